This design comes from an exercise in tuning for small area on the open sky130 flow, not from production work.
Where RTL was checked, it was by simulation tests only, not by an equivalence proof against the original.
Order is by start time. A run may have started before the one above it ended, and the first run may already hold edits.
Some runs may be left out. An edit can pass the tests and still lose a function that they never use.
Function not checked in runs 3, 8 and 10 to 13: the RTL went through the layout flow alone.
Power and IR drop assume default switching activity.

===== flow/design.v =====
module yrow_delta_integrator #(
  parameter int DATA_W     = 24,
  parameter int ENTRIES    = 5,
  parameter int ADDR_W     = 16,
  parameter int FIFO_DEPTH = 4
) (
  input  logic                     clk,
  input  logic                     rst_n,
  input  logic                     chng_valid,
  output logic                     chng_ready,
  input  logic [ADDR_W-1:0]        chng_row,
  input  logic [ADDR_W-1:0]        chng_col,
  input  logic [DATA_W-1:0]        chng_real,
  input  logic [DATA_W-1:0]        chng_img,
  input  logic                     filt_EN,
  output logic                     op_rd_req,
  output logic [ADDR_W-1:0]        op_y_row,
  input  logic [ENTRIES*2*DATA_W-1:0] ymem_data,
  input  logic                     yMemDataReady,
  output logic                     op_wr_en,
  output logic [ENTRIES*2*DATA_W-1:0] op_wr_data,
  output logic [2*DATA_W-1:0]      op_yVal1,
  output logic [2*DATA_W-1:0]      op_yVal2,
  output logic                     op_EX_EN,
  input  logic                     exModDone,
  output logic                     op_Done,
  output logic                     op_colErr
);
  localparam int ENT_W  = 2 * DATA_W;
  localparam int ROW_W  = ENTRIES * ENT_W;
  localparam int WORD_W = ADDR_W + 3 + 2 * DATA_W;
  localparam logic [2:0] S_IDLE    = 3'b000;
  localparam logic [2:0] S_FETCH   = 3'b001;
  localparam logic [2:0] S_UPDATE  = 3'b011;
  localparam logic [2:0] S_WRITE   = 3'b010;
  localparam logic [2:0] S_NOTIFY  = 3'b110;
  localparam logic [2:0] S_WAIT_EX = 3'b111;
  localparam logic [2:0] S_EX_SEEN = 3'b101;
  function automatic logic [DATA_W-1:0] sat_add(input logic [DATA_W-1:0] a,
                                                input logic [DATA_W-1:0] b);
    logic [DATA_W-1:0] sum;
    logic              ovf;
    sum = a + b;
    ovf = (a[DATA_W-1] == b[DATA_W-1]) && (sum[DATA_W-1] != a[DATA_W-1]);
    sat_add = ovf ? {a[DATA_W-1], {(DATA_W-1){~a[DATA_W-1]}}} : sum;
  endfunction
  logic [2:0] state_q, state_d;
  logic [WORD_W-1:0] fifo_q [FIFO_DEPTH];
  logic [2:0]        wr_ptr_q, rd_ptr_q;
  logic              done_q, col_err_q;
  logic [ADDR_W-1:0] row_q;
  logic [2:0]        col_q;
  logic [DATA_W-1:0] dre_q, dim_q;
  logic [ROW_W-1:0]  row_buf_q;
  logic              empty_s, full_s, push_s, pop_s, col_ok_s, idle_s;
  logic              in_err_s;
  logic [WORD_W-1:0] push_word_s, head_s;
  logic [ENT_W-1:0]  old_ent_s, new_ent_s;
  assign empty_s  = (wr_ptr_q == rd_ptr_q);
  assign full_s   = (wr_ptr_q == {~rd_ptr_q[2], rd_ptr_q[1:0]});
  assign idle_s   = (state_q == S_IDLE);
  assign push_s   = chng_valid & ~full_s;
  assign pop_s    = idle_s & filt_EN & ~empty_s;
  assign in_err_s = (chng_col >= ADDR_W'(ENTRIES));
  assign push_word_s = {chng_row, chng_col[2] | in_err_s, chng_col[1] | in_err_s,
                        chng_col[0], chng_real, chng_img};
  assign head_s   = fifo_q[rd_ptr_q[1:0]];
  assign col_ok_s = ~(head_s[2*DATA_W+2] & head_s[2*DATA_W+1]);
  always_ff @(posedge clk) begin
    for (int i = 0; i < FIFO_DEPTH; i++) begin
      if (push_s && wr_ptr_q[1:0] == 2'(i)) fifo_q[i] <= push_word_s;
    end
  end
  always_ff @(posedge clk or negedge rst_n) begin
    if (!rst_n) begin
      wr_ptr_q  <= 3'd0;
      rd_ptr_q  <= 3'd0;
      state_q   <= S_IDLE;
      done_q    <= 1'b1;
      col_err_q <= 1'b0;
    end else begin
      if (push_s) wr_ptr_q <= wr_ptr_q + 3'd1;
      if (pop_s)  rd_ptr_q <= rd_ptr_q + 3'd1;
      state_q   <= state_d;
      done_q    <= idle_s & empty_s;
      col_err_q <= col_err_q | (pop_s & ~col_ok_s);
    end
  end
  always_comb begin
    state_d = state_q;
    case (state_q)
      S_IDLE:    state_d = (pop_s && col_ok_s) ? S_FETCH : S_IDLE;
      S_FETCH:   state_d = yMemDataReady ? S_UPDATE : S_FETCH;
      S_UPDATE:  state_d = S_WRITE;
      S_WRITE:   state_d = S_NOTIFY;
      S_NOTIFY:  state_d = S_WAIT_EX;
      S_WAIT_EX: state_d = exModDone ? S_EX_SEEN : S_WAIT_EX;
      S_EX_SEEN: state_d = S_IDLE;
      default:   state_d = S_IDLE;
    endcase
  end
  always_ff @(posedge clk) begin
    if (pop_s) begin
      row_q <= head_s[2*DATA_W+3 +: ADDR_W];
      col_q <= head_s[2*DATA_W +: 3];
      dre_q <= head_s[DATA_W +: DATA_W];
      dim_q <= head_s[0 +: DATA_W];
    end
    if (state_q == S_FETCH) row_buf_q <= ymem_data;
  end
  always_comb begin
    old_ent_s = {ENT_W{1'b0}};
    for (int k = 0; k < ENTRIES; k++) begin
      old_ent_s = old_ent_s |
                  ((col_q == 3'(k)) ? row_buf_q[k*ENT_W +: ENT_W] : {ENT_W{1'b0}});
    end
    new_ent_s = {sat_add(old_ent_s[DATA_W +: DATA_W], dre_q),
                 sat_add(old_ent_s[0 +: DATA_W], dim_q)};
  end
  for (genvar k = 0; k < ENTRIES; k++) begin : g_wr
    assign op_wr_data[k*ENT_W +: ENT_W] = (col_q == 3'(k)) ? new_ent_s
                                                           : row_buf_q[k*ENT_W +: ENT_W];
  end
  assign chng_ready = ~full_s;
  assign op_rd_req  = (state_q == S_FETCH);
  assign op_wr_en   = (state_q == S_WRITE);
  assign op_EX_EN   = (state_q == S_NOTIFY);
  assign op_y_row   = row_q;
  assign op_yVal1   = old_ent_s;
  assign op_yVal2   = new_ent_s;
  assign op_Done    = done_q;
  assign op_colErr  = col_err_q;
endmodule

===== flow/run.sh =====
#!/bin/bash
# synth_recipe.tcl (not shown) runs the flow's synth.tcl, then flattens the netlist and writes it again
# the make line also repeats each setting of config.mk as NAME=value (left out here)
make -C /OpenROAD-flow-scripts/flow DESIGN_CONFIG=/design/flow/config.mk WORK_HOME=/design/flow/orfs CLKGATE_MAP_FILE= SYNTH_SCRIPT=/design/flow/synth_recipe.tcl finish

===== flow/config.mk =====
export PLATFORM = sky130hd
export DESIGN_NAME = yrow_delta_integrator
export DESIGN_NICKNAME = yrow_delta_integrator
export VERILOG_FILES = /design/flow/design.v
export SDC_FILE = /design/flow/constraint.sdc
export NUM_CORES = 4
export LEC_CHECK = 0
export ABC_AREA = 1
export CAP_MARGIN = 20
export CORE_MARGIN = 2
export CORE_UTILIZATION = 40
export SLEW_MARGIN = 20

===== flow/constraint.sdc =====
create_clock -name core_clock -period 7.0 [get_ports {clk}]
set_input_delay 1.4000 -clock core_clock [delete_from_list [all_inputs] [get_ports {clk}]]
set_output_delay 1.4000 -clock core_clock [all_outputs]
set_load 0.01 [all_outputs]

==> results.ini, run 1 <==
[status]
status=complete, no violations

[synthesis]
synth_edf_count=575
yosysTopAreaCellShare=0.6168
ys_seq_area_frac=0.6266
synth.ff_latch_count=586
synthArstFlopShare=0.01877
yosys_warnings=2
synthCells=2760
ys.flop_type=edfxtp_1
synth_common_cells=1084 x nand2_1, 575 x edfxtp_1, 215 x inv_1, 122 x a21oi_1, 103 x a22o_1
synthTopCellsByArea=edfxtp_1 62%, nand2_1 15%, a22o_1 3.2%
yosysMostFrequentCell=nand2_1
synth_top_area_cell=edfxtp_1
mappedNetlistArea_sq_um=28000
avgSynthCellArea_sq_um=10.14
synth_cell_type_count=48

[critical_path]
cp_slowest_cell=clkdlybuf4s50_1
cp-end-kind=output port
max_stage_delay_ns=0.65
worst_setup_path_start_kind=register
path_cells=inv_2 -> nand3_2 -> clkinv_2 -> buf_12 -> buf_4 -> a22o_1 -> a21oi_1 -> nand3_2 -> ha_2 -> nand2_1 -> nor2_1 -> nand2_1 -> nor2_1 -> nand2_1 -> nand3_2 -> nand3_4 -> nand2_1 -> nand2_1 -> o21ai_1 -> clkdlybuf4s50_1
r2r_slack_ns=3.63
reg2regPathDepth=9
required_ns=5.60
path_common_cell=nand2_1
timing.rr.start=rd_ptr_q[0]
crit_type=reg -> out
r2r_end=state_q[0]
worstPathMaxFanout=27
cp.arrival_ns=5.41

[cells_and_area]
fin_util=0.5585
drive_above_1_share=0.07431
nets=3833
fillers=6027
syn_to_final_growth_pct=37.54

[grt]
grt_pass1_wl_um=171800
overflow=0
grt_max_degree=147
first_global_vias=22440
grt_antenna_before_repair=29
gr-usage-all-layers=0.3404

[floorplan]
die_h_um=268.6
boundaryPins=684
die_x_um=268.6
coreArea_sq_um=68950
num_rows=96
start_util=0.4061
die_area_sq_um=72120

[clocking]
cts_tree=done
cts_sinks=586
clkTransAtPathRegs_ns=0.06
htree_levels=3
cts_made_buffers=67
clk_latency_ns=0.64
clockBufferDepth=3
clock-root-buffer=clkbuf_16
cts_hold_buf=0

[timing]
period_share=0.9735
grt_setup_unrepaired=false
layout_min_cycle_time_ns=6.815
fmax_ghz=0.1467
drv_slew=0
worst_pin_slew_ns=1.029
relSlewSlack=0.3142
hold_ws_ns=0.4977
fin_skew_ns=0.04071
setup-violations-final=0
timing_hold_violations_final=0

[drt]
ant_nets=0
wl_per_cell_um=28.46
first_iter_violations=3057
post-route-drc-count=0
vias=24270
viasPerCell=5.451
drt-total-wl_um=126700
dr.pass1.iters=6

[pwr]
leakage_nw=15.32
ir_worst_vdd_mv=0.3332
cellPowerDensity_nw_per_um2=478.3

[min_path]
hold_start=col_err_q
hold_depth=1
holdCritPathClass=reg -> reg
holdPathEnd=col_err_q

[placement]
place.gp.congestion=0.9991
dpl.hpwl_um=98020
io_buffers=683

[flow_run]
drv_cap=0

==> report_power, final <==
part           internal, mW  total, mW  switching, mW  leakage [nW]
sequential             4.87       5.32          0.448          5.39
combinational          3.44       9.57           6.13          8.88
clock                  2.05       3.53           1.48          1.05
total                  10.4       18.4           8.06          15.3
==> per-layer routing <==
layer	up-vias	GRT usage	share of wire
met5	-	0	0.00073
met4	14	0.1201	0.031
met3	196	0.09005	0.10
met1	11910	0.4852	0.43
li1	10800	-	-
met2	1353	0.5008	0.44
==> per-stage QoR <==
| stage | cell area [sq um] | cells | total power [mW] | worst slack [ns] | setup TNS (ns) |
|---|---|---|---|---|---|
| 2_1_floorplan | 28010 | 2760 | 9.776 | -0.4712 | -0.4712 |
| 3_3_place_gp | 36080 | 4307 | 14.68 | 0.5935 | 0 |
| 3_5_place_dp | 36080 | 4307 | 14.71 | 0.6049 | 0 |
| 4_1_cts | 38330 | 4428 | 18.26 | 0.06042 | 0 |
| 5_1_grt | 38490 | 4448 | 19.17 | 0.001830 | 0 |
| 6_report | 38500 | 4452 | 18.42 | 0.1852 | 0 |
==> flip-flops by register name (all words and copies together), names as in the netlist <==
signal / count
fifo_q: 268
col_err_q: 1
rd_ptr_q: 3
wr_ptr_q: 3
dim_q: 24
done_q: 1
row_q: 16
state_q: 3
dre_q: 24
row_buf_q: 240
col_q: 3
==> how the worst max path moves through the flow <==
stage | start | endpoint | slack, ns | cells after the start
final | col_q[1] | op_wr_data[99] | 0.19 | 20
after global routing | col_q[1] | op_wr_data[176] | 0.002 | 20
after CTS | col_q[1] | op_wr_data[176] | 0.06 | 21
after detailed placement | col_q[0] | op_wr_data[119] | 0.60 | 18
after global placement | col_q[0] | op_wr_data[119] | 0.59 | 18
after floorplan | state_q[0] | op_rd_req | -0.47 | 2
==> layout make-up <==
type	count	area (sq um)	share of cell area
repair buffers	742	7400	0.1922
clock buffers	92	1790	0.04650
diodes	22	55.05	0.001430
inverters	225	854.6	0.02219
multi-input cells	1829	9283	0.2411
clock inverters	25	414.1	0.01076
flip-flops and latches	586	17540	0.4556
well taps	931	1165	0.03025
==> logic make-up (layout without fill, tap and decap cells) <==
logic type      Yosys count  count (layout)  synth area share
compound gates          406             406           0.09381
other cells               0              22                 0
flops                   586             586            0.6266
simple gates           1340            1341            0.1972
fa+ha+maj                56              56           0.02556
buf+inv                 346            1084           0.04863
xor+xnor                 26              26          0.008134
==> placed cells by master, fill, tap and decap left out, types with 25 or more instances in the layout <==
cell / Yosys / routed
nand3_1: 81 / 75
nor2_1: 85 / 79
nand2_1: 1084 / 1081
o21ai_0: 80 / 77
inv_1: 215 / 211
edfxtp_1: 575 / 575
clkbuf_16: 0 / 67
ha_1: 54 / 46
a21oi_1: 122 / 121
buf_4: 6 / 49
nand2_2: 22 / 25
a22o_1: 103 / 103
clkdlybuf4s50_1: 0 / 681
o21ai_1: 42 / 45
==> critical path, delay by kind of cell, from the launching register on <==
kind | cells | cell delay (ns)
DFF | 1 | 0.53
buffers and inverters | 5 | 1.21
AOI/OAI and AO/OA | 3 | 0.77
and+or+nand+nor | 11 | 1.78
adders and majority gates | 1 | 0.46
==> timing repair <==
item | in CTS | in global routing
pin swaps | 0 | 2
cloned | 0 | 1
setup buffers | 4 | 1
resized for setup | 4 | 23
endpoints found under the setup margin | 7 | 176
==> inputs of run 2 (changes only) <==
==> flow/flow/run.sh (new file) <==
#!/bin/bash
# Standard ORFS layout (standard.sh), with the port buffers made of
# the smallest plain buffer instead of the cell buffer_ports picks by default.
set -euo pipefail
export BUFFER_PORTS_ARGS="-buffer_cell sky130_fd_sc_hd__buf_1"
bash standard.sh > standard.log 2>&1
==> flow/standard.sh (new file) <==
#!/bin/bash
# synth_recipe.tcl (not shown) runs the flow's synth.tcl, then flattens the netlist and writes it again
# the make line also repeats each setting of config.mk as NAME=value (left out here)
make -C /OpenROAD-flow-scripts/flow DESIGN_CONFIG=/design/flow/config.mk WORK_HOME=/design/flow/orfs CLKGATE_MAP_FILE= SYNTH_SCRIPT=/design/flow/synth_recipe.tcl "${@:-finish}"
removed: flow/run.sh
==> results.ini, run 2 <==
[status]
status=complete, no violations

[pwr]
swShare=0.4667
power.total_mw=16.47
intPower_mw=8.785
leakage_nw=13.29
pwr-share-seq=0.319
clkPwrFrac=0.203
cellPowerDensity_nw_per_um2=487.2
p_comb_frac=0.478
switching_power_mw=7.688
ir_worst_vdd_mv=0.2699

[floorplan]
die_area_sq_um=72120
num_rows=96
boundaryPins=684
start_util=0.4061
coreArea_sq_um=68950
die_h_um=268.6
die_x_um=268.6

[drt]
drt-total-wl_um=116200
ant_nets=0
viasPerCell=5.358
post-route-drc-count=0
wl_per_cell_um=26.23
dr.pass1.iters=6
vias=23750
first_iter_violations=2975

[clocking]
clockBufferDepth=3
cts_tree=done
cts_made_buffers=67
clkTransAtPathRegs_ns=0.06
cts_sinks=586
htree_levels=3
clk_latency_ns=0.62
cts_hold_buf=0
post_cts_buffers=0
clock-root-buffer=clkbuf_16

[cells_and_area]
reg_top3=fifo_q x268, row_buf_q x240
drive_above_1_share=0.06502
syn_to_final_growth_pct=20.78
nets=3810
largest_reg_flops=268
top_register=fifo_q
final_cell_area_sq_um=33810
final_common_cell=nand2_1
fin_util=0.4904
final_cell_mix=1081 x nand2_1, 676 x buf_1, 575 x edfxtp_1, 211 x inv_1, 122 x a21oi_1

[critical_path]
r2r_end=state_q[0]
timing.rr.start=rd_ptr_q[0]
worst_setup_path_start_kind=register
crit_type=reg -> out
worstPathMaxFanout=36
cp-end-kind=output port
cp.arrival_ns=5.43
reg2regPathDepth=9
required_ns=5.60
r2r_slack_ns=3.55

[min_path]
hold_depth=1
holdCritPathClass=reg -> reg
hold_start=col_err_q
holdPathEnd=col_err_q

[synthesis]
yosysTopAreaCellShare=0.6168
synth_edf_count=575
synthTopCellsByArea=edfxtp_1 62%, nand2_1 15%, a22o_1 3.2%
ys.flop_type=edfxtp_1
synth_common_cells=1084 x nand2_1, 575 x edfxtp_1, 215 x inv_1, 122 x a21oi_1, 103 x a22o_1
yosysMostFrequentCell=nand2_1
mappedNetlistArea_sq_um=28000
synth.ff_latch_count=586
ys_seq_area_frac=0.6266
avgSynthCellArea_sq_um=10.14
yosys_warnings=2
synthCells=2760
synthArstFlopShare=0.01877
synth_top_area_cell=edfxtp_1
synth_cell_type_count=48

[grt]
first_global_vias=21450
use_met3=0.1089
grt_antenna_before_repair=54
overflow=0
gr-usage-all-layers=0.3097
grt_max_degree=168
grtUsageMet1=0.4278
grt_pass1_wl_um=157100
use_met2=0.4430
grt.busiest_layer=met2

[timing]
fmax_ghz=0.1464
finalSetupTns_ns=0
period_share=0.9758
worst_pin_slew_ns=1.099
relSlewSlack=0.2676
grt_setup_unrepaired=false
layout_min_cycle_time_ns=6.830
fin_skew_ns=0.01761
drv_slew=0
timing_hold_violations_final=0
hold_ws_ns=0.4757
setup-violations-final=0

[flow_run]
drv_cap=0

[placement]
placed_cell_area_sq_um=31630
io_buffers=683
place.gp.congestion=0.9997
dpl.hpwl_um=87220

[run 2: cell types whose count changed in the layout (fill, tap and decap cells not counted), moves of 5 or more]
| cell | before | now |
|---|---|---|
| a221oi_2 | 5 | 0 |
| clkinv_1 | 7 | 18 |
| clkdlybuf4s50_1 | 681 | 0 |
| clkbuf_1 | 23 | 11 |
| nand3_1 | 75 | 80 |
| buf_1 | 0 | 676 |
| buf_4 | 49 | 36 |
| a221oi_1 | 13 | 18 |
[run 2: area by class of cell]
| class | instances | area (sq um) |
|---|---|---|
| Fill cell | 6579 | 35130 |
| Sequential cell | 586 | 17540 |
| Tap cell | 931 | 1165 |
| Multi-Input combinational cell | 1829 | 9195 |
| Clock inverter | 37 | 305.3 |
| Inverter | 225 | 855.8 |
| Timing Repair Buffer | 719 | 2930 |
| Clock buffer | 80 | 1757 |
| Antenna cell | 25 | 62.56 |
[run 2: critical path, stage by stage (launching register included)]
cell and delay [ns]:
edfxtp_1 0.60, inv_2 0.08, nand3_2 0.13, clkinv_4 0.25
a22o_1 0.31, a21oi_1 0.37, nand3_1 0.47, ha_1 0.53
nand2_1 0.10, nand2_1 0.08, nand3_1 0.07, nand2_1 0.07
a21oi_1 0.32, nand4_4 0.50, nand3_1 0.35, nand2_2 0.23
nand2_1 0.11, nand2_1 0.09, buf_1 0.14
[run 2: layer usage]
metal	wire, um	vias up
met1	48180	11350
met5	271	-
met2	49200	1298
li1	-	10790
met4	4964	40
met3	13630	271
[run 2: through the flow]
stage               setup WS (ns)  std cells
floorplan                 -0.4712       2760
global placement           0.6739       4288
detailed placement         0.6400       4288
CTS                       0.04328       4405
global route              0.05239       4423
finish                     0.1696       4432
[run 2: repair_timing]
action | in CTS | in global routing
cloned | 0 | 1
resized for setup | 2 | 5
endpoints found under the setup margin | 7 | 218
[run 2: how the worst max path moves through the flow]
stage,from,to,slack [ns],cells past startpoint
2_1_floorplan,state_q[0],op_rd_req,-0.47,2
3_3_place_gp,col_q[0],op_wr_data[74],0.67,18
3_5_place_dp,col_q[0],op_wr_data[74],0.64,18
4_1_cts,col_q[0],op_wr_data[191],0.04,17
5_1_grt,col_q[1],op_wr_data[19],0.05,20
6_report,col_q[1],op_wr_data[68],0.17,18
[run 2: logic make-up (layout without fill, tap and decap cells)]
group / Yosys count / in the layout / synth area share
other cells: 0 / 25 / 0
compound gates: 406 / 406 / 0.09381
flops: 586 / 586 / 0.6266
simple gates: 1340 / 1341 / 0.1972
buf+inv: 346 / 1061 / 0.04863
fa+ha+maj: 56 / 56 / 0.02556
xor+xnor: 26 / 26 / 0.008134
[run 2: power by group through the flow]
| stage | clock, mW | combinational [mW] | sequential, mW |
|---|---|---|---|
| 2_1_floorplan | 0 | 4.55 | 5.22 |
| 3_3_place_gp | 0 | 7.66 | 5.30 |
| 3_5_place_dp | 0 | 7.66 | 5.31 |
| 4_1_cts | 3.40 | 7.69 | 5.24 |
| 5_1_grt | 3.52 | 8.43 | 5.30 |
| 6_report | 3.34 | 7.87 | 5.26 |
==> inputs of run 3 (changes only) <==
--- a/flow/design.v
+++ b/flow/design.v
@@ -39,9 +39,7 @@
   function automatic logic [DATA_W-1:0] sat_add(input logic [DATA_W-1:0] a,
                                                 input logic [DATA_W-1:0] b);
-    logic [DATA_W-1:0] sum;
-    logic              ovf;
-    sum = a + b;
-    ovf = (a[DATA_W-1] == b[DATA_W-1]) && (sum[DATA_W-1] != a[DATA_W-1]);
-    sat_add = ovf ? {a[DATA_W-1], {(DATA_W-1){~a[DATA_W-1]}}} : sum;
+    logic [DATA_W:0] sum;
+    sum = {a[DATA_W-1], a} + {b[DATA_W-1], b};
+    sat_add = (sum[DATA_W] ^ sum[DATA_W-1]) ? {sum[DATA_W], {(DATA_W-1){~sum[DATA_W]}}} : sum[DATA_W-1:0];
   endfunction
   logic [2:0] state_q, state_d;
@@ -50,5 +48,5 @@
   logic              done_q, col_err_q;
   logic [ADDR_W-1:0] row_q;
-  logic [2:0]        col_q;
+  logic [ENTRIES-1:0] sel_q;    
   logic [DATA_W-1:0] dre_q, dim_q;
   logic [ROW_W-1:0]  row_buf_q;
@@ -103,5 +101,5 @@
     if (pop_s) begin
       row_q <= head_s[2*DATA_W+3 +: ADDR_W];
-      col_q <= head_s[2*DATA_W +: 3];
+      for (int k = 0; k < ENTRIES; k++) sel_q[k] <= (head_s[2*DATA_W +: 3] == 3'(k));
       dre_q <= head_s[DATA_W +: DATA_W];
       dim_q <= head_s[0 +: DATA_W];
@@ -112,6 +110,5 @@
     old_ent_s = {ENT_W{1'b0}};
     for (int k = 0; k < ENTRIES; k++) begin
-      old_ent_s = old_ent_s |
-                  ((col_q == 3'(k)) ? row_buf_q[k*ENT_W +: ENT_W] : {ENT_W{1'b0}});
+      old_ent_s = old_ent_s | ({ENT_W{sel_q[k]}} & row_buf_q[k*ENT_W +: ENT_W]);
     end
     new_ent_s = {sat_add(old_ent_s[DATA_W +: DATA_W], dre_q),
@@ -119,6 +116,6 @@
   end
   for (genvar k = 0; k < ENTRIES; k++) begin : g_wr
-    assign op_wr_data[k*ENT_W +: ENT_W] = (col_q == 3'(k)) ? new_ent_s
-                                                           : row_buf_q[k*ENT_W +: ENT_W];
+    assign op_wr_data[k*ENT_W +: ENT_W] = ({ENT_W{sel_q[k]}} & new_ent_s) |
+                                          ({ENT_W{~sel_q[k]}} & row_buf_q[k*ENT_W +: ENT_W]);
   end
   assign chng_ready = ~full_s;
==> flow/flow/run.sh (replaced) <==
#!/bin/bash
# Standard ORFS layout (standard.sh) with two changes:
#  - port buffers use the smallest plain buffer (buf_1) instead of the cell
#    buffer_ports picks by default;
#  - clock tree synthesis without dummy loads.
set -euo pipefail
export BUFFER_PORTS_ARGS="-buffer_cell sky130_fd_sc_hd__buf_1"
export CTS_ARGS="-sink_clustering_enable -repair_clock_nets -sink_clustering_size 30 -sink_clustering_max_diameter 100 -dont_use_dummy_load"
bash standard.sh > standard.log 2>&1
--- a/flow/config.mk
+++ b/flow/config.mk
@@ -6,7 +6,9 @@
 export NUM_CORES = 4
 export LEC_CHECK = 0
-export ABC_AREA = 1
+export ABC_AREA = 0
 export CAP_MARGIN = 20
 export CORE_MARGIN = 2
-export CORE_UTILIZATION = 40
+export CORE_UTILIZATION = 55
+export CTS_CLUSTER_DIAMETER = 100
+export CTS_CLUSTER_SIZE = 30
 export SLEW_MARGIN = 20
==> results.ini, run 3 <==
[synthesis]
synthTopCellsByArea=edfxtp_1 66%, a21oi_1 5.6%, nor2_1 4.5%
mappedNetlistArea_sq_um=26270
synthCells=2063
ys_seq_area_frac=0.6701
yosysMostFrequentCell=edfxtp_1
ys.flop_type=edfxtp_1
synth_top_area_cell=edfxtp_1
synth_edf_count=577
synth_common_cells=577 x edfxtp_1, 315 x nor2_1, 295 x a21oi_1, 118 x clkbuf_1, 114 x a222oi_1
synthArstFlopShare=0.01871
synth_cell_type_count=69
synth.ff_latch_count=588
yosys_warnings=2
avgSynthCellArea_sq_um=12.73
yosysTopAreaCellShare=0.6596

[timing]
fmax_ghz=0.1463
drv_slew=0
timing_hold_violations_final=0
layout_min_cycle_time_ns=6.833
relSlewSlack=0.2736
period_share=0.9762
fin_skew_ns=0.09982
setup-violations-final=0
finalSetupTns_ns=0
worst_pin_slew_ns=1.090

[critical_path]
path_cells=buf_12 -> buf_4 -> a222oi_1 -> nand2_1 -> ha_1 -> and3_1 -> and2_1 -> nand4_1 -> and2_1 -> or3_1 -> a211oi_4 -> buf_4 -> nor2_2 -> buf_4 -> a31oi_1 -> buf_1
cp-end-kind=output port
worst_setup_path_start_kind=register
required_ns=5.60
cp.arrival_ns=5.43
cp_slowest_cell=ha_1
path_common_cell=buf_4
crit_type=reg -> out
r2r_slack_ns=3.85
worstPathMaxFanout=66
max_stage_delay_ns=0.47

[status]
status=complete, no violations

[grt]
gr-usage-all-layers=0.3742
grt_pass1_wl_um=132700
grt_max_degree=160
first_global_vias=19060
overflow=0
grt_antenna_before_repair=45

[floorplan]
die_h_um=222.5
boundaryPins=684
die_x_um=222.5
num_rows=80
start_util=0.5536
coreArea_sq_um=47450
die_area_sq_um=49520

[flow_run]
drv_cap=0

[placement]
dpl.hpwl_um=72420
placed_cell_area_sq_um=29550
place.gp.congestion=1.071
io_buffers=683

[drt]
dr.pass1.iters=8
vias=21460
drt-total-wl_um=96770
first_iter_violations=3590
wl_per_cell_um=29.06
post-route-drc-count=0
ant_nets=0
viasPerCell=6.446

[cells_and_area]
drive_above_1_share=0.05935
fillers=3753
syn_to_final_growth_pct=16.05
final_cell_area_sq_um=30480
final_cell_mix=679 x buf_1, 577 x edfxtp_1, 313 x nor2_1, 280 x a21oi_1, 114 x a222oi_1
reg_top3=fifo_q x268, row_buf_q x240
largest_reg_flops=268
top_register=fifo_q
final_common_cell=buf_1
nets=3067

[pwr]
leakage_nw=10.06
ir_worst_vdd_mv=0.2983
cellPowerDensity_nw_per_um2=408.8

[clocking]
htree_levels=1
clk_latency_ns=0.63
clock-root-buffer=clkbuf_16
cts_tree=done
clockBufferDepth=3
cts_made_buffers=26
cts_sinks=588
clkTransAtPathRegs_ns=0.11

[min_path]
holdCritPathClass=reg -> reg

==> run 3: changes by cell type after synthesis, sizes merged, moves of 49 or more <==
cell / before / now
a21oi: 122 / 295
o21ai: 131 / 29
a22oi: 0 / 49
inv: 223 / 63
nand2: 1122 / 113
nand3: 87 / 12
a22o: 103 / 1
a222oi: 0 / 114
nor2: 93 / 315
==> run 3: final timing paths <==
check	startpoint	end	cells past startpoint
max	sel_q[1]	op_wr_data[142]	16
max in group asynchronous	rst_n	state_q[1]	1
min reg2reg	rd_ptr_q[2]	rd_ptr_q[2]	1
min in group asynchronous	rst_n	wr_ptr_q[0]	1
min	rd_ptr_q[2]	rd_ptr_q[2]	1
max reg2reg	state_q[1]	row_buf_q[160]	3
==> run 3: stage by stage <==
step                      instances    util  hold WS (ns)  setup WS [ns]  power (mW)
after floorplan                2063       -        0.4617        -0.8320       8.248
after global routing           3324  0.6422        0.5142       -0.01802       12.92
after global placement         3260  0.6227        0.4571         0.5535       10.48
after CTS                      3286  0.6368        0.4991        0.01922       12.20
final                          3330  0.6425        0.5030         0.1667       12.46
after detailed placement       3260  0.6227        0.4824         0.4359       10.54
==> run 3: kinds of logic (layout without fill, tap and decap cells) <==
group	after synthesis	count (layout)	synth area share
other	0	36	0
xor gates and xnor gates	44	44	0.01467
and+or+nand+nor	507	507	0.07969
AOI/OAI and AO/OA	634	634	0.1663
adders and majority gates	60	60	0.02915
DFF	588	588	0.6701
muxes	23	23	0.009765
buffers and inverters	207	823	0.03025
==> run 3: worst max-delay path: cells and delay by family (launching register included) <==
| family | cells | cell delay (ns) |
|---|---|---|
| AOI/OAI and AO/OA | 3 | 0.89 |
| and+or+nand+nor | 7 | 1.59 |
| adders and majority gates | 1 | 0.47 |
| DFF | 1 | 0.46 |
| buffers and inverters | 5 | 1.40 |
==> run 3: report_power, final <==
part	internal (mW)	leakage (nW)	total, mW	switching [mW]
clock network	0.665	0.321	1.69	1.02
registers	4.71	5.38	5.01	0.303
logic	1.74	4.36	5.76	4.02
==> run 3: timing repair <==
action                                  4_1_cts  5_1_grt
pin swaps                                     0        2
setup buffers                                 0        6
hold buffers                                  0        0
endpoints found under the setup margin       18      160
gates resized for setup                       5       21
gates cloned                                  0        1
==> run 3: final cells by class <==
class | instances | area, sq um | area share
repair inverters | 1 | 5.005 | 0.0001642
multi-input cells | 1268 | 8023 | 0.2632
inverters | 64 | 246.5 | 0.008086
diodes | 36 | 90.09 | 0.002955
repair buffers | 732 | 3095 | 0.1015
flip-flops and latches | 588 | 17600 | 0.5775
clock buffers | 26 | 650.6 | 0.02134
well taps | 615 | 769.5 | 0.02524
==> run 3: metal layers <==
metal | GRT usage | vias to the layer above | routed length, um | part of all wire
li1 | - | 9228 | - | -
met1 | 0.5230 | 10330 | 36370 | 0.38
met2 | 0.5395 | 1689 | 43130 | 0.45
met3 | 0.1215 | 198 | 13370 | 0.14
met4 | 0.1628 | 18 | 3777 | 0.039
met5 | 0 | - | 124 | 0.0013
==> inputs of run 4 (changes only) <==
--- a/flow/design.v
+++ b/flow/design.v
@@ -39,7 +39,9 @@
   function automatic logic [DATA_W-1:0] sat_add(input logic [DATA_W-1:0] a,
                                                 input logic [DATA_W-1:0] b);
-    logic [DATA_W:0] sum;
-    sum = {a[DATA_W-1], a} + {b[DATA_W-1], b};
-    sat_add = (sum[DATA_W] ^ sum[DATA_W-1]) ? {sum[DATA_W], {(DATA_W-1){~sum[DATA_W]}}} : sum[DATA_W-1:0];
+    logic [DATA_W-1:0] sum;
+    logic              ovf;
+    sum = a + b;
+    ovf = (a[DATA_W-1] == b[DATA_W-1]) && (sum[DATA_W-1] != a[DATA_W-1]);
+    sat_add = ovf ? {a[DATA_W-1], {(DATA_W-1){~a[DATA_W-1]}}} : sum;
   endfunction
   logic [2:0] state_q, state_d;
==> flow/flow/run.sh (replaced) <==
#!/bin/bash
# Standard ORFS layout (standard.sh), with the port buffers made of
# the smallest plain buffer instead of the cell buffer_ports picks by default.
set -euo pipefail
export BUFFER_PORTS_ARGS="-buffer_cell sky130_fd_sc_hd__buf_1"
bash standard.sh > standard.log 2>&1
--- a/flow/config.mk
+++ b/flow/config.mk
@@ -9,5 +9,5 @@
 export CAP_MARGIN = 20
 export CORE_MARGIN = 2
-export CORE_UTILIZATION = 55
+export CORE_UTILIZATION = 40
 export CTS_CLUSTER_DIAMETER = 100
 export CTS_CLUSTER_SIZE = 30
==> results.ini, run 4 <==
[placement]
dpl.hpwl_um=81410
dpl_worst_slack_ns=0.7668
io_buffers=683
dpl.cell_count=3412
place.gp.congestion=1.013

[grt]
gr-usage-all-layers=0.3012
grt_pass1_wl_um=145100
first_global_vias=19020
grt_max_degree=91
grt_antenna_before_repair=42
overflow=0

[pwr]
ir_worst_vdd_mv=0.2202
cellPowerDensity_nw_per_um2=389.6
leakage_nw=10.18
power.total_mw=12.12

[synthesis]
synth_cell_type_count=83
mappedNetlistArea_sq_um=26330
synthCells=1943
synth.ff_latch_count=588
synthArstFlopShare=0.01871
synth_common_cells=577 x edfxtp_1, 234 x a21oi_1, 231 x nor2_1, 115 x mux2_2, 113 x a222oi_1
avgSynthCellArea_sq_um=13.55
synth_top_area_cell=edfxtp_1
yosys_warnings=2
ys.flop_type=edfxtp_1
ys_seq_area_frac=0.6685
synthTopCellsByArea=edfxtp_1 66%, mux2_2 4.9%, a21oi_1 4.4%
yosysMostFrequentCell=edfxtp_1
synth_edf_count=577
yosysTopAreaCellShare=0.6580

[drt]
wl_per_cell_um=30.59
post-route-drc-count=0
drt-total-wl_um=106800
highest_layer=met5
drt-met1-wl_um=45690
wl_met2_um=48430
ant_nets=0
dr.pass1.iters=8
dr_wl_met3_um=9317
vias=20570
viasPerCell=5.888
first_iter_violations=2863

[clocking]
clock-root-buffer=clkbuf_16
htree_levels=1
cts_made_buffers=31
cts_hold_buf=0
cts_sinks=588
clkTransAtPathRegs_ns=0.11
clk_latency_ns=0.64
cts_tree=done
clockBufferDepth=3

[floorplan]
die_area_sq_um=67900
coreArea_sq_um=65510
boundaryPins=684
die_x_um=260.6
die_h_um=260.6
num_rows=94
start_util=0.4020

[critical_path]
crit_type=reg -> out
worst_setup_path_start_kind=register
cp-end-kind=output port
required_ns=5.60
cp.arrival_ns=5.36
worstPathMaxFanout=52

[timing]
relSlewSlack=0.3446
grt_setup_unrepaired=true
finalSetupTns_ns=0
fmax_ghz=0.1479
timing_hold_violations_final=0
period_share=0.9661
drv_slew=0
worst_slack_ns=0.2374
setup-violations-final=0
fin_skew_ns=0.03471
layout_min_cycle_time_ns=6.763
worst_pin_slew_ns=0.9831

[cells_and_area]
final_cell_mix=683 x buf_1, 577 x edfxtp_1, 234 x a21oi_1, 231 x nor2_1, 115 x mux2_2
fillers=6048
top_register=fifo_q
nets=2963
largest_reg_flops=268
final_common_cell=buf_1
drive_above_1_share=0.09367
reg_top3=fifo_q x268, row_buf_q x240
fin_util=0.4749
fin_cells=3493
syn_to_final_growth_pct=18.14

[min_path]
holdCritPathClass=reg -> reg

[status]
status=complete, no violations

[flow_run]
drv_cap=0

run 4: cell types whose count changed after synthesis, sizes merged, moves of 9 or more:
| cell | delta |
|---|---|
| nand2 | -9 |
| o221ai | -10 |
| o31ai | +9 |
| a31oi | -30 |
| o21ai | +10 |
| clkbuf | -22 |
| inv | -14 |
| buf | -9 |
| a21oi | -46 |
| a211oi | -15 |
| mux2 | +95 |
| nor2 | -81 |
run 4: power by group:
part	switching [mW]	internal [mW]	leakage (nW)
registers	0.298	4.70	5.38
clock network	1.24	0.912	0.504
logic	3.45	1.52	4.30
run 4: critical path, cell delays in order (launching register included):
cell      delay, ns
edfxtp_1       0.45
buf_12         0.23
buf_4          0.23
a222oi_1       0.35
nand2_1        0.32
ha_1           0.52
nand4_1        0.20
nor4_1         0.37
nor4b_1        0.28
nand3b_1       0.24
nand4_2        0.44
a21oi_2        0.61
mux2_2         0.30
buf_1          0.16
run 4: cells by family after synthesis:
family                     synth area share
buffers and inverters               0.02362
DFF                                  0.6685
xor gates and xnor gates            0.01297
adders and majority gates           0.02718
and+or+nand+nor                     0.06871
AOI/OAI and AO/OA                    0.1491
muxes                               0.04999
run 4: area by class of cell:
cell class	count	area, sq um	share of cell area
Timing Repair Buffer	717	2963	0.09524
Clock buffer	38	802.0	0.02578
Sequential cell	588	17600	0.5659
Antenna cell	24	60.06	0.001931
Inverter	50	190.2	0.006113
Clock inverter	19	226.5	0.007280
Multi-Input combinational cell	1193	8183	0.2630
Tap cell	864	1081	0.03475
run 4: what timing repair did:
action	4_1_cts	5_1_grt
endpoints found under the setup margin	0	10
resized for setup	0	2
setup buffers	0	0
run 4: routing by layer:
metal,track usage,up-vias
met5,0,-
met1,0.4349,10340
met2,0.4531,1109
li1,-,8943
met3,0.05624,160
met4,0.1114,14
run 4: final timing paths:
check | from | endpoint | slack (ns) | cells after the start
setup / recovery | sel_q[1] | op_wr_data[99] | 0.24 | 13
hold / removal | col_err_q | col_err_q | 0.49 | 1
setup reg to reg | rd_ptr_q[0] | state_q[0] | 3.75 | 7
hold reg to reg | col_err_q | col_err_q | 0.49 | 1
max in group asynchronous | rst_n | state_q[1] | 5.84 | 1
min in group asynchronous | rst_n | state_q[2] | 0.73 | 1
run 4: metrics by stage:
stage,cell area (sq um),hold slack [ns]
after floorplan,26350,0.4604
after global placement,29940,0.4608
after detailed placement,30000,0.4625
after CTS,31030,0.4893
after global routing,31100,0.5120
final,31110,0.4950
==> inputs of run 5 (changes only) <==
--- a/flow/design.v
+++ b/flow/design.v
@@ -39,9 +39,7 @@
   function automatic logic [DATA_W-1:0] sat_add(input logic [DATA_W-1:0] a,
                                                 input logic [DATA_W-1:0] b);
-    logic [DATA_W-1:0] sum;
-    logic              ovf;
-    sum = a + b;
-    ovf = (a[DATA_W-1] == b[DATA_W-1]) && (sum[DATA_W-1] != a[DATA_W-1]);
-    sat_add = ovf ? {a[DATA_W-1], {(DATA_W-1){~a[DATA_W-1]}}} : sum;
+    logic [DATA_W:0] sum;
+    sum = {a[DATA_W-1], a} + {b[DATA_W-1], b};
+    sat_add = (sum[DATA_W] ^ sum[DATA_W-1]) ? {sum[DATA_W], {(DATA_W-1){~sum[DATA_W]}}} : sum[DATA_W-1:0];
   endfunction
   logic [2:0] state_q, state_d;
@@ -106,4 +104,6 @@
       dre_q <= head_s[DATA_W +: DATA_W];
       dim_q <= head_s[0 +: DATA_W];
+    end else if (state_q == S_UPDATE) begin
+      {dre_q, dim_q} <= new_ent_s;
     end
     if (state_q == S_FETCH) row_buf_q <= ymem_data;
@@ -118,5 +118,5 @@
   end
   for (genvar k = 0; k < ENTRIES; k++) begin : g_wr
-    assign op_wr_data[k*ENT_W +: ENT_W] = ({ENT_W{sel_q[k]}} & new_ent_s) |
+    assign op_wr_data[k*ENT_W +: ENT_W] = ({ENT_W{sel_q[k]}} & {dre_q, dim_q}) |
                                           ({ENT_W{~sel_q[k]}} & row_buf_q[k*ENT_W +: ENT_W]);
   end
@@ -127,5 +127,5 @@
   assign op_y_row   = row_q;
   assign op_yVal1   = old_ent_s;
-  assign op_yVal2   = new_ent_s;
+  assign op_yVal2   = {dre_q, dim_q};
   assign op_Done    = done_q;
   assign op_colErr  = col_err_q;
==> flow/flow/run.sh (replaced) <==
#!/bin/bash
# Standard ORFS layout (standard.sh) with these changes:
#  - before floorplanning, the combinational logic of the synthesized netlist
#    is re-mapped for area with OpenROAD's restructure (ABC), onto the
#    platform library less its don't-use cells; registers are untouched;
#  - port buffers use the smallest plain buffer (buf_1) instead of the cell
#    buffer_ports picks by default;
#  - clock tree synthesis without dummy loads.
# Every tool's output goes to a log in this folder (standard.log, ORFS logs
# under orfs/logs).
set -euo pipefail
here=$(pwd)
python3 flow/filter_lib.py "$FLOW_HOME/platforms/sky130hd/lib/sky130_fd_sc_hd__tt_025C_1v80.lib" \
  "$here/rs_lib.lib" > filter_lib.log 2>&1
mkdir -p "$here/rs_work"
export RS_LIB="$here/rs_lib.lib"
export RS_WORK="$here/rs_work"
export PRE_FLOORPLAN_TCL="$here/flow/restructure.tcl"
export BUFFER_PORTS_ARGS="-buffer_cell sky130_fd_sc_hd__buf_1"
export CTS_ARGS="-sink_clustering_enable -repair_clock_nets -sink_clustering_size 25 -sink_clustering_max_diameter 100 -dont_use_dummy_load"
bash standard.sh > standard.log 2>&1
==> flow/flow/filter_lib.py (new file) <==
# Copy a liberty file without the cells the platform marks don't-use
# (probe and lpflow cells), for the area restructuring step to map onto.
import re, sys
src, dst = sys.argv[1], sys.argv[2]
drop = re.compile(r'^\s*cell\s*\(\s*"?sky130_fd_sc_hd__(probe|lpflow_)')
out, skip, depth = [], False, 0
for line in open(src):
    if not skip and drop.match(line):
        skip, depth = True, 0
    if skip:
        depth += line.count('{') - line.count('}')
        if depth <= 0 and '}' in line:
            skip = False
        continue
    out.append(line)
open(dst, 'w').writelines(out)
==> flow/flow/restructure.tcl (new file) <==
# PRE_FLOORPLAN hook: re-map the combinational logic of the synthesized
# netlist for area (registers are left as synthesis made them).
report_design_area
restructure -target area -liberty_file $::env(RS_LIB) \
  -tielo_port sky130_fd_sc_hd__conb_1/LO -tiehi_port sky130_fd_sc_hd__conb_1/HI \
  -work_dir $::env(RS_WORK) -abc_logfile $::env(RS_WORK)/abc.log
report_design_area
--- a/flow/config.mk
+++ b/flow/config.mk
@@ -9,6 +9,6 @@
 export CAP_MARGIN = 20
 export CORE_MARGIN = 2
-export CORE_UTILIZATION = 40
+export CORE_UTILIZATION = 55
 export CTS_CLUSTER_DIAMETER = 100
-export CTS_CLUSTER_SIZE = 30
+export CTS_CLUSTER_SIZE = 25
 export SLEW_MARGIN = 20
==> results.ini, run 5 <==
[floorplan]
die_h_um=215.5
die_x_um=215.5
num_rows=77
start_util=0.5561

[synthesis]
avgSynthCellArea_sq_um=14.80
yosys_warnings=2
mappedNetlistArea_sq_um=24590
synthCells=1662

[status]
status=stopped before the end
haltStage=floorplan
error_line=[ERROR EST-0104] inconsistent parasitics state

==> inputs of run 6 (changes only) <==
==> flow/flow/run.sh (replaced) <==
#!/bin/bash
# Standard ORFS layout (standard.sh) with these changes:
#  - at the end of floorplanning, the combinational logic of the synthesized netlist
#    is re-mapped for area with OpenROAD's restructure (ABC), onto the
#    platform library less its don't-use cells; registers are untouched;
#  - port buffers use the smallest plain buffer (buf_1) instead of the cell
#    buffer_ports picks by default;
#  - clock tree synthesis without dummy loads;
#  - after global routing, cells off the critical paths are sized down
#    (repair_timing -recover_power 100).
# Every tool's output goes to a log in this folder (standard.log, ORFS logs
# under orfs/logs).
set -euo pipefail
here=$(pwd)
python3 flow/filter_lib.py "$FLOW_HOME/platforms/sky130hd/lib/sky130_fd_sc_hd__tt_025C_1v80.lib" \
  "$here/rs_lib.lib" > filter_lib.log 2>&1
mkdir -p "$here/rs_work"
export RS_LIB="$here/rs_lib.lib"
export RS_WORK="$here/rs_work"
export POST_FLOORPLAN_TCL="$here/flow/restructure.tcl"
export BUFFER_PORTS_ARGS="-buffer_cell sky130_fd_sc_hd__buf_1"
export CTS_ARGS="-sink_clustering_enable -repair_clock_nets -sink_clustering_size 25 -sink_clustering_max_diameter 100 -dont_use_dummy_load"
export RECOVER_POWER=100
bash standard.sh > standard.log 2>&1
--- a/flow/flow/restructure.tcl
+++ b/flow/flow/restructure.tcl
@@ -1,3 +1,3 @@
-# PRE_FLOORPLAN hook: re-map the combinational logic of the synthesized
+# POST_FLOORPLAN hook: re-map the combinational logic of the synthesized
 # netlist for area (registers are left as synthesis made them).
 report_design_area
==> results.ini, run 6 <==
[floorplan]
die_area_sq_um=50060
die_x_um=223.7
coreArea_sq_um=47750
die_h_um=223.7
num_rows=80
start_util=0.5562
boundaryPins=684

[drt]
viasPerCell=6.407
drt-total-wl_um=82340
dr.pass1.iters=8
ant_nets=0
wl_per_cell_um=27.10
post-route-drc-count=0
vias=19470
first_iter_violations=2174

[status]
status=failed layout checks
so_faults=capacitance limit, slew limit

[placement]
dpl.hpwl_um=56870
io_buffers=683
dpl.cell_count=2998
place.gp.congestion=0.9008
placed_cell_area_sq_um=28270
dpl_worst_slack_ns=0.3635

[timing]
setup-violations-final=0
drv_slew=674
fmax_ghz=0.1580
finalSetupTns_ns=0
fin_skew_ns=0.06515
worst_pin_slew_ns=4.161
worst_slack_ns=0.6706
relSlewSlack=-1.774
grt_setup_unrepaired=false
period_share=0.9042
layout_min_cycle_time_ns=6.329
hold_ws_ns=0.4932
timing_hold_violations_final=0

[cells_and_area]
drive_above_1_share=0.02694
largest_reg_flops=268
syn_to_final_growth_pct=8.934
nets=2741
final_cell_area_sq_um=28930
reg_top3=fifo_q x268, row_buf_q x240
fin_cells=3038
top_register=fifo_q
final_common_cell=buf_1
fin_util=0.6058
fillers=3981
final_cell_mix=679 x buf_1, 577 x edfxtp_1, 277 x o22a_1, 131 x nor2_1, 109 x nand2_1

[synthesis]
synth.ff_latch_count=588
avgSynthCellArea_sq_um=14.82
yosys_warnings=2
synth_compound_area_frac=0.1206
synth_top_area_cell=edfxtp_1
synth_common_cells=577 x edfxtp_1, 242 x mux2_2, 175 x nand2_1, 113 x a222oi_1, 81 x clkbuf_1
synthAdderAreaFrac=0.02789
yosysTopAreaCellShare=0.6525
yosysMostFrequentCell=edfxtp_1
ys.flop_type=edfxtp_1
synth_cell_type_count=69
synthTopCellsByArea=edfxtp_1 65%, mux2_2 10%, a222oi_1 4.3%
synthArstFlopShare=0.01871
synthCells=1792
synth_xor_area_frac=0.01517
synth_edf_count=577
ys_seq_area_frac=0.6629
mappedNetlistArea_sq_um=26550
muxShareOfSynthArea=0.1045
synth_comb_area_leader=compound AO/OA/AOI/OAI gates
yosys.area_share.simple=0.04971

[pwr]
clkPwrFrac=0.138
leakage_nw=8.968
ir_worst_vdd_mv=0.3174
power.total_mw=12.72
p_comb_frac=0.414
cellPowerDensity_nw_per_um2=439.8
switching_power_mw=5.214
pwr-share-seq=0.448
swShare=0.4099
intPower_mw=7.507

[clocking]
htree_levels=1
cts_sinks=588
cts_tree=done
clockBufferDepth=3
cts_made_buffers=28
clock-root-buffer=clkbuf_16
clkTransAtPathRegs_ns=0.10
clk_latency_ns=0.63

[critical_path]
path_common_cell=nor2_1
cp-end-kind=register
worst_setup_path_start_kind=register
worstPathMaxFanout=9
cp.arrival_ns=6.68
crit_type=reg -> reg
required_ns=7.35
max_stage_delay_ns=0.58
cp_slowest_cell=edfxtp_1

[grt]
grt_pass1_wl_um=118100
grt_antenna_before_repair=11
first_global_vias=18410
gr-usage-all-layers=0.3139
grt_max_degree=82
overflow=0

[flow_run]
drv_cap=15

[min_path]
holdCritPathClass=reg -> reg

[run 6: worst max-delay path, delay by kind of cell, from the launching register on]
kind,cells,cell delay [ns]
AND/OR/NAND/NOR,15,2.45
AO/OA/AOI/OAI,10,2.30
buffers and inverters,4,0.72
flip-flops,1,0.58
[run 6: cell type report]
class                      instances  area [sq um]  area share
antenna                           10         25.02   0.0008651
clock buffer                      28         700.7     0.02422
inverter                          45         173.9    0.006012
multi-input combinational       1031          6868      0.2374
sequential                       588         17600      0.6085
tap                              615         769.5     0.02660
timing repair buffer             721          2786     0.09633
[run 6: final timing paths]
check / from / end / slack (ns) / depth (start not counted)
min in group asynchronous: rst_n / rd_ptr_q[0] / 0.76 / 1
hold reg to reg: col_err_q / col_err_q / 0.49 / 1
hold / removal: col_err_q / col_err_q / 0.49 / 1
setup / recovery: sel_q[4] / dre_q[17] / 0.67 / 29
max in group asynchronous: rst_n / wr_ptr_q[0] / 5.82 / 1
setup reg to reg: sel_q[4] / dre_q[17] / 0.67 / 29
[run 6: power groups by stage]
stage,combinational (mW),clock (mW),sequential [mW]
after global routing,5.71,1.89,5.78
after CTS,5.25,1.79,5.63
after global placement,5.18,0,5.68
after detailed placement,5.22,0,5.70
after floorplan,4.14,0,5.44
final,5.27,1.76,5.70
[run 6: logic make-up after synthesis]
| kind of cell | count (synthesis) |
|---|---|
| AO/OA/AOI/OAI | 418 |
| buffers and inverters | 128 |
| flip-flops | 588 |
| XOR/XNOR | 46 |
| AND/OR/NAND/NOR | 308 |
| adder cells (fa/ha/maj) | 58 |
| multiplexers | 246 |
[run 6: layer usage]
| layer | global-route usage | vias to the layer above | share of wire |
|---|---|---|---|
| li1 | - | 8563 | - |
| met1 | 0.4248 | 9860 | 0.40 |
| met2 | 0.5267 | 898 | 0.49 |
| met3 | 0.06034 | 134 | 0.079 |
| met4 | 0.07849 | 10 | 0.023 |
| met5 | 0 | - | 0.00077 |
[run 6: timing repair]
item / 4_1_cts / 5_1_grt
resized for setup: 0 / 2
endpoints found under the setup margin: 0 / 18
hold buffers: 0 / 0
setup buffers: 0 / 2
==> inputs of run 7 (changes only) <==
--- a/flow/flow/run.sh
+++ b/flow/flow/run.sh
@@ -6,7 +6,5 @@
 #  - port buffers use the smallest plain buffer (buf_1) instead of the cell
 #    buffer_ports picks by default;
-#  - clock tree synthesis without dummy loads;
-#  - after global routing, cells off the critical paths are sized down
-#    (repair_timing -recover_power 100).
+#  - clock tree synthesis without dummy loads.
 # Every tool's output goes to a log in this folder (standard.log, ORFS logs
 # under orfs/logs).
@@ -21,4 +19,3 @@
 export BUFFER_PORTS_ARGS="-buffer_cell sky130_fd_sc_hd__buf_1"
 export CTS_ARGS="-sink_clustering_enable -repair_clock_nets -sink_clustering_size 25 -sink_clustering_max_diameter 100 -dont_use_dummy_load"
-export RECOVER_POWER=100
 bash standard.sh > standard.log 2>&1
==> results.ini, run 7 <==
[drt]
ant_nets=0
viasPerCell=6.410
vias=19470
wl_per_cell_um=27.05
first_iter_violations=2230
drt-total-wl_um=82160
dr.pass1.iters=8
post-route-drc-count=0

[grt]
grt.busiest_layer=met2
use_met3=0.06034
grt_pass1_wl_um=118100
gr-usage-all-layers=0.3139
grtUsageMet1=0.4248
use_met2=0.5267
grt_antenna_before_repair=11
overflow=0
grt_max_degree=82
first_global_vias=18410

[synthesis]
synth_common_cells=577 x edfxtp_1, 242 x mux2_2, 175 x nand2_1, 113 x a222oi_1, 81 x clkbuf_1
synthArstFlopShare=0.01871
mappedNetlistArea_sq_um=26550
yosysTopAreaCellShare=0.6525
yosysMostFrequentCell=edfxtp_1
synth_cell_type_count=69
synthCells=1792
synth_top_area_cell=edfxtp_1
yosys_warnings=2
synthTopCellsByArea=edfxtp_1 65%, mux2_2 10%, a222oi_1 4.3%
avgSynthCellArea_sq_um=14.82
ys_seq_area_frac=0.6629
synth.ff_latch_count=588
synth_edf_count=577
ys.flop_type=edfxtp_1

[placement]
place.gp.congestion=0.9008
dpl.hpwl_um=56870
io_buffers=683
placed_cell_area_sq_um=28270
dpl_worst_slack_ns=0.3635

[critical_path]
max_stage_delay_ns=0.57
worstPathMaxFanout=11
crit_type=reg -> reg
worst_setup_path_start_kind=register
cp_slowest_cell=edfxtp_1
path_common_cell=nor2_1
cp.arrival_ns=6.67
required_ns=7.33
cp-end-kind=register

[cells_and_area]
register_area_sq_um=17600
final_cell_mix=683 x buf_1, 577 x edfxtp_1, 277 x o22a_1, 129 x nor2_1, 109 x nand2_1
top_register=fifo_q
fillers=3967
drive_above_1_share=0.03647
multiInputGateArea_sq_um=6904
syn_to_final_growth_pct=9.301
final_cell_area_sq_um=29020
nets=2741
final_common_cell=buf_1
reg_top3=fifo_q x268, row_buf_q x240
largest_reg_flops=268

[floorplan]
coreArea_sq_um=47750
start_util=0.5562
die_h_um=223.7
die_area_sq_um=50060
die_x_um=223.7
boundaryPins=684
num_rows=80

[clocking]
cts_sinks=588
clockBufferDepth=3
htree_levels=1
clkTransAtPathRegs_ns=0.09
cts_hold_buf=0
cts_made_buffers=28
cts_tree=done
clock-root-buffer=clkbuf_16
clk_latency_ns=0.63

[min_path]
holdCritPathClass=reg -> reg

[timing]
setup-violations-final=0
fmax_ghz=0.1577
timing_hold_violations_final=0
grt_setup_unrepaired=false
worst_pin_slew_ns=1.117
layout_min_cycle_time_ns=6.342
drv_slew=0
period_share=0.9060
worst_slack_ns=0.6583
finalSetupTns_ns=0
relSlewSlack=0.2556
fin_skew_ns=0.05972

[flow_run]
drv_cap=0

[pwr]
cellPowerDensity_nw_per_um2=437.6
leakage_nw=9.022
ir_worst_vdd_mv=0.3200

[status]
status=complete, no violations

## run 7: repair_timing
| item | 4_1_cts | 5_1_grt |
|---|---|---|
| setup buffers | 0 | 2 |
| gates resized for setup | 0 | 2 |
| endpoints found under the setup margin | 0 | 18 |
## run 7: per-stage QoR
step / power, mW / util / cells / hold slack [ns]
2_1_floorplan: 9.577 / - / 1792 / 0.4617
3_3_place_gp: 10.86 / 0.5922 / 2998 / 0.4630
3_5_place_dp: 10.93 / 0.5922 / 2998 / 0.4672
4_1_cts: 12.67 / 0.6069 / 3026 / 0.4897
5_1_grt: 13.36 / 0.6077 / 3034 / 0.5395
6_report: 12.70 / 0.6079 / 3037 / 0.4892
## run 7: cell type report
class                   instances  area share
well taps                     615     0.02651
diodes                          9   0.0007760
inverters                      45    0.005992
repair buffers                721     0.09816
clock buffers                  28     0.02414
flip-flops and latches        588      0.6065
multi-input cells            1031      0.2379
## run 7: logic make-up (layout without fill, tap and decap cells)
| logic type | Yosys count | after routing | synth area share |
|---|---|---|---|
| adders and majority gates | 58 | 0 | 0.02789 |
| AOI/OAI and AO/OA | 418 | 709 | 0.1206 |
| buffers and inverters | 128 | 794 | 0.01927 |
| muxes | 246 | 0 | 0.1045 |
| DFF | 588 | 588 | 0.6629 |
| and+or+nand+nor | 308 | 313 | 0.04971 |
| xor gates and xnor gates | 46 | 9 | 0.01517 |
| other | 0 | 9 | 0 |
## run 7: final timing paths
kind / from / end / slack [ns] / depth (start not counted)
min: col_err_q / col_err_q / 0.49 / 1
min in group asynchronous: rst_n / rd_ptr_q[0] / 0.77 / 1
max reg2reg: sel_q[4] / dre_q[7] / 0.66 / 29
min reg2reg: col_err_q / col_err_q / 0.49 / 1
max in group asynchronous: rst_n / rd_ptr_q[1] / 5.77 / 1
max: sel_q[4] / dre_q[7] / 0.66 / 29
## run 7: worst max-delay path, delay by kind of cell, from the launching register on
family                 cells  cell delay, ns
DFF                        1            0.57
AOI/OAI and AO/OA         10            2.28
buffers and inverters      4            0.72
and+or+nand+nor           15            2.47
## run 7: power breakdown
group	switching, mW	total (mW)	leakage, nW	internal [mW]
combinational	3.48	5.29	3.28	1.81
clock	1.05	1.76	0.345	0.714
sequential	0.691	5.65	5.40	4.96
total	5.22	12.7	9.02	7.48
## run 7: layer usage
layer	vias up	part of all wire
met5	-	0.00073
met4	10	0.025
met3	139	0.080
met2	919	0.49
met1	9831	0.40
li1	8568	-
==> inputs of run 8 (changes only) <==
--- a/flow/design.v
+++ b/flow/design.v
@@ -104,6 +104,4 @@
       dre_q <= head_s[DATA_W +: DATA_W];
       dim_q <= head_s[0 +: DATA_W];
-    end else if (state_q == S_UPDATE) begin
-      {dre_q, dim_q} <= new_ent_s;
     end
     if (state_q == S_FETCH) row_buf_q <= ymem_data;
@@ -118,5 +116,5 @@
   end
   for (genvar k = 0; k < ENTRIES; k++) begin : g_wr
-    assign op_wr_data[k*ENT_W +: ENT_W] = ({ENT_W{sel_q[k]}} & {dre_q, dim_q}) |
+    assign op_wr_data[k*ENT_W +: ENT_W] = ({ENT_W{sel_q[k]}} & new_ent_s) |
                                           ({ENT_W{~sel_q[k]}} & row_buf_q[k*ENT_W +: ENT_W]);
   end
@@ -127,5 +125,5 @@
   assign op_y_row   = row_q;
   assign op_yVal1   = old_ent_s;
-  assign op_yVal2   = {dre_q, dim_q};
+  assign op_yVal2   = new_ent_s;
   assign op_Done    = done_q;
   assign op_colErr  = col_err_q;
==> results.ini, run 8 <==
[timing]
timing_hold_violations_final=0
worst_pin_slew_ns=1.220
drv_slew=0
grt_setup_unrepaired=true
layout_min_cycle_time_ns=7.555
relSlewSlack=0.1867
fmax_ghz=0.1324
fin_skew_ns=0.05234
setup-violations-final=192
worst_slack_ns=-0.5548
period_share=1.079

[pwr]
swShare=0.4145
switching_power_mw=6.232
intPower_mw=8.803
pwr-share-seq=0.340
cellPowerDensity_nw_per_um2=467.3
p_comb_frac=0.545
clkPwrFrac=0.115
ir_worst_vdd_mv=0.2839
leakage_nw=11.00

[critical_path]
max_stage_delay_ns=0.51
critPathBufInv=9
path_delay_family=compound AO/OA/AOI/OAI gates
cp_slowest_cell=a222oi_1
cp-end-kind=output port
crit_type=reg -> out
r2r_slack_ns=3.51
worstPathMaxFanout=6
cp.arrival_ns=6.15
worst_setup_path_start_kind=register
required_ns=5.60

[synthesis]
synth.ff_latch_count=588
synthCells=2063
synth_common_cells=577 x edfxtp_1, 315 x nor2_1, 295 x a21oi_1, 118 x clkbuf_1, 114 x a222oi_1
synthTopCellsByArea=edfxtp_1 66%, a21oi_1 5.6%, nor2_1 4.5%
ys_seq_area_frac=0.6701
synth_cell_type_count=69
avgSynthCellArea_sq_um=12.73
synth_top_area_cell=edfxtp_1
ys.flop_type=edfxtp_1
mappedNetlistArea_sq_um=26270
yosysMostFrequentCell=edfxtp_1
synthArstFlopShare=0.01871
synth_edf_count=577
yosysTopAreaCellShare=0.6596
yosys_warnings=2

[cells_and_area]
reg_top3=fifo_q x268, row_buf_q x240
syn_to_final_growth_pct=22.48
nets=2998
top_register=fifo_q
final_common_cell=edfxtp_1
fin_cells=3305
drive_above_1_share=0.2266
largest_reg_flops=268
final_cell_mix=577 x edfxtp_1, 523 x buf_1, 168 x buf_4, 154 x o22a_1, 142 x nor2_1
fillers=3586

[grt]
first_global_vias=19350
use_met2=0.5563
grtUsageMet1=0.4689
overflow=0
grt.busiest_layer=met2
grt_max_degree=167
grt_antenna_before_repair=21
grt_pass1_wl_um=126800
gr-usage-all-layers=0.3444
use_met3=0.05528

[clocking]
clk_latency_ns=0.62
cts_sinks=588
cts_tree=done
clock-root-buffer=clkbuf_16
clockBufferDepth=3
clkTransAtPathRegs_ns=0.10
cts_made_buffers=27
htree_levels=1

[placement]
dpl.cell_count=3148
dpl.hpwl_um=61590
dpl_worst_slack_ns=-0.4829
io_buffers=683
place.gp.congestion=0.9232

[drt]
ant_nets=0
post-route-drc-count=0
drt-total-wl_um=90760
first_iter_violations=2916
vias=21070
dr.pass1.iters=8
viasPerCell=6.375
wl_per_cell_um=27.46

[floorplan]
die_x_um=222.5
boundaryPins=684
die_area_sq_um=49520
coreArea_sq_um=47450
die_h_um=222.5
start_util=0.5536
num_rows=80

[status]
status=failed layout checks
so_faults=setup timing

[min_path]
holdCritPathClass=reg -> reg

[flow_run]
drv_cap=0

==> run 8: changes by cell type after synthesis, moves of 7 or more <==
cell | previous run | this run
a22oi_2 | 10 | 0
mux2_2 | 242 | 21
clkbuf_1 | 81 | 118
o211ai_1 | 21 | 8
a211oi_2 | 1 | 11
a31oi_1 | 5 | 40
o221ai_1 | 3 | 11
nor2_1 | 62 | 315
nand2_1 | 175 | 113
a21oi_1 | 59 | 295
a22oi_1 | 77 | 49
o21ai_0 | 70 | 26
a21o_1 | 15 | 22
inv_1 | 17 | 63
==> run 8: logic make-up after synthesis <==
kind of cell	Yosys count	synth area share
muxes	23	0.009765
xor gates and xnor gates	44	0.01467
DFF	588	0.6701
buffers and inverters	207	0.03025
adders and majority gates	60	0.02915
AOI/OAI and AO/OA	634	0.1663
and+or+nand+nor	507	0.07969
==> run 8: routing by layer <==
metal | share of wire | up-vias
met4 | 0.048 | 4
met2 | 0.48 | 1312
met3 | 0.091 | 250
li1 | - | 9019
met1 | 0.39 | 10480
met5 | 0.00024 | -
==> run 8: stage by stage <==
step | cell area, sq um | hold slack (ns) | setup TNS, ns | utilization | power (mW)
floorplan | 26280 | 0.4617 | -18.14 | - | 8.248
global placement | 28900 | 0.4538 | -6.868 | 0.6091 | 11.32
detailed placement | 28900 | 0.4512 | -27.98 | 0.6091 | 11.37
CTS | 31220 | 0.4727 | -45.49 | 0.6580 | 14.20
global route | 32170 | 0.5061 | -124.14 | 0.6780 | 15.65
finish | 32170 | 0.4656 | -61.57 | 0.6781 | 15.03
==> run 8: cell type report <==
class,count,area [sq um],share of cell area
antenna,20,50.05,0.001556
clock buffer,27,675.6,0.02100
inverter,117,508.0,0.01579
multi-input combinational,1019,7421,0.2307
sequential,588,17600,0.5472
tap,615,769.5,0.02392
timing repair buffer,919,5145,0.1599
==> run 8: power by group through the flow <==
stage	sequential (mW)	clock (mW)	combinational [mW]
after floorplan	5.00	0	3.25
after global placement	5.15	0	6.17
after detailed placement	5.17	0	6.20
after CTS	5.10	1.74	7.36
after global routing	5.17	1.85	8.63
final	5.12	1.73	8.19
==> run 8: final timing paths <==
check	start	endpoint	cells past startpoint
worst max register to register	rd_ptr_q[0]	fifo_q[1][12]	9
worst max-delay path	sel_q[1]	op_wr_data[157]	34
max in group asynchronous	rst_n	state_q[1]	1
worst min-delay path	col_err_q	col_err_q	1
worst min register to register	col_err_q	col_err_q	1
min in group asynchronous	rst_n	rd_ptr_q[0]	1
==> run 8: worst register-to-register path: stages, from the launching register on <==
cell      delay [ns]
dfrtp_1         0.51
clkinv_1        0.33
o221ai_1        0.33
or2_0           0.20
nand2_1         0.16
nor2_1          0.16
clkinv_1        0.22
nor2_4          0.38
buf_12          0.25
buf_4           0.52
==> run 8: repair_timing <==
action	4_1_cts	5_1_grt
cloned	3	1
pin swaps	26	47
setup buffers	90	35
gates resized for setup	392	201
setup endpoints to repair	276	276
hold buffers	0	0
==> inputs of run 9 (changes only) <==
--- a/flow/design.v
+++ b/flow/design.v
@@ -104,4 +104,6 @@
       dre_q <= head_s[DATA_W +: DATA_W];
       dim_q <= head_s[0 +: DATA_W];
+    end else if (state_q == S_UPDATE) begin
+      {dre_q, dim_q} <= new_ent_s;
     end
     if (state_q == S_FETCH) row_buf_q <= ymem_data;
@@ -116,5 +118,5 @@
   end
   for (genvar k = 0; k < ENTRIES; k++) begin : g_wr
-    assign op_wr_data[k*ENT_W +: ENT_W] = ({ENT_W{sel_q[k]}} & new_ent_s) |
+    assign op_wr_data[k*ENT_W +: ENT_W] = ({ENT_W{sel_q[k]}} & {dre_q, dim_q}) |
                                           ({ENT_W{~sel_q[k]}} & row_buf_q[k*ENT_W +: ENT_W]);
   end
@@ -125,5 +127,5 @@
   assign op_y_row   = row_q;
   assign op_yVal1   = old_ent_s;
-  assign op_yVal2   = new_ent_s;
+  assign op_yVal2   = {dre_q, dim_q};
   assign op_Done    = done_q;
   assign op_colErr  = col_err_q;
--- a/flow/config.mk
+++ b/flow/config.mk
@@ -7,8 +7,8 @@
 export LEC_CHECK = 0
 export ABC_AREA = 0
-export CAP_MARGIN = 20
+export CAP_MARGIN = 0
 export CORE_MARGIN = 2
 export CORE_UTILIZATION = 55
 export CTS_CLUSTER_DIAMETER = 100
 export CTS_CLUSTER_SIZE = 25
-export SLEW_MARGIN = 20
+export SLEW_MARGIN = 0
==> results.ini, run 9 <==
[status]
status=complete, no violations

[synthesis]
synthArstFlopShare=0.01871
synthAdderAreaFrac=0.02789
synth_cell_type_count=69
ys_seq_area_frac=0.6629
synth_comb_area_leader=compound AO/OA/AOI/OAI gates
synthCells=1792
synth_edf_count=577
yosys_warnings=2
synth_top_area_cell=edfxtp_1
avgSynthCellArea_sq_um=14.82
synth_common_cells=577 x edfxtp_1, 242 x mux2_2, 175 x nand2_1, 113 x a222oi_1, 81 x clkbuf_1
synth.ff_latch_count=588
yosys.area_share.simple=0.04971
ys.flop_type=edfxtp_1
mappedNetlistArea_sq_um=26550
muxShareOfSynthArea=0.1045
synthTopCellsByArea=edfxtp_1 65%, mux2_2 10%, a222oi_1 4.3%
synth_compound_area_frac=0.1206
yosysMostFrequentCell=edfxtp_1
yosysTopAreaCellShare=0.6525
synth_xor_area_frac=0.01517

[critical_path]
cp-end-kind=register
timing.rr.start=sel_q[4]
required_ns=7.33
crit_type=reg -> reg
cp.arrival_ns=6.67
path_common_cell=nor2_1
worst_setup_path_start_kind=register
cp_slowest_cell=edfxtp_1
r2r_slack_ns=0.66
reg2regPathDepth=29
r2r_end=dre_q[7]
max_stage_delay_ns=0.57
worstPathMaxFanout=11

[cells_and_area]
top_register=fifo_q
fillers=3966
reg_top3=fifo_q x268, row_buf_q x240
final_cell_mix=683 x buf_1, 577 x edfxtp_1, 277 x o22a_1, 129 x nor2_1, 109 x nand2_1
fin_cells=3038
syn_to_final_growth_pct=9.306
drive_above_1_share=0.03647
final_common_cell=buf_1
largest_reg_flops=268
nets=2741

[floorplan]
die_area_sq_um=50060
num_rows=80
boundaryPins=684
die_h_um=223.7
die_x_um=223.7
start_util=0.5562
coreArea_sq_um=47750

[clocking]
cts_tree=done
clkTransAtPathRegs_ns=0.09
htree_levels=1
cts_sinks=588
clockBufferDepth=3
cts_made_buffers=28
clk_latency_ns=0.63
clock-root-buffer=clkbuf_16

[grt]
gr-usage-all-layers=0.3139
grt_pass1_wl_um=118100
grt_antenna_before_repair=11
overflow=0
grt_max_degree=82
first_global_vias=18410

[drt]
drt-total-wl_um=82150
viasPerCell=6.411
vias=19480
wl_per_cell_um=27.04
dr.pass1.iters=8
ant_nets=0
post-route-drc-count=0
first_iter_violations=2230

[timing]
finalSetupTns_ns=0
relSlewSlack=0.1765
period_share=0.9054
worst_pin_slew_ns=1.235
setup-violations-final=0
fmax_ghz=0.1578
timing_hold_violations_final=0
fin_skew_ns=0.06209
grt_setup_unrepaired=false
layout_min_cycle_time_ns=6.338
drv_slew=0

[min_path]
hold_depth=1
holdPathEnd=col_err_q
hold_start=col_err_q
holdCritPathClass=reg -> reg

[placement]
dpl.cell_count=2998
dpl.hpwl_um=56870
place.gp.congestion=0.9008
io_buffers=683

[flow_run]
drv_cap=0

[pwr]
ir_worst_vdd_mv=0.3199
leakage_nw=9.022
cellPowerDensity_nw_per_um2=437.6

-- run 9: changes by cell type after synthesis, sizes merged, moves of 36 or more --
cell,before,now
nand2,113,175
mux2,21,243
clkbuf,118,82
a21oi,295,59
nor2,315,63
inv,63,18
o21ai,29,71
a22oi,49,87
-- run 9: worst max-delay path: cells and delay by family, from the launching register on --
kind	cells	cell delay, ns
AND/OR/NAND/NOR	15	2.47
AO/OA/AOI/OAI	10	2.27
buffers and inverters	4	0.72
flip-flops	1	0.57
-- run 9: worst max path at each step --
stage	cells past startpoint	startpoint	end
after floorplan	2	state_q[2]	op_rd_req
after detailed placement	28	sel_q[4]	dre_q[3]
after global routing	29	sel_q[4]	dre_q[12]
final	29	sel_q[4]	dre_q[7]
after global placement	28	sel_q[4]	dre_q[3]
after CTS	28	sel_q[4]	dre_q[7]
-- run 9: cells by family (layout without fill, tap and decap cells) --
group           count (synthesis)  after routing
other cells                     0             10
mux                           246              0
compound gates                418            709
simple gates                  308            313
buf+inv                       128            794
fa+ha+maj                      58              0
xor+xnor                       46              9
flops                         588            588
-- run 9: area by class of cell --
| class | count | area [sq um] | share of cell area |
|---|---|---|---|
| repair buffers | 721 | 2849 | 0.09816 |
| diodes | 10 | 25.02 | 0.0008621 |
| clock buffers | 28 | 700.7 | 0.02414 |
| multi-input cells | 1031 | 6904 | 0.2379 |
| well taps | 615 | 769.5 | 0.02651 |
| flip-flops and latches | 588 | 17600 | 0.6065 |
| inverters | 45 | 172.7 | 0.005949 |
-- run 9: per-stage QoR --
step                      instance area, sq um  setup slack [ns]  power (mW)  utilization  hold slack (ns)
final                                    29030            0.6625       12.70       0.6079           0.4890
after global routing                     29020            0.1009       13.36       0.6077           0.5395
after CTS                                28980            0.2777       12.67       0.6069           0.4897
after detailed placement                 28270            0.3635       10.93       0.5922           0.4672
after global placement                   28270            0.5816       10.86       0.5922           0.4630
after floorplan                          26560             1.483       9.577            -           0.4617
-- run 9: power breakdown --
group	total (mW)	switching, mW	leakage (nW)	internal (mW)
Combinational	5.29	3.48	3.28	1.81
Clock	1.76	1.05	0.345	0.714
Sequential	5.65	0.691	5.40	4.96
Total	12.7	5.22	9.02	7.48
-- run 9: repair_timing --
action / in CTS / in global routing
resized for setup: 0 / 2
setup buffers: 0 / 2
endpoints found under the setup margin: 0 / 18
hold buffers: 0 / 0
-- run 9: metal layers --
| metal | GRT usage | wire length (um) | up-vias |
|---|---|---|---|
| met4 | 0.07849 | 2069 | 10 |
| li1 | - | - | 8565 |
| met3 | 0.06034 | 6520 | 131 |
| met5 | 0 | 60 | - |
| met1 | 0.4248 | 33160 | 9852 |
| met2 | 0.5267 | 40350 | 918 |
==> inputs of run 10 (changes only) <==
--- a/flow/design.v
+++ b/flow/design.v
@@ -53,5 +53,6 @@
   logic              empty_s, full_s, push_s, pop_s, col_ok_s, idle_s;
   logic              in_err_s;
-  logic [WORD_W-1:0] push_word_s, head_s;
+  logic [WORD_W-1:0] push_word_s;
+  logic [WORD_W-1:0] head_s;
   logic [ENT_W-1:0]  old_ent_s, new_ent_s;
   assign empty_s  = (wr_ptr_q == rd_ptr_q);
@@ -63,5 +64,9 @@
   assign push_word_s = {chng_row, chng_col[2] | in_err_s, chng_col[1] | in_err_s,
                         chng_col[0], chng_real, chng_img};
-  assign head_s   = fifo_q[rd_ptr_q[1:0]];
+  always_comb begin
+    head_s = {WORD_W{1'b0}};
+    for (int i = 0; i < FIFO_DEPTH; i++)
+      head_s = head_s | ({WORD_W{rd_ptr_q[1:0] == 2'(i)}} & fifo_q[i]);
+  end
   assign col_ok_s = ~(head_s[2*DATA_W+2] & head_s[2*DATA_W+1]);
   always_ff @(posedge clk) begin
--- a/flow/config.mk
+++ b/flow/config.mk
@@ -7,8 +7,8 @@
 export LEC_CHECK = 0
 export ABC_AREA = 0
-export CAP_MARGIN = 0
+export CAP_MARGIN = 20
 export CORE_MARGIN = 2
 export CORE_UTILIZATION = 55
 export CTS_CLUSTER_DIAMETER = 100
 export CTS_CLUSTER_SIZE = 25
-export SLEW_MARGIN = 0
+export SLEW_MARGIN = 20
==> results.ini, run 10 <==
[synthesis]
synth.ff_latch_count=588
yosys_warnings=2
synthCells=1721
synth_xor_area_frac=0.01389
ys_seq_area_frac=0.6648
synth_comb_area_leader=compound AO/OA/AOI/OAI gates
yosysTopAreaCellShare=0.6543
synth_top_area_cell=edfxtp_1
synthArstFlopShare=0.01871
yosysMostFrequentCell=edfxtp_1
synth_common_cells=577 x edfxtp_1, 240 x mux2_2, 162 x a22oi_1, 115 x nand2_1, 79 x clkbuf_1
synthTopCellsByArea=edfxtp_1 65%, mux2_2 10%, a22oi_1 4.6%
synth_cell_type_count=79
synthAdderAreaFrac=0.02797
synth_compound_area_frac=0.1299
synth_edf_count=577
avgSynthCellArea_sq_um=15.39
ys.flop_type=edfxtp_1
mappedNetlistArea_sq_um=26480
yosys.area_share.simple=0.04248
muxShareOfSynthArea=0.1024

[grt]
overflow=0
first_global_vias=19250
grt.busiest_layer=met2
grt_pass1_wl_um=122700
grt_max_degree=66
grtUsageMet1=0.4111
use_met2=0.5589
use_met3=0.08021
gr-usage-all-layers=0.3317
grt_antenna_before_repair=17

[flow_run]
drv_cap=0

[drt]
viasPerCell=6.562
vias=19800
dr.pass1.iters=6
post-route-drc-count=0
drt-total-wl_um=86500
wl_per_cell_um=28.66
ant_nets=0
first_iter_violations=2199

[status]
status=complete, no violations

[timing]
fin_skew_ns=0.03662
finalSetupTns_ns=0
drv_slew=0
period_share=0.8170
setup-violations-final=0
relSlewSlack=0.2708
grt_setup_unrepaired=false
fmax_ghz=0.1749
worst_pin_slew_ns=1.094
hold_ws_ns=0.5180
timing_hold_violations_final=0
layout_min_cycle_time_ns=5.719

[critical_path]
required_ns=7.46
worstPathMaxFanout=19
worst_setup_path_start_kind=register
cp.arrival_ns=6.18
crit_type=reg -> reg
cp-end-kind=register

[placement]
dpl.hpwl_um=59830
placed_cell_area_sq_um=28460
io_buffers=683
place.gp.congestion=0.9082
dpl.cell_count=2980

[clocking]
htree_levels=1
clkTransAtPathRegs_ns=0.10
clk_latency_ns=0.61
clock-root-buffer=clkbuf_16
clockBufferDepth=3
cts_made_buffers=27
post_cts_buffers=0
cts_hold_buf=0
cts_sinks=588
post_cts_resized=0
cts_tree=done

[floorplan]
num_rows=80
die_x_um=223.4
coreArea_sq_um=47650
boundaryPins=684
start_util=0.5558
die_h_um=223.4
die_area_sq_um=49920

[cells_and_area]
final_common_cell=buf_1
reg_top3=fifo_q x268, row_buf_q x240
fin_cells=3018
fin_util=0.6121
largest_reg_flops=268
final_cell_area_sq_um=29160
final_cell_mix=683 x buf_1, 577 x edfxtp_1, 246 x o22a_1, 113 x nor2_1, 101 x nand2_1
drive_above_1_share=0.04097
top_register=fifo_q
syn_to_final_growth_pct=10.14
nets=2720

[min_path]
holdCritPathClass=reg -> reg

[pwr]
ir_worst_vdd_mv=0.3022
cellPowerDensity_nw_per_um2=454.5
leakage_nw=9.046

==> run 10: changes by cell type in the layout (fill, tap and decap cells not counted), sizes merged, moves of 31 or more <==
| cell | before | now |
|---|---|---|
| a211oi | 36 | 4 |
| a31oi | 9 | 40 |
| a32o | 0 | 33 |
| a32oi | 1 | 33 |
| o21ai | 71 | 37 |
| o22a | 277 | 246 |
| o22ai | 70 | 19 |
==> run 10: path summary, 6_finish.rpt <==
kind | startpoint | to | slack [ns] | cells past startpoint
min in group asynchronous | rst_n | col_err_q | 0.76 | 1
worst max register to register | sel_q[3] | dre_q[21] | 1.28 | 22
max in group asynchronous | rst_n | rd_ptr_q[1] | 5.75 | 1
worst min-delay path | rd_ptr_q[2] | rd_ptr_q[2] | 0.52 | 1
worst max-delay path | sel_q[3] | dre_q[21] | 1.28 | 22
worst min register to register | rd_ptr_q[2] | rd_ptr_q[2] | 0.52 | 1
==> run 10: cell type report <==
cell class	count	area, sq um
fillers	3891	18480
flip-flops and latches	588	17610
multi-input cells	991	6949
repair buffers	733	2934
well taps	615	769.5
clock buffers	27	675.6
inverters	53	201.4
diodes	11	27.53
==> run 10: metrics by stage <==
| stage | worst slack [ns] | total power, mW |
|---|---|---|
| 2_1_floorplan | 1.495 | 9.492 |
| 3_3_place_gp | 1.564 | 11.44 |
| 3_5_place_dp | 1.379 | 11.52 |
| 4_1_cts | 1.342 | 13.22 |
| 5_1_grt | 0.7290 | 13.91 |
| 6_report | 1.281 | 13.26 |
==> run 10: kinds of logic after synthesis <==
| logic type | after synthesis |
|---|---|
| adder cells (fa/ha/maj) | 58 |
| multiplexers | 241 |
| flip-flops | 588 |
| buffers and inverters | 126 |
| XOR/XNOR | 42 |
| AND/OR/NAND/NOR | 231 |
| AO/OA/AOI/OAI | 435 |
==> run 10: critical path: stages, from the launching register on <==
cell and delay, ns:
edfxtp_1 0.81, a222oi_1 0.25, nand2_1 0.15, nand2_1 0.12, nor2_1 0.14, a21oi_1 0.06
nor2_1 0.14, a21oi_1 0.08, nor2_1 0.18, a21oi_1 0.09, o22ai_1 0.44, nor2_1 0.16
o311a_1 0.35, o21ai_0 0.31, o21ai_0 0.30, nand3b_1 0.16, o21ai_0 0.12, nor2_1 0.23
a31oi_1 0.17, nand2_1 0.70, clkinv_1 0.22, a211oi_1 0.26, o22a_1 0.15
==> run 10: metal layers <==
layer,routed length [um],part of all wire
met1,31940,0.37
met2,42770,0.49
met3,8207,0.095
met4,3504,0.041
met5,79,0.00091
==> run 10: power by group <==
part	leakage, nW	total (mW)	internal, mW	switching, mW
Combinational	3.31	5.80	1.98	3.82
Sequential	5.40	5.72	4.99	0.733
Clock	0.333	1.74	0.690	1.05
==> inputs of run 11 (changes only) <==
--- a/flow/flow/run.sh
+++ b/flow/flow/run.sh
@@ -6,5 +6,5 @@
 #  - port buffers use the smallest plain buffer (buf_1) instead of the cell
 #    buffer_ports picks by default;
-#  - clock tree synthesis without dummy loads.
+#  - clock tree synthesis with clkbuf_8 buffers and without dummy loads.
 # Every tool's output goes to a log in this folder (standard.log, ORFS logs
 # under orfs/logs).
@@ -18,4 +18,4 @@
 export POST_FLOORPLAN_TCL="$here/flow/restructure.tcl"
 export BUFFER_PORTS_ARGS="-buffer_cell sky130_fd_sc_hd__buf_1"
-export CTS_ARGS="-sink_clustering_enable -repair_clock_nets -sink_clustering_size 25 -sink_clustering_max_diameter 100 -dont_use_dummy_load"
+export CTS_ARGS="-sink_clustering_enable -repair_clock_nets -sink_clustering_size 15 -sink_clustering_max_diameter 70 -buf_list sky130_fd_sc_hd__clkbuf_8 -dont_use_dummy_load"
 bash standard.sh > standard.log 2>&1
--- a/flow/config.mk
+++ b/flow/config.mk
@@ -10,5 +10,6 @@
 export CORE_MARGIN = 2
 export CORE_UTILIZATION = 55
-export CTS_CLUSTER_DIAMETER = 100
-export CTS_CLUSTER_SIZE = 25
+export CTS_BUF_LIST = sky130_fd_sc_hd__clkbuf_8
+export CTS_CLUSTER_DIAMETER = 70
+export CTS_CLUSTER_SIZE = 15
 export SLEW_MARGIN = 20
==> results.ini, run 11 <==
[status]
status=complete, no violations

[floorplan]
die_area_sq_um=49920
die_x_um=223.4
die_h_um=223.4
coreArea_sq_um=47650
boundaryPins=684
start_util=0.5558
num_rows=80

[timing]
period_share=0.8120
layout_min_cycle_time_ns=5.684
drv_slew=0
finalSetupTns_ns=0
hold_ws_ns=0.5031
worst_slack_ns=1.316
setup-violations-final=0
worst_pin_slew_ns=1.056
timing_hold_violations_final=0
grt_setup_unrepaired=false
fin_skew_ns=0.06242
relSlewSlack=0.2960
fmax_ghz=0.1759

[critical_path]
critPathLaunch=sel_q[0]
timing.rr.start=sel_q[0]
worstPathMaxFanout=28
r2r_end=dim_q[8]
cp.depth=23
path_cells=buf_4 -> a222oi_1 -> nand2_1 -> clkinv_1 -> nor2_1 -> o21ai_0 -> o22a_1 -> nor2_1 -> a21oi_1 -> nor2_1 -> a21oi_1 -> and3_1 -> or3_1 -> nand2_1 -> clkinv_1 -> nor3_1 -> nor3_1 -> nor2_1 -> o21ai_0 -> nand2_1 -> clkinv_1 -> a221oi_1 -> o22a_1
path_common_cell=nor2_1
path_delay_family=simple AND/OR/NAND/NOR gates
required_ns=7.55
cp.arrival_ns=6.23
worst_setup_path_start_kind=register
critPathBufInv=4
cp-end-kind=register
r2r_slack_ns=1.32
max_stage_delay_ns=0.72
crit_type=reg -> reg
cp_slowest_cell=edfxtp_1
reg2regPathDepth=23
critPathCapture=dim_q[8]

[cells_and_area]
drive_above_1_share=0.04853
nets=2739
top_register=fifo_q
fin_cells=3037
reg_top3=fifo_q x268, row_buf_q x240
syn_to_final_growth_pct=9.975
fin_util=0.6112
final_common_cell=buf_1
final_cell_mix=683 x buf_1, 577 x edfxtp_1, 246 x o22a_1, 113 x nor2_1, 101 x nand2_1
largest_reg_flops=268

[clocking]
cts_hold_buf=0
clk_latency_ns=0.69
htree_levels=2
post_cts_resized=0
cts_made_buffers=46
cts_sinks=588
post_cts_buffers=0
cts_tree=done
clockBufferDepth=3
clock-root-buffer=clkbuf_8
clkTransAtPathRegs_ns=0.10

[drt]
ant_nets=0
dr.pass1.iters=6
dr_wl_met3_um=8147
highest_layer=met5
first_iter_violations=2168
viasPerCell=6.518
wl_met2_um=42910
wl_per_cell_um=28.62
drt-total-wl_um=86920
vias=19800
post-route-drc-count=0
drt-met1-wl_um=31910

[synthesis]
yosysTopAreaCellShare=0.6543
yosysMostFrequentCell=edfxtp_1
synth.ff_latch_count=588
synth_top_area_cell=edfxtp_1
synthTopCellsByArea=edfxtp_1 65%, mux2_2 10%, a22oi_1 4.6%
mappedNetlistArea_sq_um=26480
synth_common_cells=577 x edfxtp_1, 240 x mux2_2, 162 x a22oi_1, 115 x nand2_1, 79 x clkbuf_1
synth_cell_type_count=79
synthCells=1721
ys_seq_area_frac=0.6648
yosys_warnings=2
synth_edf_count=577
synthArstFlopShare=0.01871
avgSynthCellArea_sq_um=15.39
ys.flop_type=edfxtp_1

[pwr]
ir_worst_vdd_mv=0.2536
cellPowerDensity_nw_per_um2=452.5
leakage_nw=9.044

[min_path]
holdCritPathClass=reg -> reg

[grt]
gr-usage-all-layers=0.3367
overflow=0
grt_antenna_before_repair=18
grt_max_degree=66
first_global_vias=19380
grt_pass1_wl_um=123600

[placement]
dpl.cell_count=2980
place.gp.congestion=0.9082
dpl.hpwl_um=59830
dpl_worst_slack_ns=1.379
io_buffers=683

[flow_run]
drv_cap=0

## run 11: cells by family after synthesis
| logic type | after synthesis | synth area share |
|---|---|---|
| AND/OR/NAND/NOR | 231 | 0.04248 |
| XOR/XNOR | 42 | 0.01389 |
| AO/OA/AOI/OAI | 435 | 0.1299 |
| buffers and inverters | 126 | 0.01857 |
| multiplexers | 241 | 0.1024 |
| flip-flops | 588 | 0.6648 |
| adder cells (fa/ha/maj) | 58 | 0.02797 |
## run 11: area by class of cell
type / instances / area [sq um]
Multi-Input combinational cell: 991 / 6949
Clock buffer: 46 / 633.1
Antenna cell: 11 / 27.53
Sequential cell: 588 / 17610
Fill cell: 3885 / 18520
Inverter: 53 / 201.4
Timing Repair Buffer: 733 / 2934
Tap cell: 615 / 769.5
## run 11: where the power goes
group / switching, mW / internal [mW] / leakage (nW)
sequential: 0.736 / 4.99 / 5.40
combinational: 3.81 / 1.98 / 3.31
clock: 1.08 / 0.588 / 0.331
## run 11: how the worst min path moves through the flow
stage                  start          end  slack [ns]  cells past startpoint
3_3_place_gp       col_err_q    col_err_q        0.48                      1
4_1_cts        fifo_q[1][54]     row_q[3]        0.50                      1
2_1_floorplan    wr_ptr_q[2]  wr_ptr_q[2]        0.46                      1
5_1_grt        fifo_q[1][54]     row_q[3]        0.52                      1
6_report       fifo_q[1][54]     row_q[3]        0.50                      1
3_5_place_dp     wr_ptr_q[2]  wr_ptr_q[2]        0.50                      1
## run 11: stage by stage
step	power [mW]	area (sq um)
final	13.18	29120
after global routing	13.86	29120
after CTS	13.16	29090
after detailed placement	11.52	28460
after global placement	11.44	28450
after floorplan	9.492	26490
## run 11: layer usage
layer / vias up / global-route usage
met3: 213 / 0.08350
met1: 9853 / 0.4140
met2: 1109 / 0.5587
li1: 8606 / -
met5: - / 0
met4: 14 / 0.1652
## run 11: worst register-to-register path: stages, from the launching register on
cell and delay (ns):
edfxtp_1 0.72, buf_4 0.42, a222oi_1 0.12, nand2_1 0.13, clkinv_1 0.10, nor2_1 0.13
o21ai_0 0.14, o22a_1 0.21, nor2_1 0.14, a21oi_1 0.07, nor2_1 0.16, a21oi_1 0.09
and3_1 0.24, or3_1 0.41, nand2_1 0.14, clkinv_1 0.16, nor3_1 0.25, nor3_1 0.12
nor2_1 0.20, o21ai_0 0.28, nand2_1 0.58, clkinv_1 0.34, a221oi_1 0.29, o22a_1 0.16
==> inputs of run 12 (changes only) <==
--- a/flow/flow/run.sh
+++ b/flow/flow/run.sh
@@ -4,7 +4,9 @@
 #    is re-mapped for area with OpenROAD's restructure (ABC), onto the
 #    platform library less its don't-use cells; registers are untouched;
+#  - floorplanning removes the synthesis buffers instead of sizing for
+#    timing (REMOVE_ABC_BUFFERS=1), so restructure starts from synthesis;
 #  - port buffers use the smallest plain buffer (buf_1) instead of the cell
 #    buffer_ports picks by default;
-#  - clock tree synthesis with clkbuf_8 buffers and without dummy loads.
+#  - clock tree synthesis without dummy loads.
 # Every tool's output goes to a log in this folder (standard.log, ORFS logs
 # under orfs/logs).
@@ -17,5 +19,6 @@
 export RS_WORK="$here/rs_work"
 export POST_FLOORPLAN_TCL="$here/flow/restructure.tcl"
+export REMOVE_ABC_BUFFERS=1
 export BUFFER_PORTS_ARGS="-buffer_cell sky130_fd_sc_hd__buf_1"
-export CTS_ARGS="-sink_clustering_enable -repair_clock_nets -sink_clustering_size 15 -sink_clustering_max_diameter 70 -buf_list sky130_fd_sc_hd__clkbuf_8 -dont_use_dummy_load"
+export CTS_ARGS="-sink_clustering_enable -repair_clock_nets -sink_clustering_size 25 -sink_clustering_max_diameter 100 -dont_use_dummy_load"
 bash standard.sh > standard.log 2>&1
--- a/flow/config.mk
+++ b/flow/config.mk
@@ -10,6 +10,5 @@
 export CORE_MARGIN = 2
 export CORE_UTILIZATION = 55
-export CTS_BUF_LIST = sky130_fd_sc_hd__clkbuf_8
-export CTS_CLUSTER_DIAMETER = 70
-export CTS_CLUSTER_SIZE = 15
+export CTS_CLUSTER_DIAMETER = 100
+export CTS_CLUSTER_SIZE = 25
 export SLEW_MARGIN = 20
==> results.ini, run 12 <==
[timing]
drv_slew=0
timing_hold_violations_final=0
fmax_ghz=0.1706
relSlewSlack=0.3151
fin_skew_ns=0.05579
worst_pin_slew_ns=1.027
worst_slack_ns=1.138
finalSetupTns_ns=0
period_share=0.8374
setup-violations-final=0
grt_setup_unrepaired=false
layout_min_cycle_time_ns=5.862

[floorplan]
die_area_sq_um=49920
die_h_um=223.4
die_x_um=223.4
coreArea_sq_um=47650
start_util=0.5558
num_rows=80
boundaryPins=684

[synthesis]
ys.flop_type=edfxtp_1
mappedNetlistArea_sq_um=26480
ys_seq_area_frac=0.6648
avgSynthCellArea_sq_um=15.39
synthCells=1721
synth_top_area_cell=edfxtp_1
yosys_warnings=2
synthTopCellsByArea=edfxtp_1 65%, mux2_2 10%, a22oi_1 4.6%
synth_common_cells=577 x edfxtp_1, 240 x mux2_2, 162 x a22oi_1, 115 x nand2_1, 79 x clkbuf_1
yosysMostFrequentCell=edfxtp_1
synth_cell_type_count=79
synthArstFlopShare=0.01871
synth.ff_latch_count=588
yosysTopAreaCellShare=0.6543
synth_edf_count=577

[clocking]
post_cts_resized=0
clk_latency_ns=0.61
clkTransAtPathRegs_ns=0.10
clock-root-buffer=clkbuf_16
clockBufferDepth=3
cts_tree=done
cts_sinks=588
cts_hold_buf=0
post_cts_buffers=0
cts_made_buffers=28
htree_levels=1

[cells_and_area]
final_common_cell=buf_1
register_area_sq_um=17610
largest_reg_flops=268
syn_to_final_growth_pct=10.14
drive_above_1_share=0.03694
fillers=3900
fin_cells=3002
final_cell_mix=683 x buf_1, 577 x edfxtp_1, 246 x o22a_1, 113 x nor2_1, 101 x nand2_1
multiInputGateArea_sq_um=6955
nets=2710
top_register=fifo_q
reg_top3=fifo_q x268, row_buf_q x240

[drt]
dr.pass1.iters=9
viasPerCell=6.540
drt-total-wl_um=84090
first_iter_violations=2376
post-route-drc-count=0
ant_nets=0
vias=19630
wl_per_cell_um=28.01

[critical_path]
worst_setup_path_start_kind=register
crit_type=reg -> reg
cp.arrival_ns=6.31
cp-end-kind=register
required_ns=7.44
timing.rr.start=sel_q[2]
r2r_end=dim_q[18]
r2r_slack_ns=1.14
reg2regPathDepth=24
worstPathMaxFanout=36

[grt]
gr-usage-all-layers=0.3232
grt_antenna_before_repair=7
grt.busiest_layer=met2
first_global_vias=19010
use_met2=0.5481
overflow=0
grt_pass1_wl_um=121000
grtUsageMet1=0.4195
grt_max_degree=139
use_met3=0.06532

[min_path]
holdPathEnd=col_err_q
hold_depth=1
holdCritPathClass=reg -> reg
hold_start=col_err_q

[placement]
place.gp.congestion=0.8882
io_buffers=683
dpl_worst_slack_ns=1.231
dpl.cell_count=2969
dpl.hpwl_um=57710

[pwr]
cellPowerDensity_nw_per_um2=453.7
leakage_nw=9.024
ir_worst_vdd_mv=0.2397

[flow_run]
drv_cap=0

[status]
status=complete, no violations

run 12: cell counts after synthesis:
No cell type changed its count.
run 12: area by class of cell:
cell class | count | share of cell area
clock buffers | 28 | 0.02402
well taps | 615 | 0.02638
multi-input cells | 991 | 0.2385
inverters | 53 | 0.006907
flip-flops and latches | 588 | 0.6037
repair buffers | 722 | 0.1001
diodes | 5 | 0.0004290
run 12: where the power goes:
group | switching, mW | internal, mW
sequential | 0.715 | 4.98
clock | 1.04 | 0.713
combinational | 3.78 | 1.99
total | 5.54 | 7.69
run 12: critical path, stage by stage (launching register included):
cell      delay [ns]
edfxtp_1        0.95
buf_12          0.29
a22oi_1         0.11
nand2_1         0.13
nand2_1         0.11
nor2_1          0.16
o21ai_0         0.13
o22a_1          0.21
nor2_1          0.14
a21oi_1         0.08
nor2_1          0.16
a21oi_1         0.09
and3_1          0.24
or3_1           0.41
nand2_1         0.13
clkinv_1        0.16
nor3_1          0.25
nor3_1          0.10
nor2_1          0.19
o21ai_0         0.26
nand2_1         0.55
clkinv_1        0.34
nor2_1          0.20
nor2_1          0.06
a31oi_1         0.19
run 12: per-layer routing:
layer | routed length [um] | vias up | part of all wire
met5 | 38 | - | 0.00045
li1 | - | 8548 | -
met2 | 42160 | 1110 | 0.50
met4 | 2638 | 6 | 0.031
met1 | 32080 | 9808 | 0.38
met3 | 7181 | 161 | 0.085
run 12: cell families (layout without fill, tap and decap cells):
kind of cell,Yosys count,count (layout),synth area share
compound gates,435,705,0.1299
xor+xnor,42,7,0.01389
fa+ha+maj,58,0,0.02797
buf+inv,126,803,0.01857
flops,588,588,0.6648
mux,241,0,0.1024
other cells,0,5,0
simple gates,231,279,0.04248
run 12: metrics by stage:
stage | util | total power, mW | instance area (sq um) | hold slack (ns)
after floorplan | - | 9.479 | 26090 | 0.4617
after global placement | 0.5970 | 11.41 | 28450 | 0.4911
after detailed placement | 0.5970 | 11.48 | 28450 | 0.4841
after CTS | 0.6117 | 13.21 | 29150 | 0.5120
after global routing | 0.6120 | 13.90 | 29160 | 0.5299
final | 0.6121 | 13.23 | 29170 | 0.5036
run 12: worst max path at each step:
stage | to | from | slack, ns | cells past startpoint
5_1_grt | dim_q[17] | sel_q[2] | 0.66 | 24
3_5_place_dp | dim_q[18] | sel_q[2] | 1.23 | 24
3_3_place_gp | dim_q[8] | sel_q[2] | 1.42 | 23
6_report | dim_q[18] | sel_q[2] | 1.14 | 24
4_1_cts | dim_q[18] | sel_q[2] | 1.20 | 24
2_1_floorplan | op_rd_req | state_q[2] | -5.04 | 2
==> inputs of run 13 (changes only) <==
--- a/flow/design.v
+++ b/flow/design.v
@@ -39,7 +39,12 @@
   function automatic logic [DATA_W-1:0] sat_add(input logic [DATA_W-1:0] a,
                                                 input logic [DATA_W-1:0] b);
-    logic [DATA_W:0] sum;
-    sum = {a[DATA_W-1], a} + {b[DATA_W-1], b};
-    sat_add = (sum[DATA_W] ^ sum[DATA_W-1]) ? {sum[DATA_W], {(DATA_W-1){~sum[DATA_W]}}} : sum[DATA_W-1:0];
+    logic [DATA_W:0]   c;
+    logic [DATA_W-1:0] s;
+    c[0] = 1'b0;
+    for (int i = 0; i < DATA_W; i++) begin
+      s[i]   = a[i] ^ b[i] ^ c[i];
+      c[i+1] = (a[i] & b[i]) | (a[i] & c[i]) | (b[i] & c[i]);
+    end
+    sat_add = (c[DATA_W] ^ c[DATA_W-1]) ? {a[DATA_W-1], {(DATA_W-1){~a[DATA_W-1]}}} : s;
   endfunction
   logic [2:0] state_q, state_d;
@@ -53,6 +58,5 @@
   logic              empty_s, full_s, push_s, pop_s, col_ok_s, idle_s;
   logic              in_err_s;
-  logic [WORD_W-1:0] push_word_s;
-  logic [WORD_W-1:0] head_s;
+  logic [WORD_W-1:0] push_word_s, head_s;
   logic [ENT_W-1:0]  old_ent_s, new_ent_s;
   assign empty_s  = (wr_ptr_q == rd_ptr_q);
@@ -64,9 +68,5 @@
   assign push_word_s = {chng_row, chng_col[2] | in_err_s, chng_col[1] | in_err_s,
                         chng_col[0], chng_real, chng_img};
-  always_comb begin
-    head_s = {WORD_W{1'b0}};
-    for (int i = 0; i < FIFO_DEPTH; i++)
-      head_s = head_s | ({WORD_W{rd_ptr_q[1:0] == 2'(i)}} & fifo_q[i]);
-  end
+  assign head_s   = fifo_q[rd_ptr_q[1:0]];
   assign col_ok_s = ~(head_s[2*DATA_W+2] & head_s[2*DATA_W+1]);
   always_ff @(posedge clk) begin
==> results.ini, run 13 <==
[placement]
place.gp.congestion=0.9030
io_buffers=683
dpl.cell_count=3109
dpl.hpwl_um=57820

[critical_path]
timing.rr.start=row_buf_q[0]
cp_slowest_cell=edfxtp_1
crit_type=reg -> reg
worst_setup_path_start_kind=register
worstPathMaxFanout=6
cp-end-kind=register
max_stage_delay_ns=0.50
reg2regPathDepth=65
path_common_cell=nor2_4
critPathLaunch=row_buf_q[0]
cp.arrival_ns=8.38
required_ns=7.36

[floorplan]
coreArea_sq_um=46360
die_x_um=220.1
die_area_sq_um=48460
boundaryPins=684
die_h_um=220.1
num_rows=79
start_util=0.5542

[timing]
period_share=1.146
drv_slew=0
setup-violations-final=48
worst_pin_slew_ns=1.161
relSlewSlack=0.2261
worst_slack_ns=-1.023
fmax_ghz=0.1246
layout_min_cycle_time_ns=8.023
timing_hold_violations_final=0
fin_skew_ns=0.04080
grt_setup_unrepaired=true

[synthesis]
synthArstFlopShare=0.01871
ys.flop_type=edfxtp_1
synth_common_cells=577 x edfxtp_1, 242 x mux2_2, 187 x nand2_1, 94 x inv_1, 74 x a222oi_1
mappedNetlistArea_sq_um=25690
synthTopCellsByArea=edfxtp_1 67%, mux2_2 11%, fa_1 3.7%
avgSynthCellArea_sq_um=15.02
synth_top_area_cell=edfxtp_1
yosysTopAreaCellShare=0.6744
synth.ff_latch_count=588
synthCells=1710
yosys_warnings=2
ys_seq_area_frac=0.6852
yosysMostFrequentCell=edfxtp_1
synth_cell_type_count=41
synth_edf_count=577

[grt]
first_global_vias=19430
grt.busiest_layer=met2
grt_antenna_before_repair=11
grtUsageMet1=0.4610
use_met3=0.06280
grt_pass1_wl_um=124700
overflow=0
gr-usage-all-layers=0.3494
grt_max_degree=80
use_met2=0.5847

[cells_and_area]
fillers=3528
final_common_cell=buf_1
syn_to_final_growth_pct=23.71
nets=2958
reg_top3=fifo_q x268, row_buf_q x240
fin_cells=3247
drive_above_1_share=0.1844
largest_reg_flops=268
final_cell_mix=683 x buf_1, 577 x edfxtp_1, 286 x o22a_1, 232 x buf_4, 95 x a22oi_1
top_register=fifo_q
fin_util=0.6856

[clocking]
htree_levels=1
cts_tree=done
cts_hold_buf=0
clk_latency_ns=0.61
clkTransAtPathRegs_ns=0.10
cts_made_buffers=27
clock-root-buffer=clkbuf_16
clockBufferDepth=3
cts_sinks=588

[min_path]
hold_start=wr_ptr_q[2]
hold_depth=1
holdCritPathClass=reg -> reg

[status]
so_faults=setup timing
status=failed layout checks

[pwr]
swShare=0.4076
switching_power_mw=5.592
power.total_mw=13.72
pwr-share-seq=0.404
clkPwrFrac=0.127
leakage_nw=10.35
cellPowerDensity_nw_per_um2=431.7
p_comb_frac=0.469
intPower_mw=8.129
ir_worst_vdd_mv=0.2610

[drt]
drt-total-wl_um=89510
post-route-drc-count=0
first_iter_violations=2171
vias=20720
wl_per_cell_um=27.57
ant_nets=0
dr.pass1.iters=9
viasPerCell=6.383

[flow_run]
drv_cap=0

## run 13: cell types whose count changed after synthesis, sizes merged, moves of 26 or more
cell | previous run | this run
nand4 | 3 | 40
inv | 26 | 94
buf | 21 | 53
a222oi | 48 | 74
a32oi | 35 | 0
fa | 2 | 48
nor3 | 15 | 43
ha | 56 | 10
nand2 | 116 | 187
a22oi | 163 | 49
nor2 | 22 | 62
## run 13: power by group through the flow
stage	Sequential [mW]	Clock (mW)	Combinational [mW]
floorplan	5.53	0	2.94
global placement	5.54	0	5.21
detailed placement	5.57	0	5.29
CTS	5.51	1.76	6.05
global route	5.61	1.87	6.87
finish	5.54	1.74	6.44
## run 13: per-layer routing
metal,share of wire,vias up
met2,0.50,1181
met5,0.00042,-
met3,0.092,160
met4,0.034,6
met1,0.38,10480
li1,-,8897
## run 13: area by class of cell
class | instances | area (sq um) | area share
timing repair buffer | 956 | 4896 | 0.1540
sequential | 588 | 17610 | 0.5540
tap | 607 | 759.5 | 0.02390
inverter | 68 | 257.7 | 0.008110
multi-input combinational | 991 | 7562 | 0.2379
antenna | 10 | 25.02 | 0.0007873
clock buffer | 27 | 675.6 | 0.02126
## run 13: repair_timing
action                                  in CTS  in global routing
endpoints found under the setup margin      48                 48
setup buffers                               76                 33
resized for setup                          224                 97
cloned                                       7                  1
pin swaps                                   73                 81
## run 13: cell families (layout without fill, tap and decap cells)
| kind of cell | after synthesis | in the layout | synth area share |
|---|---|---|---|
| buffers and inverters | 205 | 1051 | 0.03209 |
| muxes | 246 | 0 | 0.1077 |
| DFF | 588 | 588 | 0.6852 |
| and+or+nand+nor | 351 | 250 | 0.05937 |
| xor gates and xnor gates | 12 | 0 | 0.004091 |
| other | 0 | 10 | 0 |
| adders and majority gates | 58 | 0 | 0.04227 |
| AOI/OAI and AO/OA | 250 | 741 | 0.06925 |
## run 13: final timing paths
| check | endpoint | slack, ns |
|---|---|---|
| max | dim_q[12] | -1.02 |
| min | wr_ptr_q[2] | 0.51 |
| max reg2reg | dim_q[12] | -1.02 |
| min reg2reg | wr_ptr_q[2] | 0.51 |
| max in group asynchronous | rd_ptr_q[0] | 5.68 |
| min in group asynchronous | rd_ptr_q[1] | 0.81 |
## run 13: critical path, delay by kind of cell (launching register included)
kind | cells | cell delay [ns]
buf+inv | 13 | 1.87
compound gates | 26 | 3.64
flops | 1 | 0.50
simple gates | 26 | 1.77
## run 13: per-stage QoR
| step | hold WS (ns) | instance area [sq um] | TNS, ns | setup WS (ns) |
|---|---|---|---|---|
| 2_1_floorplan | 0.4480 | 25220 | -1429.47 | -7.012 |
| 3_3_place_gp | 0.4937 | 29100 | -117.08 | -2.764 |
| 3_5_place_dp | 0.5017 | 29130 | -130.13 | -3.035 |
| 4_1_cts | 0.5149 | 31240 | -30.63 | -0.8925 |
| 5_1_grt | 0.5430 | 31780 | -56.36 | -1.342 |
| 6_report | 0.5134 | 31780 | -40.62 | -1.023 |

==> port drivers added, routing unchanged <==
In the flow no input, the clock included, has a driving cell. The finished layouts below were timed again as built, in two steps.
Step 1 sets driving cells, clkbuf_16 on the clock port and buf_2 on the other inputs (assumed; they add their load-dependent delay and slew).
Step 2 times the ports against the registers' clock, not the clock port: input delays grow and output delays shrink by t, the midpoint of the rising clock arrivals with the driver on.
a / b / c = no drivers / after step 1 / after step 2; a / b = the first two.
run | t (ns) | setup slack, ns | cell pins on the clock port's net
run 1 | 0.678 | 0.185 / 0.125 / 0.803 | 1
run 2 | 0.671 | 0.170 / 0.111 / 0.782 | 1
run 3 | 0.651 | 0.167 / 0.100 / 0.751 | 1
run 4 | 0.689 | 0.237 / 0.177 / 0.866 | 1
run 6 | 0.661 | 0.671 / 0.671 / 0.671 | 1
run 7 | 0.657 | 0.658 / 0.658 / 0.658 | 1
run 8 | 0.653 | -0.555 / -0.614 / 0.040 | 1
run 9 | 0.659 | 0.662 / 0.662 / 0.662 | 1
run 10 | 0.657 | 1.281 / 1.281 / 1.281 | 1
run 11 | 0.721 | 1.316 / 1.316 / 1.316 | 1
run 12 | 0.639 | 1.138 / 1.138 / 1.138 | 1
run 13 | 0.651 | -1.023 / -1.023 / -1.023 | 1
